From an optimization exercise on the open Yosys and OpenROAD flow, aimed at small area, a short achievable clock period and few clock cycles per item; shortcuts taken in it are not production practice. In this exercise RTL edits were held to simulation tests only and were not proved equivalent to the original. Runs are listed by start time; runs that overlapped did not see each other's results, and the first one shown may already differ from the original design. Some runs may be left out. An edit can pass the tests and still lose a function that they never use. Power is estimated from default activity; no workload was simulated.

File: flow/run.sh
#!/bin/bash
# synth_recipe.tcl (not shown) runs the flow's synth.tcl, then flattens the netlist and writes it again
# the make line also repeats each setting of config.mk as NAME=value (left out here)
make -C /OpenROAD-flow-scripts/flow DESIGN_CONFIG=/design/flow/config.mk WORK_HOME=/design/flow/orfs CLKGATE_MAP_FILE= SYNTH_SCRIPT=/design/flow/synth_recipe.tcl finish
File: flow/config.mk
export PLATFORM = sky130hd
export DESIGN_NAME = bounded_deque_with_value_delete
export DESIGN_NICKNAME = bounded_deque_with_value_delete
export VERILOG_FILES = /design/flow/design.v
export SDC_FILE = /design/flow/constraint.sdc
export NUM_CORES = 4
export LEC_CHECK = 0
export CAP_MARGIN = 20
export CORE_MARGIN = 2
export CORE_UTILIZATION = 40
export SLEW_MARGIN = 20
File: flow/constraint.sdc
create_clock -name core_clock -period 5.0 [get_ports {clock}]
set_input_delay 1.0000 -clock core_clock [delete_from_list [all_inputs] [get_ports {clock}]]
set_output_delay 1.0000 -clock core_clock [all_outputs]
set_load 0.01 [all_outputs]
File: flow/design.v
package bdq_pkg;
   localparam int DEF_DEPTH      = 16;
   localparam int DEF_DATA_WIDTH = 32;
   localparam int ACTION_W = 3;
   localparam int VALUE_W  = 32;
   localparam int INDEX_W  = 4;
   localparam int STATUS_W = 2;
   localparam int POS_W    = 4;
   localparam int COUNT_W  = 5;
   typedef enum logic [ACTION_W-1:0] {
      ACT_PUSH_TAIL = 3'd0,
      ACT_PUSH_HEAD = 3'd1,
      ACT_POP_HEAD  = 3'd2,
      ACT_POP_TAIL  = 3'd3,
      ACT_DELETE    = 3'd4,
      ACT_READ      = 3'd5,
      ACT_FIND      = 3'd6
   } action_type;
   typedef enum logic [STATUS_W-1:0] {
      ST_OK    = 2'd0,
      ST_FULL  = 2'd1,
      ST_EMPTY = 2'd2,
      ST_RANGE = 2'd3
   } status_type;
   typedef enum logic [1:0] {
      S_IDLE,
      S_READ,
      S_SCAN
   } state_type;
   typedef struct packed {
      status_type          status;
      logic [VALUE_W-1:0]  read_data;
      logic                found;
      logic [POS_W-1:0]    position;
      logic [COUNT_W-1:0]  count;
   } result_type;
endpackage
module bdq_mem #(
   parameter int DEPTH = bdq_pkg::DEF_DEPTH,
   parameter int WIDTH = bdq_pkg::DEF_DATA_WIDTH,
   localparam int AW = (DEPTH > 1) ? $clog2(DEPTH) : 1
) (
   input  logic             clock,
   input  logic             wr_en,
   input  logic [AW-1:0]    wr_addr,
   input  logic [WIDTH-1:0] wr_data,
   input  logic             rd_en,
   input  logic [AW-1:0]    rd_addr,
   output logic [WIDTH-1:0] rd_data
);
   logic [WIDTH-1:0] mem [DEPTH];
   always_ff @(posedge clock) begin
      if (wr_en) begin
         mem[wr_addr] <= wr_data;
      end
   end
   always_ff @(posedge clock) begin
      if (rd_en) begin
         rd_data <= mem[rd_addr];
      end
   end
endmodule
module bdq_ctrl #(
   parameter int DEPTH = bdq_pkg::DEF_DEPTH,
   parameter int SW    = bdq_pkg::DEF_DATA_WIDTH,
   localparam int PW = (DEPTH > 1) ? $clog2(DEPTH) : 1,
   localparam int CW = $clog2(DEPTH + 1)
) (
   input  logic                               clock,
   input  logic                               reset,
   input  logic                               start,
   input  logic [bdq_pkg::ACTION_W-1:0]       req_action,
   input  logic signed [bdq_pkg::VALUE_W-1:0] req_value,
   input  logic [bdq_pkg::INDEX_W-1:0]        req_index,
   output logic                               busy,
   output logic                               done,
   output bdq_pkg::result_type                result,
   output logic                               mem_wr_en,
   output logic [PW-1:0]                      mem_wr_addr,
   output logic [SW-1:0]                      mem_wr_data,
   output logic                               mem_rd_en,
   output logic [PW-1:0]                      mem_rd_addr,
   input  logic [SW-1:0]                      mem_rd_data
);
   localparam int IW = (CW > bdq_pkg::INDEX_W) ? CW : bdq_pkg::INDEX_W;
   localparam int P1W  = PW + 1;
   localparam int VW   = bdq_pkg::VALUE_W;
   localparam int POSW = bdq_pkg::POS_W;
   localparam int CNTW = bdq_pkg::COUNT_W;
   bdq_pkg::state_type  state_ff, state_in;
   logic [PW-1:0]       head_ff, head_in;
   logic [CW-1:0]       count_ff, count_in;
   logic [SW-1:0]       val_ff, val_in;
   logic                is_del_ff, is_del_in;
   logic [CW-1:0]       rd_pos_ff, rd_pos_in;
   logic                pend_ff, pend_in;
   logic [PW-1:0]       cmp_pos_ff, cmp_pos_in;
   logic [CW-1:0]       k_ff, k_in;
   bdq_pkg::action_type act;
   logic                full, empty, idx_ok, match, last, scan_done;
   logic [PW-1:0]       head_m1, head_p1;
   logic [PW-1:0]       wr_pos, rd_pos;
   function automatic logic [PW-1:0] slot_of(input logic [PW-1:0] h, input logic [PW-1:0] p);
      logic [PW:0] s;
      s = {1'b0, h} + {1'b0, p};
      if (s >= P1W'(DEPTH)) begin
         s = s - P1W'(DEPTH);
      end
      slot_of = s[PW-1:0];
   endfunction
   assign act       = bdq_pkg::action_type'(req_action);
   assign full      = (count_ff == CW'(DEPTH));
   assign empty     = (count_ff == '0);
   assign idx_ok    = (IW'(req_index) < IW'(count_ff));
   assign head_m1   = (head_ff == '0) ? PW'(DEPTH - 1) : head_ff - PW'(1);
   assign head_p1   = (head_ff == PW'(DEPTH - 1)) ? '0 : head_ff + PW'(1);
   assign match     = (mem_rd_data == val_ff);
   assign last      = ((CW'(cmp_pos_ff) + CW'(1)) == count_ff);
   assign scan_done = pend_ff && (last || (!is_del_ff && match));
   assign busy      = (state_ff != bdq_pkg::S_IDLE);
   always_comb begin
      state_in = state_ff;
      unique case (state_ff)
         bdq_pkg::S_IDLE: begin
            if (start) begin
               if (act == bdq_pkg::ACT_READ && idx_ok) begin
                  state_in = bdq_pkg::S_READ;
               end else if ((act == bdq_pkg::ACT_DELETE || act == bdq_pkg::ACT_FIND)
                            && !empty) begin
                  state_in = bdq_pkg::S_SCAN;
               end
            end
         end
         bdq_pkg::S_READ: state_in = bdq_pkg::S_IDLE;
         bdq_pkg::S_SCAN: begin
            if (scan_done) begin
               state_in = bdq_pkg::S_IDLE;
            end
         end
         default: state_in = bdq_pkg::S_IDLE;
      endcase
   end
   always_comb begin
      head_in    = head_ff;
      count_in   = count_ff;
      val_in     = val_ff;
      is_del_in  = is_del_ff;
      rd_pos_in  = rd_pos_ff;
      pend_in    = pend_ff;
      cmp_pos_in = cmp_pos_ff;
      k_in       = k_ff;
      wr_pos     = k_ff[PW-1:0];
      rd_pos     = rd_pos_ff[PW-1:0];
      mem_wr_en  = 1'b0;
      mem_wr_data = mem_rd_data;
      mem_rd_en  = 1'b0;
      done       = 1'b0;
      result     = '0;
      mem_wr_addr = slot_of(head_ff, wr_pos);
      mem_rd_addr = slot_of(head_ff, rd_pos);
      unique case (state_ff)
         bdq_pkg::S_IDLE: begin
            if (start) begin
               unique case (act)
                  bdq_pkg::ACT_PUSH_TAIL: begin
                     done = 1'b1;
                     if (full) begin
                        result.status = bdq_pkg::ST_FULL;
                     end else begin
                        wr_pos      = count_ff[PW-1:0];
                        mem_wr_addr = slot_of(head_ff, wr_pos);
                        mem_wr_en   = 1'b1;
                        mem_wr_data = req_value[SW-1:0];
                        count_in    = count_ff + CW'(1);
                     end
                  end
                  bdq_pkg::ACT_PUSH_HEAD: begin
                     done = 1'b1;
                     if (full) begin
                        result.status = bdq_pkg::ST_FULL;
                     end else begin
                        mem_wr_addr = head_m1;
                        mem_wr_en   = 1'b1;
                        mem_wr_data = req_value[SW-1:0];
                        head_in     = head_m1;
                        count_in    = count_ff + CW'(1);
                     end
                  end
                  bdq_pkg::ACT_POP_HEAD: begin
                     done = 1'b1;
                     if (empty) begin
                        result.status = bdq_pkg::ST_EMPTY;
                     end else begin
                        head_in  = head_p1;
                        count_in = count_ff - CW'(1);
                     end
                  end
                  bdq_pkg::ACT_POP_TAIL: begin
                     done = 1'b1;
                     if (empty) begin
                        result.status = bdq_pkg::ST_EMPTY;
                     end else begin
                        count_in = count_ff - CW'(1);
                     end
                  end
                  bdq_pkg::ACT_READ: begin
                     if (idx_ok) begin
                        rd_pos      = PW'(req_index);
                        mem_rd_addr = slot_of(head_ff, rd_pos);
                        mem_rd_en   = 1'b1;
                     end else begin
                        done          = 1'b1;
                        result.status = bdq_pkg::ST_RANGE;
                     end
                  end
                  bdq_pkg::ACT_DELETE, bdq_pkg::ACT_FIND: begin
                     if (empty) begin
                        done = 1'b1;
                     end
                     val_in    = req_value[SW-1:0];
                     is_del_in = (act == bdq_pkg::ACT_DELETE);
                     rd_pos_in = '0;
                     pend_in   = 1'b0;
                     k_in      = '0;
                  end
                  default: done = 1'b1;
               endcase
            end
         end
         bdq_pkg::S_READ: begin
            done             = 1'b1;
            result.read_data = VW'(mem_rd_data);
         end
         bdq_pkg::S_SCAN: begin
            if (rd_pos_ff < count_ff) begin
               mem_rd_en  = 1'b1;
               rd_pos_in  = rd_pos_ff + CW'(1);
               pend_in    = 1'b1;
               cmp_pos_in = rd_pos_ff[PW-1:0];
            end else begin
               pend_in = 1'b0;
            end
            if (pend_ff) begin
               if (is_del_ff) begin
                  if (!match) begin
                     mem_wr_en = 1'b1;
                     k_in      = k_ff + CW'(1);
                  end
                  if (last) begin
                     count_in = k_in;
                     done     = 1'b1;
                  end
               end else if (match) begin
                  done            = 1'b1;
                  result.found    = 1'b1;
                  result.position = POSW'(cmp_pos_ff);
               end else if (last) begin
                  done = 1'b1;
               end
            end
         end
         default: ;
      endcase
      result.count = CNTW'(count_in);
   end
   always_ff @(posedge clock) begin
      if (reset) begin
         state_ff <= bdq_pkg::S_IDLE;
         head_ff  <= '0;
         count_ff <= '0;
         pend_ff  <= 1'b0;
      end else begin
         state_ff <= state_in;
         head_ff  <= head_in;
         count_ff <= count_in;
         pend_ff  <= pend_in;
      end
   end
   always_ff @(posedge clock) begin
      val_ff     <= val_in;
      is_del_ff  <= is_del_in;
      rd_pos_ff  <= rd_pos_in;
      cmp_pos_ff <= cmp_pos_in;
      k_ff       <= k_in;
   end
endmodule
module bounded_deque_with_value_delete #(
   parameter int DEPTH      = bdq_pkg::DEF_DEPTH,
   parameter int DATA_WIDTH = bdq_pkg::DEF_DATA_WIDTH
) (
   input  logic                               clock,
   input  logic                               reset,
   input  logic                               req_valid,
   output logic                               req_stall,
   input  logic [bdq_pkg::ACTION_W-1:0]       req_action,
   input  logic signed [bdq_pkg::VALUE_W-1:0] req_value,
   input  logic [bdq_pkg::INDEX_W-1:0]        req_index,
   output logic                               rsp_valid,
   input  logic                               rsp_stall,
   output logic [bdq_pkg::STATUS_W-1:0]       rsp_status,
   output logic signed [bdq_pkg::VALUE_W-1:0] rsp_read_data,
   output logic                               rsp_found,
   output logic [bdq_pkg::POS_W-1:0]          rsp_position,
   output logic [bdq_pkg::COUNT_W-1:0]        rsp_count
);
   localparam int SW = (DATA_WIDTH < bdq_pkg::VALUE_W) ? DATA_WIDTH : bdq_pkg::VALUE_W;
   localparam int PW = (DEPTH > 1) ? $clog2(DEPTH) : 1;
   logic                start, busy, done;
   bdq_pkg::result_type result;
   bdq_pkg::result_type rsp_ff, rsp_in;
   logic                rsp_valid_ff, rsp_valid_in;
   logic                wr_en, rd_en;
   logic [PW-1:0]       wr_addr, rd_addr;
   logic [SW-1:0]       wr_data, rd_data;
   assign req_stall = busy || (rsp_valid_ff && rsp_stall);
   assign start     = req_valid && !req_stall;
   bdq_ctrl #(
      .DEPTH (DEPTH),
      .SW    (SW)
   ) u_ctrl (
      .clock       (clock),
      .reset       (reset),
      .start       (start),
      .req_action  (req_action),
      .req_value   (req_value),
      .req_index   (req_index),
      .busy        (busy),
      .done        (done),
      .result      (result),
      .mem_wr_en   (wr_en),
      .mem_wr_addr (wr_addr),
      .mem_wr_data (wr_data),
      .mem_rd_en   (rd_en),
      .mem_rd_addr (rd_addr),
      .mem_rd_data (rd_data)
   );
   bdq_mem #(
      .DEPTH (DEPTH),
      .WIDTH (SW)
   ) u_mem (
      .clock   (clock),
      .wr_en   (wr_en),
      .wr_addr (wr_addr),
      .wr_data (wr_data),
      .rd_en   (rd_en),
      .rd_addr (rd_addr),
      .rd_data (rd_data)
   );
   assign rsp_valid_in = done || (rsp_valid_ff && rsp_stall);
   assign rsp_in       = done ? result : rsp_ff;
   always_ff @(posedge clock) begin
      if (reset) begin
         rsp_valid_ff <= 1'b0;
      end else begin
         rsp_valid_ff <= rsp_valid_in;
      end
   end
   always_ff @(posedge clock) begin
      rsp_ff <= rsp_in;
   end
   assign rsp_valid     = rsp_valid_ff;
   assign rsp_status    = rsp_ff.status;
   assign rsp_read_data = rsp_ff.read_data;
   assign rsp_found     = rsp_ff.found;
   assign rsp_position  = rsp_ff.position;
   assign rsp_count     = rsp_ff.count;
endmodule
==> summary.md, run 1 <==
| Metric | Value |
|---|---|
| Run status | complete, no violations |
| Initial core utilization | 40.26% |
| Die Span Y | 260.8 um |
| WL/cell | 25.02 um |
| Final Skew | 0.02687 ns |
| Hold EP | u_ctrl.pend_ff |
| Clk slew on worst S/H paths | 0.06 ns |
| Hold Crit Class | flop to flop |
| CTS Sinks | 648 |
| Hold Crit Start | u_ctrl.pend_ff |
| Critical Path Start Type | primary input |
| Setup TNS Final | 0 ns |
| Sw Pwr | 0.002873 W |
| Global route overflow | 0 |
| Slew HR | 29.70% |
| Combinational share of power | 10.4% |
| Gp weighted congestion | 0.8773 |
| P_leak | 10.29 nW |
| Clock Path Buffers | 3 |
| Worst VDD drop | 0.2406 mV |
| I/O pin cnt | 89 |
| Register area | 19330 um^2 |
| Routed Antenna Nets | 0 |
| Reg-to-reg setup timing slack | 1.07 ns |
| Switching share of power | 23.53% |
| Finished Layout Cells | 2741 |
| Int Power | 0.009334 W |
| Final worst setup slack | 1.060 ns |
| Clock power frac | 39.2% |
| Core box area | 65510 um^2 |
| DRT iter0 DRCs | 1761 |
| Largest net degree at the start of global routing | 48 |
| CTS tree | built |
| Avg Cell Area, Syn | 15.58 um^2 |
| Vias per inst | 5.598 |
| # diodes | 0 |
| Area of the multi-input gates | 6823 um^2 |
| Routed vias | 15345 |
| Initial antenna violation count | 0 |
| PD cells | 392.8 nW/um^2 |
| Post-synth top flop | edfxtp_1 |
| Layout area overhead | 17.83% |
| Tcrit/Tclk final | 78.81% |
| Die W | 260.8 um |
| Distinct cells, synth | 62 |
| CP Capture Type | flop |
| Filler cells | 5519 |
| RSZ-0062 raised after global routing | false |
| TritonCTS Buffers | 68 |
| Vias in the first global route | 15101 |
| Aggregate global-route resource usage | 20.37% |
| Root Buffer | clkbuf_16 |
| Setup Buffers After CTS | 0 |
| Synth Instances | 1693 |
| NumNets Final | 1908 |
| Final Hold Fails | 0 |
| Ys async rst share | 0% |
| Period minus WS final | 3.940 ns |
| Skew-Pair Late Insertion Delay | 0.61 ns |
| Seq pwr share | 50.3% |
| Layout Utilization | 47.44% |
| Finish-stage setup viols | 0 |
| Resized Gates After CTS | 0 |
| Dpl ws | 0.4858 ns |
| Sequential share of the synthesized area | 73.29% |
| Post-synth EDFFs | 635 |
| Worst Tran Pin Value | 1.052 ns |
| Pins Over Slew Limit | 0 |
| Post-CTS Hold Buffers | 0 |
| Syn_nets | 1766 |
| Fraction of layout instances using a drive strength above 1 | 15.66% |
| R2r endpoint | u_mem.mem[9][11] |
| Worst endpoint required time | 5.35 ns |
| Arr. time, crit path | 4.29 ns |
| Reg2Reg Depth | 11 |
| Cell area after synthesis | 26370 um^2 |
| CP max FO | 17 |
| Inst Count DP | 2629 |
| Count of buffers from port buffering | 88 |
| Die Area | 68000 um^2 |
| Pre-antenna DRT Iters | 5 |
| Total number of H-tree levels | 3 |
| Row cnt | 94 |
| Total wire length | 68.59 mm |
| Yosys warns | 3 |
| Critical path type | primary input to flop |
| Global-route wire length before repair | 100.7 mm |
| Register bit total from synthesis | 648 |
| Hold Path Stages | 2 |
| Max-Cap Viols | 0 |
| DPL Wire Length | 40.21 mm |
| Residual DRC | 0 |
| Worst reg2reg path startpoint | u_ctrl.count_ff[1] |
| Fmax | 0.2538 GHz |
==> stage by stage <==
step	hold WS (ns)	instance area [um^2]	power, W
after floorplan	0.5144	26370	0.006976
after global placement	0.5556	29010	0.007510
after detailed placement	0.5631	29010	0.007533
after CTS	0.5775	31080	0.01231
after global routing	0.6150	31080	0.01262
final	0.5702	31080	0.01221
==> worst max path at each step <==
stage                             startpoint                end  depth (start not counted)
after detailed placement        req_index[2]  u_mem.rd_data[20]                         10
after global placement          req_index[2]  u_mem.rd_data[20]                         10
after CTS                 u_ctrl.count_ff[2]  u_mem.rd_data[20]                         10
after global routing      u_ctrl.count_ff[0]   u_mem.mem[9][29]                         10
after floorplan                    rsp_stall    u_mem.mem[6][0]                          8
final                           req_index[2]  u_mem.rd_data[20]                         10
==> cell type report <==
| type | count | share of cell area, % |
|---|---|---|
| well taps | 864 | 3.479 |
| clock inverters | 32 | 0.8938 |
| flip-flops and latches | 648 | 62.20 |
| multi-input cells | 945 | 21.96 |
| repair buffers | 156 | 5.524 |
| inverters | 16 | 0.1933 |
| clock buffers | 80 | 5.758 |
==> registers in the layout (all words and copies together) (netlist names) <==
signal and count:
rsp_ff 44, u_ctrl.state_ff 2, rsp_valid_ff 1, u_ctrl.pend_ff 1, u_ctrl.count_ff 5, u_ctrl.head_ff 4
u_mem.rd_data 32, u_ctrl.k_ff 5, u_mem.mem 512, u_ctrl.val_ff 32, u_ctrl.rd_pos_ff 5, u_ctrl.cmp_pos_ff 4
u_ctrl.is_del_ff 1
==> cell families after synthesis <==
group,share of synthesized area [%]
AND/OR/NAND/NOR,9.740
flip-flops,73.29
adder cells (fa/ha/maj),1.537
AO/OA/AOI/OAI,4.735
multiplexers,7.164
XOR/XNOR,1.926
buffers and inverters,1.608
==> power groups by stage <==
| stage | combinational, W | clock, W | sequential (W) |
|---|---|---|---|
| finish | 0.00127 | 0.00479 | 0.00614 |
| global route | 0.00138 | 0.00509 | 0.00615 |
| CTS | 0.00128 | 0.00488 | 0.00614 |
| detailed placement | 0.00128 | 0 | 0.00626 |
| global placement | 0.00126 | 0 | 0.00625 |
| floorplan | 0.000720 | 0 | 0.00626 |
==> synthesized netlist by cell type, drive strengths merged, types with 3 or more instances <==
| library cell | instances | area, um^2 |
|---|---|---|
| mux2i | 8 | 87.59 |
| and2 | 46 | 287.8 |
| nand4 | 37 | 231.5 |
| dfxtp | 13 | 260.3 |
| mux2 | 36 | 405.4 |
| nor3 | 7 | 35.03 |
| nand3 | 80 | 400.4 |
| a21oi | 27 | 135.1 |
| buf | 39 | 195.2 |
| nand2 | 242 | 908.4 |
| xnor2 | 14 | 122.6 |
| o21a | 5 | 37.54 |
| edfxtp | 635 | 19070 |
| a22oi | 34 | 255.2 |
| o21ai | 43 | 215.2 |
| xor2 | 44 | 385.4 |
| nor2b | 9 | 56.30 |
| ha | 26 | 325.3 |
| a211oi | 6 | 45.04 |
| inv | 16 | 60.06 |
| clkbuf | 45 | 168.9 |
| a21o | 6 | 45.04 |
| nand2b | 7 | 43.79 |
| nor4 | 9 | 56.30 |
| mux4 | 62 | 1396 |
| fa | 4 | 80.08 |
| o2111ai | 24 | 210.2 |
| nand3b | 3 | 22.52 |
| nor2 | 124 | 468.0 |
| a31oi | 11 | 68.82 |
| o211ai | 3 | 27.52 |
==> placed cells by master, fill, tap and decap left out, types with 25 or more instances in the layout <==
cell type	count
edfxtp_1	635
nand2_1	241
nor2_1	104
clkdlybuf4s50_1	88
nand3_1	80
clkbuf_16	70
mux4_2	62
and2_1	45
xor2_1	44
buf_4	42
nand4_1	37
mux2_2	36
a22oi_1	34
a21oi_1	26
ha_1	26
buf_12	26
o21ai_1	25
==> metal layers <==
| layer | track usage [%] | wire length (um) | vias up |
|---|---|---|---|
| met3 | 2.933 | 5455 | 73 |
| li1 | - | - | 6754 |
| met1 | 28.96 | 29400 | 7852 |
| met4 | 5.603 | 1101 | 0 |
| met2 | 32.84 | 32630 | 666 |
| met5 | 0 | 0 | - |
==> worst max-delay path, stage by stage <==
cell,delay [ns]
clkdlybuf4s50_1,0.45
ha_1,0.31
o21a_1,0.19
o21ai_0,0.38
o211a_4,0.27
mux2i_4,0.46
buf_4,0.40
mux4_2,0.54
a22oi_1,0.21
nand2_1,0.07
Testbench counts, summed over its fixed seeds: cycles 45,350, items 12,000.
==> run 2, diff against run 1 <==
==> flow/design.v (replaced) <==
package bdq_pkg;
   localparam int DEF_DEPTH      = 16;
   localparam int DEF_DATA_WIDTH = 32;
   localparam int ACTION_W = 3;
   localparam int VALUE_W  = 32;
   localparam int INDEX_W  = 4;
   localparam int STATUS_W = 2;
   localparam int POS_W    = 4;
   localparam int COUNT_W  = 5;
   localparam logic [ACTION_W-1:0] ACT_PUSH_TAIL = 3'd0;
   localparam logic [ACTION_W-1:0] ACT_PUSH_HEAD = 3'd1;
   localparam logic [ACTION_W-1:0] ACT_POP_HEAD  = 3'd2;
   localparam logic [ACTION_W-1:0] ACT_POP_TAIL  = 3'd3;
   localparam logic [ACTION_W-1:0] ACT_DELETE    = 3'd4;
   localparam logic [ACTION_W-1:0] ACT_READ      = 3'd5;
   localparam logic [ACTION_W-1:0] ACT_FIND      = 3'd6;
   localparam logic [STATUS_W-1:0] ST_OK    = 2'd0;
   localparam logic [STATUS_W-1:0] ST_FULL  = 2'd1;
   localparam logic [STATUS_W-1:0] ST_EMPTY = 2'd2;
   localparam logic [STATUS_W-1:0] ST_RANGE = 2'd3;
   function automatic logic [15:0] prefix_or(input logic [15:0] x);
      logic [15:0] p;
      p = x;
      p = p | {p[14:0], 1'b0};
      p = p | {p[13:0], 2'b0};
      p = p | {p[11:0], 4'b0};
      p = p | {p[7:0], 8'b0};
      prefix_or = p;
   endfunction
   function automatic logic ge2(input logic [15:0] x);
      logic [7:0] a1, t1;
      logic [3:0] a2, t2;
      logic [1:0] a3, t3;
      for (int i = 0; i < 8; i++) begin
         a1[i] = x[2*i] | x[2*i+1];
         t1[i] = x[2*i] & x[2*i+1];
      end
      for (int i = 0; i < 4; i++) begin
         a2[i] = a1[2*i] | a1[2*i+1];
         t2[i] = t1[2*i] | t1[2*i+1] | (a1[2*i] & a1[2*i+1]);
      end
      for (int i = 0; i < 2; i++) begin
         a3[i] = a2[2*i] | a2[2*i+1];
         t3[i] = t2[2*i] | t2[2*i+1] | (a2[2*i] & a2[2*i+1]);
      end
      ge2 = t3[0] | t3[1] | (a3[0] & a3[1]);
   endfunction
   function automatic logic [15:0] thermo(input logic [3:0] h);
      thermo = 16'hFFFF << h;
   endfunction
endpackage
module bdq_mem #(
   parameter int DEPTH = bdq_pkg::DEF_DEPTH,
   parameter int WIDTH = bdq_pkg::DEF_DATA_WIDTH
) (
   input  logic                   clock,
   input  logic [DEPTH-1:0]       sel_v,
   input  logic [DEPTH-1:0]       sel_r,
   input  logic [WIDTH-1:0]       wr_data,
   output logic [DEPTH*WIDTH-1:0] ent
);
   logic [WIDTH-1:0] e [DEPTH];
   for (genvar i = 0; i < DEPTH; i++) begin : g_ent
      logic hold;
      assign hold = !(sel_v[i] || sel_r[i]);
      always_ff @(posedge clock) begin
         e[i] <= ({WIDTH{hold}}     & e[i])
               | ({WIDTH{sel_v[i]}} & wr_data)
               | ({WIDTH{sel_r[i]}} & e[(i + 1) % DEPTH]);
      end
      assign ent[i*WIDTH +: WIDTH] = e[i];
   end
endmodule
module bounded_deque_with_value_delete #(
   parameter int DEPTH      = bdq_pkg::DEF_DEPTH,
   parameter int DATA_WIDTH = bdq_pkg::DEF_DATA_WIDTH
) (
   input  logic                               clock,
   input  logic                               reset,
   input  logic                               req_valid,
   output logic                               req_stall,
   input  logic [bdq_pkg::ACTION_W-1:0]       req_action,
   input  logic signed [bdq_pkg::VALUE_W-1:0] req_value,
   input  logic [bdq_pkg::INDEX_W-1:0]        req_index,
   output logic                               rsp_valid,
   input  logic                               rsp_stall,
   output logic [bdq_pkg::STATUS_W-1:0]       rsp_status,
   output logic signed [bdq_pkg::VALUE_W-1:0] rsp_read_data,
   output logic                               rsp_found,
   output logic [bdq_pkg::POS_W-1:0]          rsp_position,
   output logic [bdq_pkg::COUNT_W-1:0]        rsp_count
);
   localparam int N = 16;
   localparam int W = bdq_pkg::VALUE_W;
   logic            sv;                   
   logic [2:0]      s_act;
   logic [W-1:0]    s_val;
   logic [3:0]      s_idx;
   logic            av;                   
   logic [2:0]      a_act;
   logic [W-1:0]    a_val;
   logic [3:0]      a_idx;
   logic            bv;                   
   logic [2:0]      b_act;
   logic [W-1:0]    b_val;
   logic [3:0]      b_idx;
   logic [N-1:0]    b_eq;                 
   logic            acc, a_load, a_move, b_load, b_done, go, rsp_free;
   assign req_stall = sv;
   assign acc       = req_valid && !sv;
   logic [3:0]      hd;                   
   logic [3:0]      tp1;                  
   logic [N-1:0]    upper;                
   logic [3:0]      b_rds;                
   logic [4:0]      cnt;                  
   logic [N-1:0]    live;                 
   logic [N*W-1:0]  ent;
   logic [W-1:0]    e [N];
   logic [3:0]      rel [N];              
   logic [N-1:0]    m, ma, mb, pa, pb, xa, xb, t, tx, f;
   logic [N-1:0]    oh_hd, oh_hm1, oh_tl, oh_tp1;
   logic [N-1:0]    sel_v, sel_r, live_set, live_clr;
   logic [N-1:0]    a_eq, a_eq_in, b_eq_in;
   logic            a_eq_b;
   logic            full, empty, any, anya, two;
   logic            is_pt, is_ph, is_pp, is_pl, is_del, is_rd, is_fd;
   logic            ok_push, ok_pop;
   logic [3:0]      hd_m1, hd_p1;
   assign hd_m1 = hd - 4'd1;
   assign hd_p1 = hd + 4'd1;
   for (genvar i = 0; i < N; i++) begin : g_slot
      assign e[i]      = ent[i*W +: W];
      assign rel[i]    = 4'(i) - hd;
      assign oh_hd[i]  = (hd == 4'(i));
      assign oh_tp1[i] = (tp1 == 4'(i));
      assign oh_hm1[i] = oh_hd[(i + 1) % N];
      assign oh_tl[i]  = oh_tp1[(i + 1) % N];
      assign a_eq[i]   = (e[i] == a_val);
   end
   assign a_eq_b = (a_val == b_val);
   assign m = b_eq & live;
   assign ma = m & upper;
   assign mb = m & ~upper;
   assign pa = bdq_pkg::prefix_or(ma);
   assign pb = bdq_pkg::prefix_or(mb);
   assign xa = {pa[N-2:0], 1'b0};
   assign xb = {pb[N-2:0], 1'b0};
   assign anya  = pa[N-1];
   assign any   = anya | pb[N-1];
   assign t     = (upper & pa) | (~upper & ({N{anya}} | pb));
   assign tx    = (upper & xa) | (~upper & ({N{anya}} | xb));
   assign f     = m & ~tx;
   assign two   = bdq_pkg::ge2(m);
   assign full  = cnt[4];
   assign empty = !(|live);
   assign is_pt  = (b_act == bdq_pkg::ACT_PUSH_TAIL);
   assign is_ph  = (b_act == bdq_pkg::ACT_PUSH_HEAD);
   assign is_pp  = (b_act == bdq_pkg::ACT_POP_HEAD);
   assign is_pl  = (b_act == bdq_pkg::ACT_POP_TAIL);
   assign is_del = (b_act == bdq_pkg::ACT_DELETE);
   assign is_rd  = (b_act == bdq_pkg::ACT_READ);
   assign is_fd  = (b_act == bdq_pkg::ACT_FIND);
   assign rsp_free = !rsp_valid || !rsp_stall;
   assign go       = bv && rsp_free;
   assign b_done   = go && !(is_del && two);
   assign b_load   = !bv || b_done;
   assign a_move   = av && b_load;
   assign a_load   = !av || b_load;
   assign ok_push  = go && (is_pt || is_ph) && !full;
   assign ok_pop   = go && (is_pp || is_pl) && !empty;
   assign sel_v    = {N{ok_push}} & (is_ph ? oh_hm1 : oh_tp1);
   assign sel_r    = {N{go && is_del}} & t;
   assign live_set = sel_v;
   assign live_clr = (({N{ok_pop}} & (is_pp ? oh_hd : oh_tl))
                   | ({N{go && is_del && any}} & oh_tl));
   always_comb begin
      for (int i = 0; i < N; i++) begin
         a_eq_in[i] = sel_v[i] ? a_eq_b : (sel_r[i] ? a_eq[(i + 1) % N] : a_eq[i]);
         b_eq_in[i] = sel_r[i] ? b_eq[(i + 1) % N] : b_eq[i];
      end
   end
   bdq_mem #(
      .DEPTH (N),
      .WIDTH (W)
   ) u_mem (
      .clock   (clock),
      .sel_v   (sel_v),
      .sel_r   (sel_r),
      .wr_data (b_val),
      .ent     (ent)
   );
   logic [4:0] cnt_in;
   logic [3:0] hd_in, tp1_in;
   always_comb begin
      cnt_in = cnt;
      if (ok_push) begin
         cnt_in = cnt + 5'd1;
      end else if (ok_pop || (go && is_del && any)) begin
         cnt_in = cnt - 5'd1;
      end
      hd_in = hd;
      if (ok_push && is_ph) hd_in = hd_m1;
      if (ok_pop && is_pp)  hd_in = hd_p1;
      tp1_in = tp1;
      if (ok_push && is_pt) tp1_in = tp1 + 4'd1;
      if ((ok_pop && is_pl) || (go && is_del && any)) tp1_in = tp1 - 4'd1;
   end
   logic [1:0]   r_status;
   logic [W-1:0] r_data;
   logic         r_found;
   logic [3:0]   r_pos;
   logic         idx_ok;
   logic [3:0]   rd_slot;
   assign idx_ok  = (5'(b_idx) < cnt);
   assign rd_slot = b_rds;
   always_comb begin
      r_status = bdq_pkg::ST_OK;
      if ((is_pt || is_ph) && full)       r_status = bdq_pkg::ST_FULL;
      else if ((is_pp || is_pl) && empty) r_status = bdq_pkg::ST_EMPTY;
      else if (is_rd && !idx_ok)          r_status = bdq_pkg::ST_RANGE;
      r_data  = (is_rd && idx_ok) ? e[rd_slot] : '0;
      r_found = is_fd && any;
      r_pos   = '0;
      for (int i = 0; i < N; i++) begin
         r_pos = r_pos | ({4{f[i]}} & rel[i]);
      end
      if (!is_fd) r_pos = '0;
   end
   logic         rv;
   logic [1:0]   q_status;
   logic [W-1:0] q_data;
   logic         q_found;
   logic [3:0]   q_pos;
   logic [4:0]   q_cnt;
   always_ff @(posedge clock) begin
      if (reset) begin
         sv   <= 1'b0;
         av   <= 1'b0;
         bv   <= 1'b0;
         rv   <= 1'b0;
         cnt  <= '0;
         hd    <= '0;
         tp1   <= '0;
         upper <= '1;
         live <= '0;
      end else begin
         sv   <= (sv || acc) && !a_load;
         if (a_load) av <= sv || acc;
         if (b_load) bv <= av;
         if (rsp_free) rv <= b_done;
         cnt  <= cnt_in;
         hd    <= hd_in;
         tp1   <= tp1_in;
         upper <= bdq_pkg::thermo(hd_in);
         live <= (live | live_set) & ~live_clr;
      end
   end
   always_ff @(posedge clock) begin
      if (!sv) begin
         s_act <= req_action;
         s_val <= req_value;
         s_idx <= req_index;
      end
      if (a_load) begin
         a_act <= sv ? s_act : req_action;
         a_val <= sv ? s_val : req_value;
         a_idx <= sv ? s_idx : req_index;
      end
      if (b_load) begin
         b_act <= a_act;
         b_val <= a_val;
         b_idx <= a_idx;
         b_rds <= hd_in + a_idx;
      end
      b_eq <= b_load ? a_eq_in : b_eq_in;
      if (rsp_free) begin
         q_status <= r_status;
         q_data   <= r_data;
         q_found  <= r_found;
         q_pos    <= r_pos;
         q_cnt    <= cnt_in;
      end
   end
   assign rsp_valid     = rv;
   assign rsp_status    = q_status;
   assign rsp_read_data = q_data;
   assign rsp_found     = q_found;
   assign rsp_position  = q_pos;
   assign rsp_count     = q_cnt;
endmodule
--- a/flow/config.mk
+++ b/flow/config.mk
@@ -8,4 +8,7 @@
 export CAP_MARGIN = 20
 export CORE_MARGIN = 2
-export CORE_UTILIZATION = 40
+export CORE_UTILIZATION = 55
+export CTS_CLUSTER_DIAMETER = 100
+export CTS_CLUSTER_SIZE = 30
+export SETUP_SLACK_MARGIN = 2.3
 export SLEW_MARGIN = 20
==> run 2 against run 1 <==
- the run now fails in global routing (5_1_grt)
- synthesized area grew 45%
- synthesized cell count grew to 2.6 times the previous value
==> summary.md, run 2 <==
| Metric | Value |
|---|---|
| Run status | aborted with a tool error |
| Failed at | global routing (5_1_grt) |
| First error | [ERROR GRT-0232] Routing congestion too high. Check the congestion heatmap in the GUI. |
| Avg Cell Area, Syn | 8.600 um^2 (-45%) |
| Top area cells in the synthesized netlist | dfxtp_1 31%, a22oi_1 14%, edfxtp_1 11% |
| Cell area after synthesis | 38300 um^2 (+45%) |
| Sequential share of the synthesized area | 42.45% (-31 points) |
| Post-synth top flop | dfxtp_1 |
| Ys async rst share | 0% (unchanged) |
| Syn_nets | 4523 (+160%) |
| Synth Instances | 4453 (+160%) |
| Share of the synthesized area in the top cell type | 31.31% (-41 points) |
| Dpl ws | 1.024 ns (+0.5382 ns) |
| Gp weighted congestion | 1.227 (+40%) |
| Post-synth top cells | 1106 x nand2_1, 697 x a22oi_1, 599 x dfxtp_1 |
| Post-synth EDFFs | 142 (-78%) |
| Distinct cells, synth | 79 (+27%) |
| Row cnt | 96 (+2.1%) |
| Die Span Y | 267.9 um (+2.7%) |
| I/O pin cnt | 89 (unchanged) |
| Aggregate global-route resource usage | 80.39% |
| TritonCTS Buffers | 35 (-49%) |
| Clock Path Buffers | 3 (unchanged) |
| Yosys warns | 5 (+2) |
| CTS Sinks | 741 (+14%) |
| Die W | 267.9 um (+2.7%) |
| Count of buffers from port buffering | 88 (unchanged) |
| Inst Count DP | 5299 (+100%) |
| Root Buffer | clkbuf_16 |
| Placed instance area | 41070 um^2 (+42%) |
| DPL Wire Length | 155.2 mm (+290%) |
| Initial core utilization | 55.64% (+15 points) |
| Post-synth top area cell | dfxtp_1 |
| Global route overflow | 245 |
| Total number of H-tree levels | 2 (-1) |
| Largest net degree at the start of global routing | 37 |
| Most common cell in the netlist | nand2_1 |
| Register bit total from synthesis | 741 (+14%) |
run 2: changes by cell type after synthesis, moves of 151 or more:
cell / delta
clkbuf_1: +234
dfxtp_1: +586
nand2_1: +864
a22oi_1: +663
edfxtp_1: -493
xor2_1: +151
xnor2_1: +353
run 2: per-stage QoR:
step                      hold slack [ns]  total power [W]
after CTS                          0.4318          0.01319
after detailed placement           0.4045         0.009437
after global placement             0.4024         0.009424
after floorplan                    0.4003         0.008032
run 2: how the worst min path moves through the flow:
stage,to,start,depth (start not counted)
3_5_place_dp,b_act[1],a_act[1],0
3_3_place_gp,b_act[2],a_act[2],0
4_1_cts,b_act[1],a_act[1],0
2_1_floorplan,b_act[0],a_act[0],0
run 2: power groups by stage:
| stage | registers [W] | logic, W | clock network (W) |
|---|---|---|---|
| 4_1_cts | 0.00691 | 0.00265 | 0.00362 |
| 3_5_place_dp | 0.00707 | 0.00237 | 0 |
| 3_3_place_gp | 0.00706 | 0.00236 | 0 |
| 2_1_floorplan | 0.00679 | 0.00125 | 0 |
run 2: timing repair:
action                                 4_1_cts
hold buffers                                 0
setup buffers                              197
cloned                                      43
pin swaps                                  237
gates resized for setup                    568
setup endpoints to repair                  714
endpoints found under the hold margin        0
run 2: per-layer routing:
layer,track usage [%],GRT overflow
met4,76.17,101
met2,90.60,128
met5,49.66,1
met1,82.29,8
met3,70.76,7
run 2: logic make-up after synthesis:
kind of cell | after synthesis | share of synthesized area [%]
buffers and inverters | 389 | 3.976
multiplexers | 51 | 1.467
AND/OR/NAND/NOR | 1696 | 19.43
adder cells (fa/ha/maj) | 28 | 0.9278
AO/OA/AOI/OAI | 986 | 18.91
flip-flops | 741 | 42.45
XOR/XNOR | 562 | 12.85
Testbench counts for the RTL of run 2, summed over its fixed seeds: cycles 12,189, items 12,000.
==> run 3, diff against run 2 <==
--- a/flow/design.v
+++ b/flow/design.v
@@ -46,4 +46,25 @@
       ge2 = t3[0] | t3[1] | (a3[0] & a3[1]);
    endfunction
+   function automatic logic ge3(input logic [15:0] x);
+      logic [15:0] a, b, c;
+      logic [15:0] na, nb, nc;
+      a = x;
+      b = '0;
+      c = '0;
+      for (int w = 16; w > 1; w = w / 2) begin
+         na = '0;
+         nb = '0;
+         nc = '0;
+         for (int i = 0; i < w / 2; i++) begin
+            na[i] = a[2*i] | a[2*i+1];
+            nb[i] = b[2*i] | b[2*i+1] | (a[2*i] & a[2*i+1]);
+            nc[i] = c[2*i] | c[2*i+1] | (b[2*i] & a[2*i+1]) | (a[2*i] & b[2*i+1]);
+         end
+         a = na;
+         b = nb;
+         c = nc;
+      end
+      ge3 = c[0];
+   endfunction
    function automatic logic [15:0] thermo(input logic [3:0] h);
       thermo = 16'hFFFF << h;
@@ -93,8 +114,4 @@
    localparam int N = 16;
    localparam int W = bdq_pkg::VALUE_W;
-   logic            sv;                   
-   logic [2:0]      s_act;
-   logic [W-1:0]    s_val;
-   logic [3:0]      s_idx;
    logic            av;                   
    logic [2:0]      a_act;
@@ -106,7 +123,9 @@
    logic [3:0]      b_idx;
    logic [N-1:0]    b_eq;                 
+   logic            b_del2;               
+   logic            a_del2;
    logic            acc, a_load, a_move, b_load, b_done, go, rsp_free;
-   assign req_stall = sv;
-   assign acc       = req_valid && !sv;
+   assign req_stall = av && bv && ((rv && rsp_stall) || b_del2);
+   assign acc       = req_valid && !req_stall;
    logic [3:0]      hd;                   
    logic [3:0]      tp1;                  
@@ -123,5 +142,5 @@
    logic [N-1:0]    a_eq, a_eq_in, b_eq_in;
    logic            a_eq_b;
-   logic            full, empty, any, anya, two;
+   logic            full, empty, any, anya;
    logic            is_pt, is_ph, is_pp, is_pl, is_del, is_rd, is_fd;
    logic            ok_push, ok_pop;
@@ -139,4 +158,7 @@
    end
    assign a_eq_b = (a_val == b_val);
+   assign a_del2 = (a_act == bdq_pkg::ACT_DELETE)
+                && (bdq_pkg::ge2(a_eq & live)
+                    || ((|(a_eq & live)) && (is_pt || is_ph) && a_eq_b));
    assign m = b_eq & live;
    assign ma = m & upper;
@@ -151,5 +173,4 @@
    assign tx    = (upper & xa) | (~upper & ({N{anya}} | xb));
    assign f     = m & ~tx;
-   assign two   = bdq_pkg::ge2(m);
    assign full  = cnt[4];
    assign empty = !(|live);
@@ -163,5 +184,5 @@
    assign rsp_free = !rsp_valid || !rsp_stall;
    assign go       = bv && rsp_free;
-   assign b_done   = go && !(is_del && two);
+   assign b_done   = go && !(is_del && b_del2);
    assign b_load   = !bv || b_done;
    assign a_move   = av && b_load;
@@ -235,5 +256,4 @@
    always_ff @(posedge clock) begin
       if (reset) begin
-         sv   <= 1'b0;
          av   <= 1'b0;
          bv   <= 1'b0;
@@ -245,6 +265,5 @@
          live <= '0;
       end else begin
-         sv   <= (sv || acc) && !a_load;
-         if (a_load) av <= sv || acc;
+         if (a_load) av <= acc;
          if (b_load) bv <= av;
          if (rsp_free) rv <= b_done;
@@ -257,13 +276,8 @@
    end
    always_ff @(posedge clock) begin
-      if (!sv) begin
-         s_act <= req_action;
-         s_val <= req_value;
-         s_idx <= req_index;
-      end
       if (a_load) begin
-         a_act <= sv ? s_act : req_action;
-         a_val <= sv ? s_val : req_value;
-         a_idx <= sv ? s_idx : req_index;
+         a_act <= req_action;
+         a_val <= req_value;
+         a_idx <= req_index;
       end
       if (b_load) begin
@@ -273,5 +287,7 @@
          b_rds <= hd_in + a_idx;
       end
-      b_eq <= b_load ? a_eq_in : b_eq_in;
+      b_eq   <= b_load ? a_eq_in : b_eq_in;
+      if (b_load)  b_del2 <= a_del2;
+      else if (go) b_del2 <= is_del && bdq_pkg::ge3(m);
       if (rsp_free) begin
          q_status <= r_status;
--- a/flow/config.mk
+++ b/flow/config.mk
@@ -8,7 +8,5 @@
 export CAP_MARGIN = 20
 export CORE_MARGIN = 2
-export CORE_UTILIZATION = 55
-export CTS_CLUSTER_DIAMETER = 100
-export CTS_CLUSTER_SIZE = 30
-export SETUP_SLACK_MARGIN = 2.3
+export CORE_UTILIZATION = 50
+export SETUP_SLACK_MARGIN = 1.8
 export SLEW_MARGIN = 20
==> run 3 against run 2 <==
- the run now finishes clean
- synthesized cell count increased by 0.45%
- synthesized area decreased by 1.4%
==> summary.md, run 3 <==
| Metric | Value |
|---|---|
| Run status | complete, no violations |
| Switching share of power | 30.48% |
| Row cnt | 100 (+4.2%) |
| Layout area overhead | 20.06% |
| RSZ-0062 raised after global routing | true |
| Most common cell after layout, fill and taps aside | nand2_1 |
| Int Power | 0.009819 W |
| Most common cell in the netlist | nand2_1 |
| Yosys warns | 5 (unchanged) |
| Dpl ws | 0.7863 ns (-0.2378 ns) |
| Ys async rst share | 0% (unchanged) |
| Post-synth top flop | dfxtp_1 |
| Clock power frac | 42.4% |
| Total number of H-tree levels | 3 (+1) |
| Gp weighted congestion | 1.140 (-7.1%) |
| Critical Path Start Type | flop |
| Die W | 278.8 um (+4.1%) |
| Aggregate global-route resource usage | 51.89% |
| Final Hold Fails | 0 |
| Share of the synthesized area in the top cell type | 29.65% (-1.7 points) |
| Clock Path Buffers | 3 (unchanged) |
| Worst endpoint required time | 5.48 ns |
| Setup TNS Final | 0 ns |
| Combinational share of power | 13.4% |
| Multiplexer area fraction after synthesis | 0.4110% (-1.1 points) |
| Register bit total from synthesis | 702 (-5.3%) |
| Adder-Cell Fraction of Synth Area | 1.074% (+0.15 points) |
| Largest net degree at the start of global routing | 49 |
| Main combinational cell family by area after synthesis | simple AND/OR/NAND/NOR gates |
| CTS Sinks | 702 (-5.3%) |
| Sw Pwr | 0.004305 W |
| Skew-Pair Late Insertion Delay | 0.67 ns |
| WL/cell | 36.80 um |
| Residual DRC | 0 |
| Count of buffers from port buffering | 88 (unchanged) |
| Post-synth top area cell | dfxtp_1 |
| Root Buffer | clkbuf_16 |
| Cell area after synthesis | 37750 um^2 (-1.4%) |
| Worst Tran Pin Value | 1.417 ns |
| Syn_nets | 4543 (+0.44%) |
| Post-synth top cells | 1123 x nand2_1, 694 x a22oi_1, 559 x dfxtp_1 |
| TritonCTS Buffers | 80 (+130%) |
| NumNets Final | 4674 |
| Global route overflow | 0 |
| Slew HR | 5.432% |
| Sequential share of the synthesized area | 41.02% (-1.4 points) |
| Core box area | 74570 um^2 |
| Clk slew on worst S/H paths | 0.07 ns |
| Vias in the first global route | 36391 |
| Register area | 15490 um^2 |
| P_leak | 18.62 nW |
| Hold Crit Class | flop to flop |
| Critical path type | flop to flop |
| Finished Layout Cells | 5649 |
| Initial antenna violation count | 9 |
| Avg Cell Area, Syn | 8.439 um^2 (-1.9%) |
| I/O pin cnt | 89 (unchanged) |
| Filler cells | 6700 |
| Routed vias | 40151 |
| Layout Utilization | 60.77% |
| Largest reg by FF count | u_mem.e |
| Pre-antenna DRT Iters | 14 |
| Area of the multi-input gates | 21780 um^2 |
| DRT iter0 DRCs | 7784 |
| Fmax | 0.2874 GHz |
| Initial core utilization | 50.62% (-5.0 points) |
| Reg-to-reg setup timing slack | 1.52 ns |
| PD cells | 311.7 nW/um^2 |
| CP Capture Type | flop |
| Max-Cap Viols | 0 |
| XOR/XNOR Fraction of Synth Area | 12.85% (about the same) |
| Synth Instances | 4473 (+0.45%) |
| Tcrit/Tclk final | 69.60% |
| Finish-stage setup viols | 0 |
| Final Skew | 0.03249 ns |
| Inst Count DP | 5357 (+1.1%) |
| Final worst setup slack | 1.520 ns |
| Seq pwr share | 44.2% |
| Vias per inst | 7.108 |
| Die Area | 77710 um^2 |
| Arr. time, crit path | 3.96 ns |
| Total wire length | 207.9 mm |
| Max reg flops | 512 |
| Fraction of layout instances using a drive strength above 1 | 13.81% |
| Simple-Gate Fraction of Synth Area | 20.29% (+0.86 points) |
| Post-synth EDFFs | 143 (+0.70%) |
| Distinct cells, synth | 83 (+5.1%) |
| Top area cells in the synthesized netlist | dfxtp_1 30%, a22oi_1 14%, edfxtp_1 11% |
| CP max FO | 10 |
| Global-route wire length before repair | 285.9 mm |
| Worst VDD drop | 0.3186 mV |
| Pins Over Slew Limit | 0 |
| Die Span Y | 278.8 um (+4.1%) |
| Period minus WS final | 3.480 ns |
| Commonest non-fill, non-tap cells in the layout | 1116 x nand2_1, 691 x a22oi_1, 553 x dfxtp_1, 282 x buf_4, 272 x xnor2_1 |
| DPL Wire Length | 144.4 mm (-6.9%) |
| Hold slack final | 0.4650 ns |
| CTS tree | built |
| Fraction of the mapped netlist area in compound gates | 19.91% (+1.0 points) |
| Routed Antenna Nets | 0 |
run 3: logic make-up (layout without fill, tap and decap cells):
group / count (synthesis) / count (layout)
flops: 702 / 702
other cells: 0 / 8
mux: 14 / 14
simple gates: 1726 / 1729
buf+inv: 419 / 615
xor+xnor: 554 / 554
compound gates: 1025 / 1025
fa+ha+maj: 33 / 33
run 3: timing repair:
item / CTS / global route
setup buffers: 81 / 48
hold buffers: 0 / 0
resized for setup: 86 / 65
setup endpoints to repair: 469 / 340
cloned: 3 / 2
pin swaps: 15 / 27
run 3: routing by layer:
layer | track usage [%] | share of wire [%] | vias up
met3 | 21.85 | 17 | 965
met5 | 1.751 | 0.14 | -
li1 | - | - | 16377
met4 | 36.09 | 9.3 | 12
met2 | 69.45 | 38 | 3842
met1 | 66.75 | 36 | 18955
run 3: power groups by stage:
stage	combinational [W]	sequential (W)	clock [W]
final	0.00189	0.00624	0.00599
after global routing	0.00186	0.00625	0.00618
after CTS	0.00170	0.00622	0.00597
after detailed placement	0.00152	0.00640	0
after global placement	0.00152	0.00640	0
after floorplan	0.000800	0.00618	0
run 3: critical path: stages (launching register included):
cell	delay (ns)
edfxtp_1	0.66
nand2_1	0.55
nor2_2	1.25
a22oi_1	0.24
nand4_1	0.17
o22ai_2	0.17
nor2_1	0.23
run 3: path summary, 6_finish.rpt:
check,from,endpoint,depth (start not counted)
max,b_rds[1],q_data[19],6
min,a_act[0],b_act[0],0
max reg2reg,b_rds[1],q_data[19],6
min reg2reg,a_act[0],b_act[0],0
run 3: final cells by class:
cell class,instances,share of cell area (%)
clock inverter,41,0.8862
inverter,33,0.2816
antenna,8,0.04417
tap,969,2.675
multi-input combinational,3355,48.05
timing repair buffer,432,9.017
clock buffer,109,4.859
sequential,702,34.18
run 3: metrics by stage:
stage / instance area, um^2 / power (W)
2_1_floorplan: 37770 / 0.006982
5_1_grt: 45300 / 0.01428
6_report: 45320 / 0.01412
4_1_cts: 44590 / 0.01388
3_5_place_dp: 40550 / 0.007922
3_3_place_gp: 40530 / 0.007924
Testbench counts for the RTL of run 3, summed over its fixed seeds: cycles 12,191, items 12,000.
==> run 4, diff against run 3 <==
--- a/flow/design.v
+++ b/flow/design.v
@@ -131,5 +131,5 @@
    logic [3:0]      tp1;                  
    logic [N-1:0]    upper;                
-   logic [3:0]      b_rds;                
+   logic [N-1:0]    b_rsel;               
    logic [4:0]      cnt;                  
    logic [N-1:0]    live;                 
@@ -232,7 +232,5 @@
    logic [3:0]   r_pos;
    logic         idx_ok;
-   logic [3:0]   rd_slot;
    assign idx_ok  = (5'(b_idx) < cnt);
-   assign rd_slot = b_rds;
    always_comb begin
       r_status = bdq_pkg::ST_OK;
@@ -240,5 +238,9 @@
       else if ((is_pp || is_pl) && empty) r_status = bdq_pkg::ST_EMPTY;
       else if (is_rd && !idx_ok)          r_status = bdq_pkg::ST_RANGE;
-      r_data  = (is_rd && idx_ok) ? e[rd_slot] : '0;
+      r_data  = '0;
+      for (int i = 0; i < N; i++) begin
+         r_data = r_data | ({W{b_rsel[i]}} & e[i]);
+      end
+      if (!(is_rd && idx_ok)) r_data = '0;
       r_found = is_fd && any;
       r_pos   = '0;
@@ -285,5 +287,5 @@
          b_val <= a_val;
          b_idx <= a_idx;
-         b_rds <= hd_in + a_idx;
+         b_rsel <= N'(1) << (hd_in + a_idx);
       end
       b_eq   <= b_load ? a_eq_in : b_eq_in;
--- a/flow/config.mk
+++ b/flow/config.mk
@@ -9,4 +9,6 @@
 export CORE_MARGIN = 2
 export CORE_UTILIZATION = 50
+export CTS_CLUSTER_DIAMETER = 60
+export CTS_CLUSTER_SIZE = 20
 export SETUP_SLACK_MARGIN = 1.8
 export SLEW_MARGIN = 20
==> run 4 against run 3 <==
- clock power is 12% lower
- utilization is 2.2 points lower
- flip-flop and latch count is 12 higher
- clock skew is 0.014 ns higher
- worst setup slack worse by 0.067 ns
- die area is 1.4% higher
- largest cell class unchanged
==> summary.md, run 4 <==
| Metric | Value |
|---|---|
| Critical path type | flop to flop |
| Most common cell in the netlist | nand2_1 |
| Pins Over Slew Limit | 0 (unchanged) |
| Ys async rst share | 0% (unchanged) |
| Worst path max stage delay | 0.62 ns (-0.63 ns) |
| Hold Crit Start | a_act[2] |
| CP top delay family | simple AND/OR/NAND/NOR gates |
| Vias per inst | 7.076 (-0.44%) |
| Filler cells | 6881 (+2.7%) |
| Slew HR | 27.52% (+22 points) |
| Total number of H-tree levels | 2 (-1) |
| Post-synth top flop | dfxtp_1 |
| Initial core utilization | 50.47% (-0.15 points) |
| Die Span Y | 280.6 um (+0.68%) |
| Finish-stage setup viols | 0 (unchanged) |
| Row cnt | 101 (+1.0%) |
| CP Buf/Inv Count | 1 (+1) |
| Hold EP | b_act[2] |
| Finished Layout Cells | 5454 (-3.5%) |
| Clock Path Buffers | 3 (unchanged) |
| Post-synth EDFFs | 155 (+8.4%) |
| Fraction of layout instances using a drive strength above 1 | 12.32% (-1.5 points) |
| Layout Utilization | 58.56% (-2.2 points) |
| Reg-to-reg setup timing slack | 1.45 ns (-0.07 ns) |
| Vias in the first global route | 35292 (-3.0%) |
| Cell area after synthesis | 38270 um^2 (+1.4%) |
| Arr. time, crit path | 4.01 ns (+0.05 ns) |
| Max reg flops | 512 (unchanged) |
| Reg2Reg Depth | 9 (+3) |
| Die W | 280.6 um (+0.68%) |
| Worst VDD drop | 0.2843 mV (-11%) |
| PD cells | 300.5 nW/um^2 (-3.6%) |
| Avg Cell Area, Syn | 8.791 um^2 (+4.2%) |
| Distinct cells, synth | 93 (+12%) |
| Routed Antenna Nets | 0 (unchanged) |
| Final instance area | 44400 um^2 (-2.0%) |
| Skew-Pair Late Insertion Delay | 0.70 ns (+0.03 ns) |
| Initial antenna violation count | 14 (+5) |
| I/O pin cnt | 89 (unchanged) |
| Critical Path Start Type | flop |
| Die Area | 78760 um^2 (+1.4%) |
| Max-Cap Viols | 0 (unchanged) |
| Hold Path Stages | 0 (unchanged) |
| Inst Count DP | 5217 (-2.6%) |
| Placed instance area | 40580 um^2 (about the same) |
| Core box area | 75820 um^2 (+1.7%) |
| CP Capture Type | flop |
| Final Skew | 0.04698 ns (+0.01449 ns) |
| CP max FO | 8 (-2) |
| Worst reg2reg path startpoint | a_val[8] |
| Most common cell after layout, fill and taps aside | nand2_1 |
| Commonest non-fill, non-tap cells in the layout | 915 x nand2_1, 557 x a22oi_1, 546 x dfxtp_1, 521 x xnor2_1, 233 x buf_4 |
| Pre-antenna DRT Iters | 7 (-7) |
| Aggregate global-route resource usage | 49.01% (-2.9 points) |
| Period minus WS final | 3.547 ns (+0.06725 ns) |
| Setup TNS Final | 0 ns (unchanged) |
| Worst Tran Pin Value | 1.087 ns (-0.3297 ns) |
| WL/cell | 36.18 um (-1.7%) |
| Share of the synthesized area in the top cell type | 29.24% (-0.40 points) |
| Clk slew on worst S/H paths | 0.09 ns (+0.02 ns) |
| Yosys warns | 5 (unchanged) |
| Root Buffer | clkbuf_16 |
| Post-CTS Hold Buffers | 0 (unchanged) |
| Worst path slowest cell | xnor2_1 |
| DPL Wire Length | 131.9 mm (-8.7%) |
| Largest net degree at the start of global routing | 48 (-2.0%) |
| Register bit total from synthesis | 714 (+1.7%) |
| Fmax | 0.2819 GHz (-1.9%) |
| RSZ-0062 raised after global routing | true |
| Post-synth top cells | 921 x nand2_1, 559 x dfxtp_1, 557 x a22oi_1 |
| CTS Sinks | 714 (+1.7%) |
| Synth Instances | 4353 (-2.7%) |
| Layout area overhead | 16.03% |
| Routed vias | 38595 (-3.9%) |
| Hold Crit Class | flop to flop |
| Syn_nets | 4423 (-2.6%) |
| Global route overflow | 0 (unchanged) |
| Count of buffers from port buffering | 88 (unchanged) |
| CTS tree | built |
| NumNets Final | 4490 (-3.9%) |
| Global-route wire length before repair | 272.5 mm (-4.7%) |
| R2r endpoint | b_del2 |
| Final Hold Fails | 0 (unchanged) |
| Total wire length | 197.3 mm (-5.1%) |
| Sequential share of the synthesized area | 41.41% (+0.38 points) |
| Tcrit/Tclk final | 70.94% (+1.3 points) |
| DRT iter0 DRCs | 6599 (-15%) |
| Worst endpoint required time | 5.46 ns (-0.02 ns) |
| Largest reg by FF count | u_mem.e |
| TritonCTS Buffers | 61 (-24%) |
| P_leak | 17.28 nW (-7.2%) |
| Hold slack final | 0.4548 ns (-0.01019 ns) |
| Most frequent CP cell | nand4_1 |
| Top area cells in the synthesized netlist | dfxtp_1 29%, xnor2_1 12%, edfxtp_1 12% |
| Gp weighted congestion | 1.116 (-2.1%) |
| Residual DRC | 0 (unchanged) |
| Post-synth top area cell | dfxtp_1 |
| Run status | complete, no violations |
| Critical Path, Cell by Cell | buf_12, xnor2_1, nand4_1, nor4_2, nand3_1, nand4_1, nor2_1, maj3_1, a21oi_1 |
run 4: changes by cell type after synthesis, moves of 76 or more:
cell / change
xnor2_1: +250
xor2_1: -244
nand2_1: -202
a22oi_1: -137
a22o_1: +103
buf_2: +99
clkbuf_1: -96
a221oi_1: +76
run 4: power by group:
part | leakage (nW) | total (W) | internal [W] | switching, W
Clock | 1.04 | 0.00525 | 0.00257 | 0.00268
Sequential | 6.29 | 0.00638 | 0.00606 | 0.000320
Combinational | 9.95 | 0.00172 | 0.000603 | 0.00112
run 4: per-layer routing:
metal / up-vias / wire length, um / track usage [%]
met1: 18266 / 70840 / 61.10
li1: 15903 / - / -
met5: - / 103 / 0
met3: 1063 / 27370 / 16.90
met2: 3347 / 79140 / 68.17
met4: 16 / 19870 / 39.81
run 4: cell type report:
class / instances / area, um^2 / share of cell area (%)
multi-input combinational: 3189 / 21340 / 48.07
sequential: 714 / 15860 / 35.72
timing repair buffer: 368 / 3471 / 7.817
clock buffer: 69 / 1609 / 3.624
tap: 978 / 1224 / 2.756
clock inverter: 47 / 525.5 / 1.184
inverter: 85 / 347.8 / 0.7834
timing repair inverter: 1 / 11.26 / 0.02536
antenna: 3 / 7.507 / 0.01691
run 4: worst max-delay path by stage:
stage | start | endpoint | cells past startpoint | slack (ns)
6_report | a_val[8] | b_del2 | 9 | 1.45
5_1_grt | a_val[10] | b_del2 | 9 | 1.51
4_1_cts | a_val[12] | b_del2 | 9 | 1.52
3_5_place_dp | rsp_stall | b_rsel[12] | 14 | 0.71
3_3_place_gp | rsp_stall | b_rsel[12] | 14 | 0.83
2_1_floorplan | rsp_stall | b_rsel[12] | 14 | 1.54
run 4: what timing repair did:
| item | in CTS | in global routing |
|---|---|---|
| endpoints found under the setup margin | 312 | 208 |
| endpoints found under the hold margin | 0 | 0 |
| setup buffers | 74 | 41 |
| gates resized for setup | 43 | 62 |
| pin swaps | 10 | 19 |
| gates cloned | 2 | 1 |
run 4: worst reg2reg max path: stages (launching register included):
cell and delay [ns]:
edfxtp_1 0.42, buf_12 0.17, xnor2_1 0.64, nand4_1 0.37
nor4_2 0.63, nand3_1 0.22, nand4_1 0.16, nor2_1 0.07
maj3_1 0.36, a21oi_1 0.29
run 4: per-stage QoR:
stage / total power (W) / worst slack (ns)
2_1_floorplan: 0.007225 / 1.545
3_3_place_gp: 0.007959 / 0.8275
3_5_place_dp: 0.007960 / 0.7063
4_1_cts: 0.01316 / 1.519
5_1_grt: 0.01355 / 1.505
6_report: 0.01334 / 1.453
run 4: cell families after synthesis:
group / Yosys count / synth area share, %
buf+inv: 452 / 4.954
xor+xnor: 561 / 12.86
simple gates: 1441 / 17.04
fa+ha+maj: 29 / 0.9547
compound gates: 1135 / 22.22
flops: 714 / 41.41
mux: 21 / 0.5656
Testbench counts for the RTL of run 4, summed over its fixed seeds: cycles 12,191, items 12,000.
==> run 5, diff against run 4 <==
--- a/flow/config.mk
+++ b/flow/config.mk
@@ -11,4 +11,4 @@
 export CTS_CLUSTER_DIAMETER = 60
 export CTS_CLUSTER_SIZE = 20
-export SETUP_SLACK_MARGIN = 1.8
+export SETUP_SLACK_MARGIN = 2.0
 export SLEW_MARGIN = 20
==> run 5 against run 4 <==
- still clean
- wire length increased by 3.0%
- count of clock-buffer cells in the layout increased by 9
- worst setup slack improved by 0.16 ns
- utilization is 1.4 points higher
- maximum frequency grew 4.7%
- critical endpoint unchanged
- largest cell class unchanged
- largest power group unchanged
==> summary.md, run 5 <==
| Metric | Value |
|---|---|
| Largest reg by FF count | u_mem.e |
| Post-CTS Hold Buffers | 0 (unchanged) |
| Row cnt | 101 (unchanged) |
| Commonest non-fill, non-tap cells in the layout | 912 x nand2_1, 556 x a22oi_1, 539 x dfxtp_1, 506 x xnor2_1, 282 x buf_4 |
| Die Span Y | 280.6 um (unchanged) |
| Hold Crit Start | a_act[1] |
| R2r endpoint | b_del2 |
| Ys async rst share | 0% (unchanged) |
| RSZ-0062 raised after global routing | true |
| CTS tree | built |
| Post-synth top cells | 921 x nand2_1, 559 x dfxtp_1, 557 x a22oi_1 |
| Most common cell after layout, fill and taps aside | nand2_1 |
| Combinational share of power | 13.1% (+0.2 points) |
| Sw Pwr | 0.004177 W (+1.5%) |
| PD cells | 303.3 nW/um^2 (+0.95%) |
| Total power | 0.01379 W (+3.4%) |
| Vias per inst | 7.080 (about the same) |
| Critical path type | flop to flop |
| Pins Over Slew Limit | 0 (unchanged) |
| Routed vias | 39040 (+1.2%) |
| Max reg flops | 512 (unchanged) |
| Skew-Pair Late Insertion Delay | 0.66 ns (-0.04 ns) |
| Global-route wire length before repair | 279.9 mm (+2.7%) |
| Clock Path Buffers | 3 (unchanged) |
| Run status | complete, no violations |
| Filler cells | 6734 (-2.1%) |
| Total wire length | 203.3 mm (+3.0%) |
| Clk slew on worst S/H paths | 0.08 ns (about the same) |
| Hold slack final | 0.4490 ns (-0.005825 ns) |
| Sequential share of the synthesized area | 41.41% (unchanged) |
| Switching share of power | 30.29% (-0.56 points) |
| NumNets Final | 4552 (+1.4%) |
| Yosys warns | 5 (unchanged) |
| Arr. time, crit path | 3.82 ns (-0.19 ns) |
| Critical Path Start Type | flop |
| Total number of H-tree levels | 3 (+1) |
| DPL Wire Length | 134.5 mm (+2.0%) |
| Aggregate global-route resource usage | 50.55% (+1.5 points) |
| Pre-antenna DRT Iters | 9 (+2) |
| P_leak | 17.88 nW (+3.5%) |
| Synth Instances | 4353 (unchanged) |
| Final Skew | 0.04446 ns (-0.002520 ns) |
| Setup TNS Final | 0 ns (unchanged) |
| Worst path slowest cell | nand4_1 |
| Avg Cell Area, Syn | 8.791 um^2 (unchanged) |
| Layout area overhead | 18.79% |
| Post-synth top area cell | dfxtp_1 |
| Gp weighted congestion | 1.084 (-2.9%) |
| Reg2Reg Depth | 10 (+1) |
| Reg-to-reg setup timing slack | 1.61 ns (+0.16 ns) |
| Residual DRC | 0 (unchanged) |
| Critical Path, Cell by Cell | buf_4, xnor2_2, nand4_1, nor4_2, buf_4, nand3_1, nand4_1, nor2_1, maj3_1, a21oi_1 |
| Distinct cells, synth | 93 (unchanged) |
| Worst Tran Pin Value | 1.292 ns (+0.2045 ns) |
| Die W | 280.6 um (unchanged) |
| Worst VDD drop | 0.3595 mV (+26%) |
| Global route overflow | 0 (unchanged) |
| Max-Cap Viols | 0 (unchanged) |
| DRT iter0 DRCs | 6887 (+4.4%) |
| Most common cell in the netlist | nand2_1 |
| I/O pin cnt | 89 (unchanged) |
| Routed Antenna Nets | 0 (unchanged) |
| Initial antenna violation count | 7 (-7) |
| Vias in the first global route | 35326 (+0.096%) |
| Top area cells in the synthesized netlist | dfxtp_1 29%, xnor2_1 12%, edfxtp_1 12% |
| Final worst setup slack | 1.613 ns (+0.1604 ns) |
| Finished Layout Cells | 5514 (+1.1%) |
| Count of buffers from port buffering | 88 (unchanged) |
| Post-synth top flop | dfxtp_1 |
| Slew HR | 13.89% (-14 points) |
| Share of the synthesized area in the top cell type | 29.24% (unchanged) |
| Die Area | 78760 um^2 (unchanged) |
| Fmax | 0.2953 GHz (+4.7%) |
| CTS Sinks | 714 (unchanged) |
| Post-synth EDFFs | 155 (unchanged) |
| Inst Count DP | 5211 (-0.12%) |
| Seq pwr share | 46.2% (-1.6 points) |
| Worst endpoint required time | 5.43 ns (-0.03 ns) |
| WL/cell | 36.87 um (+1.9%) |
| Hold Crit Class | flop to flop |
| Register bit total from synthesis | 714 (unchanged) |
| Initial core utilization | 50.47% (unchanged) |
| Finish-stage setup viols | 0 (unchanged) |
| Period minus WS final | 3.387 ns (-0.1604 ns) |
| Hold Path Stages | 0 (unchanged) |
| Worst path max stage delay | 0.49 ns (-0.13 ns) |
| Hold EP | b_act[1] |
| Int Power | 0.009612 W (+4.2%) |
| CP Capture Type | flop |
| Worst reg2reg path startpoint | a_val[21] |
| Syn_nets | 4423 (unchanged) |
| Largest net degree at the start of global routing | 44 (-8.3%) |
| Cell area after synthesis | 38270 um^2 (unchanged) |
| TritonCTS Buffers | 67 (+9.8%) |
| Root Buffer | clkbuf_16 |
| Tcrit/Tclk final | 67.74% (-3.2 points) |
| Core box area | 75820 um^2 (unchanged) |
| Final Hold Fails | 0 (unchanged) |
| CP max FO | 17 (+9) |
| Clock power frac | 40.7% (+1.4 points) |
| Dpl ws | 0.6932 ns (-0.01309 ns) |
| Fraction of layout instances using a drive strength above 1 | 14.56% (+2.2 points) |
-- run 5: cell counts after synthesis --
Identical to the previous run, type by type.
-- run 5: worst max-delay path by stage --
stage	startpoint	endpoint	slack, ns	cells after the start
finish	a_val[21]	b_del2	1.61	10
global route	a_val[21]	b_del2	1.71	10
CTS	a_val[6]	b_del2	1.77	10
detailed placement	rsp_stall	b_rsel[12]	0.69	14
global placement	rsp_stall	b_rsel[12]	0.81	14
floorplan	rsp_stall	b_rsel[12]	1.54	14
-- run 5: cells by family after synthesis --
group,after synthesis,synth area share [%]
adders and majority gates,29,0.9547
buffers and inverters,452,4.954
AOI/OAI and AO/OA,1135,22.22
DFF,714,41.41
muxes,21,0.5656
and+or+nand+nor,1441,17.04
xor gates and xnor gates,561,12.86
-- run 5: layer usage --
metal / share of wire [%] / global-route usage [%]
met4: 9.8 / 38.78
met1: 36 / 64.34
met2: 39 / 68.70
met5: 0.047 / 0.4378
met3: 15 / 18.79
-- run 5: worst max-delay path: cells and delay by family (launching register included) --
kind,cells,cell delay [ns]
AOI/OAI and AO/OA,1,0.26
xor gates and xnor gates,1,0.28
adders and majority gates,1,0.35
buffers and inverters,2,0.54
DFF,1,0.47
and+or+nand+nor,5,1.24
-- run 5: final cells by class --
class                           instances  area, um^2  share of cell area, %
Timing Repair Buffer                  423        3924                  8.632
Sequential cell                       714       15880                  34.92
Tap cell                              978        1224                  2.692
Clock inverter                         43       529.3                  1.164
Clock buffer                           78        1800                  3.961
Antenna cell                            2       5.005                0.01101
Inverter                               85       350.3                 0.7707
Timing Repair inverter                  1       16.27                0.03578
Multi-Input combinational cell       3190       21730                  47.81
-- run 5: power by group through the flow --
stage	clock network, W	logic, W	registers [W]
after floorplan	0	0.000897	0.00633
after global placement	0	0.00141	0.00657
after detailed placement	0	0.00141	0.00657
after CTS	0.00559	0.00163	0.00636
after global routing	0.00581	0.00179	0.00639
final	0.00561	0.00180	0.00637
-- run 5: metrics by stage --
stage,util (%),area [um^2]
after CTS,58.89,44650
final,59.95,45460
after global routing,59.94,45450
after detailed placement,53.45,40530
after floorplan,-,38340
after global placement,53.38,40470
-- run 5: timing repair --
action / in CTS / in global routing
setup buffers: 131 / 44
pin swaps: 28 / 32
resized for setup: 105 / 88
cloned: 4 / 0
setup endpoints to repair: 561 / 397
==> run 6, diff against run 5 <==
--- a/flow/config.mk
+++ b/flow/config.mk
@@ -8,7 +8,7 @@
 export CAP_MARGIN = 20
 export CORE_MARGIN = 2
-export CORE_UTILIZATION = 50
+export CORE_UTILIZATION = 55
 export CTS_CLUSTER_DIAMETER = 60
 export CTS_CLUSTER_SIZE = 20
-export SETUP_SLACK_MARGIN = 2.0
+export SETUP_SLACK_MARGIN = 1.8
 export SLEW_MARGIN = 20
==> run 6 against run 5 <==
- worst setup slack better by 0.10 ns
- sequential power hardly changed
- critical path depth stayed put
- global-route usage up 1.5 points
- synthesized area is the same
- clock power down 6.6%
- still clean on timing, DRC and antenna
- wire length is 6.4% lower
- critical path type unchanged
==> summary.md, run 6 <==
| Metric | Value |
|---|---|
| NumNets Final | 4498 (-1.2%) |
| TritonCTS Buffers | 60 (-10%) |
| Register bit total from synthesis | 714 (unchanged) |
| CP Buf/Inv Count | 2 (unchanged) |
| Initial core utilization | 55.70% (+5.2 points) |
| WL/cell | 35.13 um (-4.7%) |
| I/O pin cnt | 89 (unchanged) |
| Filler cells | 5944 (-12%) |
| DPL Wire Length | 128.9 mm (-4.2%) |
| Root Buffer | clkbuf_16 |
| Die Span Y | 267.8 um (-4.6%) |
| Die W | 267.8 um (-4.6%) |
| CP max FO | 4 (-13) |
| Fraction of layout instances using a drive strength above 1 | 13.04% (-1.5 points) |
| Arr. time, crit path | 3.78 ns (-0.04 ns) |
| Total wire length | 190.3 mm (-6.4%) |
| Worst path slowest cell | edfxtp_1 |
| Count of buffers from port buffering | 88 (unchanged) |
| Placed instance area | 40620 um^2 (+0.22%) |
| CP top delay family | simple AND/OR/NAND/NOR gates |
| Most common cell after layout, fill and taps aside | nand2_1 |
| Post-CTS Hold Buffers | 0 (unchanged) |
| Clock Path Buffers | 3 (unchanged) |
| Largest reg by FF count | u_mem.e |
| Critical Path Start Type | flop |
| Ys async rst share | 0% (unchanged) |
| Largest net degree at the start of global routing | 45 (+2.3%) |
| Avg Cell Area, Syn | 8.791 um^2 (unchanged) |
| CP Capture Type | flop |
| PD cells | 298.4 nW/um^2 (-1.6%) |
| Sequential share of the synthesized area | 41.41% (unchanged) |
| Global route overflow | 0 (unchanged) |
| Max-Cap Viols | 0 (unchanged) |
| Layout area overhead | 16.27% |
| Syn_nets | 4423 (unchanged) |
| Post-synth top cells | 921 x nand2_1, 559 x dfxtp_1, 557 x a22oi_1 |
| Finish-stage setup viols | 0 (unchanged) |
| Synth Instances | 4353 (unchanged) |
| Most common cell in the netlist | nand2_1 |
| Final Hold Fails | 0 (unchanged) |
| Post-synth top area cell | dfxtp_1 |
| Skew-Pair Late Insertion Delay | 0.70 ns (+0.04 ns) |
| Commonest non-fill, non-tap cells in the layout | 912 x nand2_1, 557 x a22oi_1, 550 x dfxtp_1, 503 x xnor2_1, 262 x buf_4 |
| RSZ-0062 raised after global routing | true |
| Fmax | 0.3046 GHz (+3.1%) |
| Residual DRC | 0 (unchanged) |
| CTS Sinks | 714 (unchanged) |
| CTS tree | built |
| Vias in the first global route | 35669 (+0.97%) |
| Routed Antenna Nets | 0 (unchanged) |
| Post-synth EDFFs | 155 (unchanged) |
| Routed vias | 38739 (-0.77%) |
| Layout Utilization | 64.76% (+4.8 points) |
| DRT iter0 DRCs | 7379 (+7.1%) |
| Critical path type | flop to flop |
| Yosys warns | 5 (unchanged) |
| Hold Crit Class | flop to flop |
| Post-synth top flop | dfxtp_1 |
| Die Area | 71700 um^2 (-9.0%) |
| Total number of H-tree levels | 2 (-1) |
| Core box area | 68710 um^2 (-9.4%) |
| Setup TNS Final | 0 ns (unchanged) |
| Cell area after synthesis | 38270 um^2 (unchanged) |
| Period minus WS final | 3.283 ns (-0.1033 ns) |
| Worst VDD drop | 0.3372 mV (-6.2%) |
| Aggregate global-route resource usage | 52.06% (+1.5 points) |
| Pins Over Slew Limit | 0 (unchanged) |
| Worst endpoint required time | 5.50 ns (+0.07 ns) |
| Gp weighted congestion | 1.114 (+2.7%) |
| Final instance area | 44490 um^2 (-2.1%) |
| Top area cells in the synthesized netlist | dfxtp_1 29%, xnor2_1 12%, edfxtp_1 12% |
| Global-route wire length before repair | 266.0 mm (-5.0%) |
| Row cnt | 96 (-5.0%) |
| Worst path max stage delay | 0.46 ns (-0.03 ns) |
| Run status | complete, no violations |
| Worst Tran Pin Value | 1.109 ns (-0.1832 ns) |
| Pre-antenna DRT Iters | 10 (+1) |
| Max reg flops | 512 (unchanged) |
| Final Skew | 0.04732 ns (+0.002859 ns) |
| Slew HR | 26.10% (+12 points) |
| Tcrit/Tclk final | 65.67% (-2.1 points) |
| Critical Path, Cell by Cell | buf_4, xnor2_4, nand4_1, nor4_2, buf_4, or3b_4, nand4_1, nor2_1, maj3_2, a21oi_2 |
| Distinct cells, synth | 93 (unchanged) |
| P_leak | 17.37 nW (-2.8%) |
| Share of the synthesized area in the top cell type | 29.24% (unchanged) |
| Initial antenna violation count | 5 (-2) |
| Clk slew on worst S/H paths | 0.08 ns (about the same) |
| Vias per inst | 7.153 (+1.0%) |
run 6: cell counts after synthesis:
Identical to the previous run, type by type.
run 6: power by group:
group / switching [W] / internal, W
sequential: 0.000318 / 0.00606
combinational: 0.00106 / 0.000603
clock: 0.00267 / 0.00257
total: 0.00405 / 0.00923
run 6: cells by family (layout without fill, tap and decap cells):
kind of cell | after synthesis | in the layout | share of synthesized area (%)
compound gates | 1135 | 1135 | 22.22
xor+xnor | 561 | 561 | 12.86
fa+ha+maj | 29 | 29 | 0.9547
simple gates | 1441 | 1441 | 17.04
mux | 21 | 21 | 0.5656
other cells | 0 | 5 | 0
flops | 714 | 714 | 41.41
buf+inv | 452 | 579 | 4.954
run 6: what timing repair did:
action	CTS	global route
cloned	2	0
gates resized for setup	64	60
setup buffers	80	22
pin swaps	16	25
endpoints found under the setup margin	221	146
run 6: metrics by stage:
| stage | hold WS [ns] | power [W] | std cells | worst slack (ns) |
|---|---|---|---|---|
| 2_1_floorplan | 0.4206 | 0.007225 | 4353 | 1.545 |
| 3_3_place_gp | 0.4309 | 0.007896 | 5191 | 0.7125 |
| 3_5_place_dp | 0.4370 | 0.007900 | 5192 | 0.5465 |
| 4_1_cts | 0.4538 | 0.01306 | 5388 | 1.809 |
| 5_1_grt | 0.4661 | 0.01347 | 5412 | 1.763 |
| 6_report | 0.4499 | 0.01328 | 5416 | 1.717 |
run 6: worst paths after layout:
path,slack (ns),cells past startpoint,to,startpoint
max reg2reg,1.72,10,b_del2,a_val[1]
min,0.45,0,b_act[1],a_act[1]
min reg2reg,0.45,0,b_act[1],a_act[1]
max,1.72,10,b_del2,a_val[1]
run 6: cell type report:
type | count | area, um^2 | share of cell area (%)
diodes | 5 | 12.51 | 0.02812
clock buffers | 68 | 1585 | 3.563
clock inverters | 46 | 559.3 | 1.257
inverters | 85 | 347.8 | 0.7818
multi-input cells | 3187 | 21590 | 48.52
flip-flops and latches | 714 | 15860 | 35.64
well taps | 931 | 1165 | 2.618
repair buffers | 378 | 3347 | 7.522
repair inverters | 2 | 32.53 | 0.07312
run 6: routing by layer:
layer  track usage (%)  part of all wire [%]  up-vias
li1                  -                     -    15900
met1             65.50                    35    18122
met2             71.94                    39     3613
met3             17.86                    15     1104
met4             42.49                    10        0
met5                 0                     0        -
==> run 7, diff against run 6 <==
--- a/flow/config.mk
+++ b/flow/config.mk
@@ -8,5 +8,5 @@
 export CAP_MARGIN = 20
 export CORE_MARGIN = 2
-export CORE_UTILIZATION = 55
+export CORE_UTILIZATION = 60
 export CTS_CLUSTER_DIAMETER = 60
 export CTS_CLUSTER_SIZE = 20
==> run 7 against run 6 <==
- count of clock-buffer cells in the layout is 2 lower
- die area shrank 8.2%
- clock skew up 0.014 ns
- global-route usage increased by 4.0 points
- via count grew 2.5%
- sequential share of layout area increased by 0.38 points
- cell count fell by 1.6%
- critical path depth did not move
- sequential power is essentially flat
- wire length is 0.24% higher
- worst hold slack improved by 0.0074 ns
- total power decreased by 3.7%
==> summary.md, run 7 <==
| Metric | Value |
|---|---|
| DPL Wire Length | 127.5 mm (-1.1%) |
| TritonCTS Buffers | 53 (-12%) |
| CTS tree | built |
| Filler cells | 5081 (-15%) |
| Max-Cap Viols | 0 (unchanged) |
| Global route overflow | 0 (unchanged) |
| Tcrit/Tclk final | 71.82% (+6.2 points) |
| RSZ-0062 raised after global routing | true |
| Max reg flops | 512 (unchanged) |
| Ys async rst share | 0% (unchanged) |
| Routed Antenna Nets | 0 (unchanged) |
| Post-synth EDFFs | 155 (unchanged) |
| NumNets Final | 4510 (+0.27%) |
| Final Skew | 0.06177 ns (+0.01445 ns) |
| Most common cell in the netlist | nand2_1 |
| Worst endpoint required time | 5.47 ns (-0.03 ns) |
| Finish-stage setup viols | 0 (unchanged) |
| I/O pin cnt | 89 (unchanged) |
| Pre-antenna DRT Iters | 10 (unchanged) |
| Setup TNS Final | 0 ns (unchanged) |
| Root Buffer | clkbuf_16 |
| P_leak | 17.23 nW (-0.80%) |
| Worst VDD drop | 0.2974 mV (-12%) |
| Cell area after synthesis | 38270 um^2 (unchanged) |
| Max Used Layer | met5 |
| Share of the synthesized area in the top cell type | 29.24% (unchanged) |
| Vias per inst | 7.449 (+4.1%) |
| CP top delay family | simple AND/OR/NAND/NOR gates |
| Period minus WS final | 3.591 ns (+0.3076 ns) |
| CTS Sinks | 714 (unchanged) |
| Clock Path Buffers | 3 (unchanged) |
| Vias in the first global route | 36332 (+1.9%) |
| Total wire length | 190.7 mm (+0.24%) |
| Die Span Y | 256.5 um (-4.2%) |
| Arr. time, crit path | 4.06 ns (+0.28 ns) |
| Fraction of layout instances using a drive strength above 1 | 12.32% (-0.72 points) |
| Initial antenna violation count | 6 (+1) |
| Die Area | 65810 um^2 (-8.2%) |
| Clk slew on worst S/H paths | 0.08 ns (about the same) |
| Slew HR | 23.37% (-2.7 points) |
| Routed met1 length | 63.23 mm (-5.2%) |
| Placed instance area | 40490 um^2 (-0.32%) |
| Routed wl met2 | 72.58 mm (-2.6%) |
| Skew-Pair Late Insertion Delay | 0.70 ns (about the same) |
| Worst Tran Pin Value | 1.150 ns (+0.04096 ns) |
| Row cnt | 92 (-4.2%) |
| Critical path type | flop to flop |
| Post-synth top flop | dfxtp_1 |
| Count of buffers from port buffering | 88 (unchanged) |
| Routed vias | 39711 (+2.5%) |
| Register area | 15850 um^2 (about the same) |
| CP max FO | 15 (+11) |
| Post-CTS Hold Buffers | 0 (unchanged) |
| Total number of H-tree levels | 2 (unchanged) |
| Final instance area | 44010 um^2 (-1.1%) |
| Syn_nets | 4423 (unchanged) |
| Aggregate global-route resource usage | 56.06% (+4.0 points) |
| Register bit total from synthesis | 714 (unchanged) |
| Finished Layout Cells | 5331 (-1.6%) |
| Critical Path, Cell by Cell | buf_4, xnor2_1, nand4_1, nor4_1, buf_4, nand3_1, nand4_1, nor2_1, maj3_1, a21oi_2 |
| Initial core utilization | 60.66% (+5.0 points) |
| CP Capture Type | flop |
| Hold Crit Class | flop to flop |
| Synth Instances | 4353 (unchanged) |
| Die W | 256.5 um (-4.2%) |
| Pins Over Slew Limit | 0 (unchanged) |
| Fmax | 0.2785 GHz (-8.6%) |
| Largest net degree at the start of global routing | 48 (+6.7%) |
| Run status | complete, no violations |
| PD cells | 290.5 nW/um^2 (-2.7%) |
| Residual DRC | 0 (unchanged) |
| Post-synth top cells | 921 x nand2_1, 559 x dfxtp_1, 557 x a22oi_1 |
| Worst path max stage delay | 0.55 ns (+0.09 ns) |
| Avg Cell Area, Syn | 8.791 um^2 (unchanged) |
| Distinct cells, synth | 93 (unchanged) |
| Yosys warns | 5 (unchanged) |
| Core box area | 63080 um^2 (-8.2%) |
| Top area cells in the synthesized netlist | dfxtp_1 29%, xnor2_1 12%, edfxtp_1 12% |
| Layout area overhead | 15.02% |
| Gp weighted congestion | 1.123 (+0.89%) |
| Sequential share of the synthesized area | 41.41% (unchanged) |
| Global-route wire length before repair | 266.4 mm (+0.13%) |
| Post-synth top area cell | dfxtp_1 |
| Met3 Routed Length | 33.23 mm (+14%) |
| Commonest non-fill, non-tap cells in the layout | 916 x nand2_1, 557 x a22oi_1, 553 x dfxtp_1, 526 x xnor2_1, 274 x buf_4 |
| Final Hold Fails | 0 (unchanged) |
| CP Buf/Inv Count | 2 (unchanged) |
| Largest reg by FF count | u_mem.e |
| Worst path slowest cell | edfxtp_1 |
| DRT iter0 DRCs | 7752 (+5.1%) |
| Inst Count DP | 5095 (-1.9%) |
| WL/cell | 35.78 um (+1.8%) |
| Critical Path Start Type | flop |
| Most common cell after layout, fill and taps aside | nand2_1 |
| Area of the multi-input gates | 21330 um^2 (-1.2%) |
run 7: cell counts after synthesis:
No cell type changed its count.
run 7: cell type report:
class / count / area share (%)
Timing Repair inverter: 2 / 0.07391
Sequential cell: 714 / 36.02
Clock inverter: 31 / 0.8102
Tap cell: 846 / 2.405
Antenna cell: 3 / 0.01706
Inverter: 85 / 0.7988
Clock buffer: 66 / 3.244
Multi-Input combinational cell: 3188 / 48.46
Timing Repair Buffer: 396 / 8.170
run 7: report_power, final:
group	internal [W]	switching (W)	leakage, nW
sequential	0.00605	0.000345	6.28
clock	0.00222	0.00246	0.869
combinational	0.000620	0.00109	10.1
total	0.00890	0.00389	17.2
run 7: stage by stage:
step                      utilization (%)  hold WS (ns)  power (W)  setup slack (ns)
after floorplan                         -        0.4206   0.007225             1.545
after global placement              64.08        0.4357   0.007899            0.7652
after detailed placement            64.18        0.4394   0.007912            0.5920
after CTS                           69.01        0.4581    0.01247             1.683
after global routing                69.76        0.4841    0.01293             1.561
final                               69.77        0.4573    0.01278             1.409
run 7: kinds of logic (layout without fill, tap and decap cells):
family | Yosys count | count (layout) | synth area share, %
AO/OA/AOI/OAI | 1135 | 1135 | 22.22
XOR/XNOR | 561 | 561 | 12.86
adder cells (fa/ha/maj) | 29 | 29 | 0.9547
buffers and inverters | 452 | 580 | 4.954
flip-flops | 714 | 714 | 41.41
multiplexers | 21 | 21 | 0.5656
other | 0 | 3 | 0
AND/OR/NAND/NOR | 1441 | 1442 | 17.04
run 7: path summary, 6_finish.rpt:
path | start | end | slack [ns] | cells after the start
setup / recovery | a_val[5] | b_del2 | 1.41 | 10
hold / removal | a_act[0] | b_act[0] | 0.46 | 0
setup reg to reg | a_val[5] | b_del2 | 1.41 | 10
hold reg to reg | a_act[0] | b_act[0] | 0.46 | 0
run 7: timing repair:
action	CTS	global route
resized for setup	43	38
pin swaps	15	15
setup buffers	107	24
gates cloned	3	0
setup endpoints to repair	443	245
run 7: per-layer routing:
| metal | vias to the layer above | GRT usage, % |
|---|---|---|
| met2 | 4112 | 75.59 |
| met3 | 1362 | 24.06 |
| li1 | 15920 | - |
| met5 | - | 0.4386 |
| met4 | 10 | 45.33 |
| met1 | 18307 | 69.13 |

separate check: timing with driven ports:
The results above use ideal ports. As a check the final layouts listed here were re-extracted and re-timed, cells and wires unchanged. Step 1 sets driving cells, clkbuf_16 on the clock port and buf_2 on the other inputs (assumed; they add their load-dependent delay and slew). Step 2 moves the port delays by t, midway between the first and last clock arrival at a register: inputs arrive t later, outputs are due t later. That takes back most of the time a late clock gives input paths. Slacks: ideal ports / drivers / drivers and shift; pairs: ideal ports / drivers.
run | t (ns) | slack for setup (ns) | worst slew at a driven data input, ns
run 1 | 0.661 | 1.060 / 1.074 / 0.429 | 0.05
run 3 | 0.729 | 1.520 / 1.520 / 1.246 | 0.06
run 4 | 0.756 | 1.453 / 1.453 / 1.392 | 0.13
run 5 | 0.714 | 1.613 / 1.613 / 1.491 | 0.10
run 6 | 0.746 | 1.717 / 1.717 / 1.222 | 0.11
run 7 | 0.744 | 1.409 / 1.409 / 1.138 | 0.11
After both steps every run listed still meets setup and hold. The setup slack of run 1, which loses most, moves by +0.014 ns with the drivers and by -0.631 ns with both steps.
